Context: an optimization exercise on an open-source flow, tuned for small area and a short achievable clock period. The choices shown serve that exercise and are no tape-out recipe. RTL that was checked went through simulation tests only; none was proved equivalent to the original. The runs stand in the order in which they began. Some may have run side by side, so a run need not build on the results above it, and the first need not be the original design. Not every run is shown, and edits may drop behaviour that the tests do not exercise. The RTL of runs 2 and 3 was laid out without a check of its function. No driver is modelled on the clock port, so clocking that relies on it looks cheaper here than on a real chip. No activity file was given, so power comes from the tool's default toggle rates.

===== design/flow/run.sh =====
#!/bin/bash
# synth_recipe.tcl (not shown) runs the flow's synth.tcl, then flattens the netlist and writes it again
# the make line also repeats each setting of config.mk as NAME=value (left out here)
make -C /OpenROAD-flow-scripts/flow DESIGN_CONFIG=/design/flow/config.mk WORK_HOME=/design/flow/orfs CLKGATE_MAP_FILE= SYNTH_SCRIPT=/design/flow/synth_recipe.tcl finish

===== design/flow/config.mk =====
export PLATFORM = sky130hd
export DESIGN_NAME = drive_datapath
export DESIGN_NICKNAME = drive_datapath
export VERILOG_FILES = /design/flow/design.v
export SDC_FILE = /design/flow/constraint.sdc
export NUM_CORES = 4
export LEC_CHECK = 0
export CAP_MARGIN = 20
export CORE_MARGIN = 2
export CORE_UTILIZATION = 40
export SLEW_MARGIN = 20

===== design/flow/constraint.sdc =====
create_clock -name core_clock -period 7.0 [get_ports {clk}]
set_input_delay 1.4000 -clock core_clock [delete_from_list [all_inputs] [get_ports {clk}]]
set_output_delay 1.4000 -clock core_clock [all_outputs]
set_load 0.01 [all_outputs]

===== design/flow/design.v =====
package drive_pkg;
    localparam int OP_W       = 2;
    localparam int ENV_ADDR_W = 6;    
    localparam int LEN_W      = 4;    
    localparam int PHASE_W    = 8;    
    localparam int INST_W     = 12;
    localparam int PC_W       = 5;    
    localparam int AMP_W      = 8;
    localparam int IQ_SUM_W   = 10;   
    localparam int MAX_BANK   = 4;
    typedef enum logic [OP_W-1:0] {
        OP_NOP  = 2'd0,
        OP_PLAY = 2'd1,
        OP_RZ   = 2'd2
    } opcode_t;
    localparam int OP_LSB   = INST_W - OP_W;
    localparam int ADDR_LSB = LEN_W;
endpackage
`timescale 1ns/1ps
import drive_pkg::*;
module drive_inst_fetch #(
    parameter int NUM_BANK = 2
) (
    input  logic                                    clk,
    input  logic                                    rst_i,
    input  logic                                    update_pc_i,
    input  logic [NUM_BANK-1:0]                     bank_wr_sel_i,
    input  logic                                    inst_wr_en_i,
    input  logic [drive_pkg::PC_W-1:0]              inst_wr_addr_i,
    input  logic [drive_pkg::INST_W-1:0]            inst_wr_data_i,
    output logic                                    inst_valid_o,
    output logic [NUM_BANK*drive_pkg::INST_W-1:0]   inst_o
);
    localparam int LIST_DEPTH = 1 << PC_W;
    logic [PC_W-1:0] pc_q;
    always_ff @(posedge clk) begin
        if (rst_i) begin
            pc_q         <= '0;
            inst_valid_o <= 1'b0;
        end else begin
            inst_valid_o <= update_pc_i;
            if (update_pc_i) begin
                pc_q <= pc_q + 1'b1;  
            end
        end
    end
    genvar b;
    generate
        for (b = 0; b < NUM_BANK; b++) begin : g_list
            logic [INST_W-1:0] list_mem [LIST_DEPTH];
            logic [INST_W-1:0] inst_q;
            always_ff @(posedge clk) begin
                if (inst_wr_en_i && bank_wr_sel_i[b]) begin
                    list_mem[inst_wr_addr_i] <= inst_wr_data_i;
                end
                if (update_pc_i) begin
                    inst_q <= list_mem[pc_q];  
                end
            end
            assign inst_o[b*INST_W +: INST_W] = inst_q;
        end
    endgenerate
endmodule
`timescale 1ns/1ps
import drive_pkg::*;
module drive_sequencer (
    input  logic                                clk,
    input  logic                                rst_i,
    input  logic                                inst_valid_i,
    input  logic [drive_pkg::INST_W-1:0]        inst_i,
    output logic                                busy_o,
    output logic                                rd_valid_o,
    output logic [drive_pkg::ENV_ADDR_W-1:0]    rd_addr_o,
    output logic [1:0]                          quadrant_o
);
    logic [OP_W-1:0]        op;
    logic [ENV_ADDR_W-1:0]  play_addr;
    logic [LEN_W-1:0]       play_len;
    logic [PHASE_W-1:0]     rz_imm;
    logic                   is_play;
    logic                   is_rz;
    logic                   start_play;
    logic                   do_rz;
    logic                   busy_q;
    logic [LEN_W-1:0]       remain_q;
    logic [ENV_ADDR_W-1:0]  addr_q;
    logic [1:0]             quad_q;
    logic [PHASE_W-1:0]     phase_q;
    assign op        = inst_i[OP_LSB +: OP_W];
    assign play_addr = inst_i[ADDR_LSB +: ENV_ADDR_W];
    assign play_len  = inst_i[LEN_W-1:0];
    assign rz_imm    = inst_i[PHASE_W-1:0];
    always_comb begin
        is_play = 1'b0;
        is_rz   = 1'b0;
        case (op)
            OP_PLAY: is_play = inst_valid_i;
            OP_RZ:   is_rz   = inst_valid_i;
            default: ;  
        endcase
    end
    assign start_play = is_play & ~busy_q;
    assign do_rz      = is_rz & ~busy_q;
    always_ff @(posedge clk) begin
        if (rst_i) begin
            phase_q <= '0;
        end else if (do_rz) begin
            phase_q <= phase_q + rz_imm;  
        end
    end
    always_ff @(posedge clk) begin
        if (rst_i) begin
            busy_q   <= 1'b0;
            remain_q <= '0;
        end else if (busy_q) begin
            if (remain_q == '0) begin
                busy_q <= 1'b0;  
            end else begin
                remain_q <= remain_q - 1'b1;
            end
        end else if (start_play) begin
            busy_q   <= 1'b1;
            remain_q <= play_len;
        end
    end
    always_ff @(posedge clk) begin
        if (busy_q) begin
            addr_q <= addr_q + 1'b1;
        end else if (start_play) begin
            addr_q <= play_addr;
            quad_q <= phase_q[PHASE_W-1 -: 2];
        end
    end
    assign busy_o     = busy_q;
    assign rd_valid_o = busy_q;  
    assign rd_addr_o  = addr_q;
    assign quadrant_o = quad_q;
endmodule
`timescale 1ns/1ps
import drive_pkg::*;
module drive_iq_modulator (
    input  logic                                clk,
    input  logic                                rst_i,
    input  logic                                env_wr_en_i,
    input  logic [drive_pkg::ENV_ADDR_W-1:0]    env_wr_addr_i,
    input  logic [drive_pkg::AMP_W-1:0]         env_wr_data_i,
    input  logic                                rd_valid_i,
    input  logic [drive_pkg::ENV_ADDR_W-1:0]    rd_addr_i,
    input  logic [1:0]                          quadrant_i,
    output logic                                valid_o,
    output logic [drive_pkg::AMP_W-1:0]         i_o,
    output logic [drive_pkg::AMP_W-1:0]         q_o
);
    localparam int ENV_DEPTH = 1 << ENV_ADDR_W;
    logic [AMP_W-1:0] env_mem [ENV_DEPTH];
    logic [AMP_W-1:0] sample;
    always_ff @(posedge clk) begin
        if (env_wr_en_i) begin
            env_mem[env_wr_addr_i] <= env_wr_data_i;
        end
    end
    assign sample = env_mem[rd_addr_i];
    always_ff @(posedge clk) begin
        if (rst_i) begin
            valid_o <= 1'b0;
            i_o     <= '0;
            q_o     <= '0;
        end else begin
            valid_o <= rd_valid_i;
            i_o     <= '0;
            q_o     <= '0;
            if (rd_valid_i) begin
                case (quadrant_i)
                    2'd0: i_o <= sample;        
                    2'd1: q_o <= sample;        
                    2'd2: i_o <= -sample;       
                    default: q_o <= -sample;    
                endcase
            end
        end
    end
endmodule
`timescale 1ns/1ps
import drive_pkg::*;
module drive_bank_sum #(
    parameter int NUM_BANK = 2
) (
    input  logic                                    clk,
    input  logic                                    rst_i,
    input  logic [NUM_BANK-1:0]                     lane_valid_i,
    input  logic [NUM_BANK*drive_pkg::AMP_W-1:0]    lane_i_i,
    input  logic [NUM_BANK*drive_pkg::AMP_W-1:0]    lane_q_i,
    output logic                                    valid_o,
    output logic [drive_pkg::IQ_SUM_W-1:0]          i_o,
    output logic [drive_pkg::IQ_SUM_W-1:0]          q_o
);
    logic signed [IQ_SUM_W-1:0] i_acc;
    logic signed [IQ_SUM_W-1:0] q_acc;
    generate
        if (NUM_BANK < 1 || NUM_BANK > MAX_BANK) begin : g_bank_check
            $error("drive_bank_sum: NUM_BANK out of range");
        end
    endgenerate
    always_comb begin
        logic signed [AMP_W-1:0] li;
        logic signed [AMP_W-1:0] lq;
        i_acc = '0;
        q_acc = '0;
        for (int b = 0; b < NUM_BANK; b++) begin
            li = lane_i_i[b*AMP_W +: AMP_W];
            lq = lane_q_i[b*AMP_W +: AMP_W];
            if (lane_valid_i[b]) begin
                i_acc = i_acc + li;  
                q_acc = q_acc + lq;
            end
        end
    end
    always_ff @(posedge clk) begin
        if (rst_i) begin
            valid_o <= 1'b0;
            i_o     <= '0;
            q_o     <= '0;
        end else begin
            valid_o <= |lane_valid_i;
            i_o     <= i_acc;
            q_o     <= q_acc;
        end
    end
endmodule
`timescale 1ns/1ps
import drive_pkg::*;
module drive_datapath #(
    parameter int NUM_BANK = 4
) (
    input  logic                                clk,
    input  logic                                rst_i,
    input  logic                                update_pc_i,
    input  logic [NUM_BANK-1:0]                 bank_wr_sel_i,
    input  logic                                inst_wr_en_i,
    input  logic [drive_pkg::PC_W-1:0]          inst_wr_addr_i,
    input  logic [drive_pkg::INST_W-1:0]        inst_wr_data_i,
    input  logic                                env_wr_en_i,
    input  logic [drive_pkg::ENV_ADDR_W-1:0]    env_wr_addr_i,
    input  logic [drive_pkg::AMP_W-1:0]         env_wr_data_i,
    output logic [NUM_BANK-1:0]                 bank_busy_o,
    output logic                                valid_o,
    output logic [drive_pkg::IQ_SUM_W-1:0]      i_o,
    output logic [drive_pkg::IQ_SUM_W-1:0]      q_o
);
    logic                       inst_valid;
    logic [NUM_BANK*INST_W-1:0] inst;
    logic [NUM_BANK-1:0]        lane_valid;
    logic [NUM_BANK*AMP_W-1:0]  lane_i;
    logic [NUM_BANK*AMP_W-1:0]  lane_q;
    drive_inst_fetch #(
        .NUM_BANK(NUM_BANK)
    ) u_fetch (
        .clk(clk),
        .rst_i(rst_i),
        .update_pc_i(update_pc_i),
        .bank_wr_sel_i(bank_wr_sel_i),
        .inst_wr_en_i(inst_wr_en_i),
        .inst_wr_addr_i(inst_wr_addr_i),
        .inst_wr_data_i(inst_wr_data_i),
        .inst_valid_o(inst_valid),
        .inst_o(inst)
    );
    genvar b;
    generate
        for (b = 0; b < NUM_BANK; b++) begin : g_bank
            logic                   rd_valid;
            logic [ENV_ADDR_W-1:0]  rd_addr;
            logic [1:0]             quadrant;
            logic                   env_wr_en;
            assign env_wr_en = env_wr_en_i & bank_wr_sel_i[b];
            drive_sequencer u_seq (
                .clk(clk),
                .rst_i(rst_i),
                .inst_valid_i(inst_valid),
                .inst_i(inst[b*INST_W +: INST_W]),
                .busy_o(bank_busy_o[b]),
                .rd_valid_o(rd_valid),
                .rd_addr_o(rd_addr),
                .quadrant_o(quadrant)
            );
            drive_iq_modulator u_mod (
                .clk(clk),
                .rst_i(rst_i),
                .env_wr_en_i(env_wr_en),
                .env_wr_addr_i(env_wr_addr_i),
                .env_wr_data_i(env_wr_data_i),
                .rd_valid_i(rd_valid),
                .rd_addr_i(rd_addr),
                .quadrant_i(quadrant),
                .valid_o(lane_valid[b]),
                .i_o(lane_i[b*AMP_W +: AMP_W]),
                .q_o(lane_q[b*AMP_W +: AMP_W])
            );
        end
    endgenerate
    drive_bank_sum #(
        .NUM_BANK(NUM_BANK)
    ) u_sum (
        .clk(clk),
        .rst_i(rst_i),
        .lane_valid_i(lane_valid),
        .lane_i_i(lane_i),
        .lane_q_i(lane_q),
        .valid_o(valid_o),
        .i_o(i_o),
        .q_o(q_o)
    );
endmodule

==> reports/results.tsv, run 1 <==
stage	metric	value	unit
flow_run	cap_violations	0	
timing	fmax	0.185	GHz
place	hpwl	232000	um
synthesis	syn_area	151000	um2
cts	clock-sinks	3835	
timing	finalCritPeriodShare	77.4	%
synthesis	ys_types	80	
cts	cts_resized	0	
route	drt-pass1-iter-count	10	
pwr	vdd_drop_max	0.237	mV
global_route	grt_max_degree	193	
synthesis	synthArstFlopShare	0	%
timing	rsz0062_at_grt	false	
synthesis	syn_avg_cell_area	20.6	um2
route	initialDrtViolationCount	8544	
timing	hold_viol	0	
layout	layout.nets	7729	
synthesis	yosysMostFrequentCell	edfxtp_1	
cts	cts-root-buf	clkbuf_16	
global_route	grt_pass1_wl	543000	um
synthesis	synth_seq_area_share	75.1	%
floorplan	dieWidth	619	um
route	via_per_inst	5.69	
global_route	grt_usage	19.6	%
global_route	antenna_found_initial	19	
synthesis	yosys-top-cells-count	edfxtp_1, mux4_2, nor2_1	
cts	post_cts_buffers	0	
critical_path	path_class	flip-flop to flip-flop	
global_route	grt_overflow	0	
layout	final_area	171000	um2
layout	drive_gt1_share	25.2	%
synthesis	synth-seq-cells	3835	
synthesis	synthFlopType	edfxtp_1	
hold_path	min_path_type	flip-flop to flip-flop	
synthesis	syn_nets	7462	
critical_path	crit_fanout	20	
layout	area_growth	12.9	%
synthesis	yosys.area.top_type_share	72.8	%
critical_path	cp-end-kind	flip-flop	
cts	cts_tree	done	
synthesis	synth_area_leader_cell	edfxtp_1	
synthesis	synth.top_cells.by_area	edfxtp_1, mux4_2, dfxtp_1	
synthesis	synth_edf_count	3664	
floorplan	dieArea	383000	um2
place	routabilityCongestion	0.845	
timing	final.setup.tns	0	ns
route	detail-route-antenna-nets	0	
timing	skew	0.0490	ns
floorplan	die_h	619	um
cts	clock_path_buffers	4	
critical_path	start_kind	flip-flop	
timing	finalSetupViolCount	0	
global_route	first_global_vias	73301	
floorplan	io-pin-count	65	
critical_path	required	7.82	ns
pwr	p_leak	53.1	nW
cts	clk_pin_slew	0.06	ns
critical_path	arrival	6.24	ns
cts	clock_latency	0.89	ns
floorplan	num_rows	225	
cts	numCtsBuffers	373	
route	route.detailed.drc	0	
floorplan	core_region_area	376000	um2
timing	drv_slew	0	
place	io_buffers	64	
timing	maxSlewHeadroom	16.0	%
route	wl_per_cell	29.5	um
timing	min_period	5.42	ns
outcome	status	complete, no violations	
cts	holdBufCountCts	0	
timing	worst_pin_slew	1.26	ns
pwr	powerDensity	289	nW/um2
route	totalWireLength	380000	um
route	vias	73441	
cts	htree_levels	5	
floorplan	start_util	40.2	%
place	place_area	158000	um2
synthesis	ys_warn_count	4	
synthesis	syn_inst	7317	
[critical path, stage by stage (launching register included)]
cell and delay, ns:
dfxtp_1 0.65, and2_1 0.23, ha_1 0.17, inv_1 0.06, fa_1 0.42, nand2b_1 0.15, and3b_1 0.19, o31ai_1 0.22
a21oi_1 0.13, xnor2_1 0.13, mux2_2 0.27, ha_1 0.22, a2111oi_0 0.53, nor3_1 0.16, xnor2_1 0.16, nand2_1 0.08
and2_1 0.22, ha_1 0.22, nor3_1 0.18, o21ai_0 0.17, a211o_1 0.29, a31oi_1 0.18, xnor3_1 0.23, nor2_1 0.09
[report_power, final]
group | switching, mW | total, mW | leakage, nW | internal [mW]
registers | 0.234 | 25.5 | 34.4 | 25.3
clock network | 8.52 | 20.2 | 5.98 | 11.7
logic | 2.04 | 3.43 | 12.7 | 1.40
[routing by layer]
metal / global-route usage [%] / vias up / routed length (um)
li1: - / 30604 / -
met1: 28.0 / 39362 / 160000
met2: 30.9 / 2890 / 179000
met3: 3.64 / 571 / 29500
met4: 5.46 / 14 / 11800
met5: 0 / - / 92
[worst paths after layout]
path	startpoint	end	slack (ns)	cells past startpoint
worst max register to register	g_bank[0].u_mod.valid_o$_SDFF_PP0_	u_sum.i_o[9]$_SDFF_PP0_	1.58	23
worst min register to register	g_bank[1].u_seq.phase_q[7]$_SDFFE_PP0P_	g_bank[1].u_seq.quad_q[1]$_DFFE_PP_	0.46	0
worst min-delay path	g_bank[1].u_seq.phase_q[7]$_SDFFE_PP0P_	g_bank[1].u_seq.quad_q[1]$_DFFE_PP_	0.46	0
worst max-delay path	g_bank[0].u_mod.valid_o$_SDFF_PP0_	u_sum.i_o[9]$_SDFF_PP0_	1.58	23
[layout by cell type, fill, tap and decap left out, types with 21 or more instances in the layout]
cell type and count:
nor2b_1 49, buf_4 196, clkbuf_16 384, a21o_1 27, clkinv_2 67, nor2_1 553, clkinv_1 60, edfxtp_1 3664
nand3_1 33, mux2_2 103, nor2_2 43, xor2_1 37, nand2b_1 46, nand2_1 232, ha_1 95, clkbuf_8 26
clkdlybuf4s50_1 42, o21bai_1 21, a221oi_1 25, a22oi_1 79, mux2i_1 112, a22o_1 25, mux4_2 1020, and2_1 26
xnor2_1 55, nor3_1 37, bufinv_16 40, a21oi_1 110, dfxtp_1 155, inv_1 95, o21ai_0 51, o22ai_1 27
clkbuf_1 81
[registers in the layout (all words and copies together) (netlist names), 10 cells and up, named ones only]
signal,flops
g_bank.u_seq.addr_q,24
g_bank.u_mod.env_mem,2048
g_bank.u_mod.q_o,32
u_fetch.g_list.list_mem,1536
u_sum.q_o,10
g_bank.u_seq.remain_q,16
g_bank.u_seq.phase_q,32
g_bank.u_mod.i_o,32
u_fetch.g_list.inst_q,48
u_sum.i_o,10
[stage by stage]
step / utilization (%) / total power, mW / worst slack, ns / cells / hold slack (ns)
floorplan: - / 28.0 / 2.01 / 7317 / 0.423
CTS: 45.3 / 49.5 / 1.60 / 12877 / 0.454
detailed placement: 42.1 / 29.5 / 1.62 / 12199 / 0.440
global route: 45.4 / 50.6 / 1.09 / 12883 / 0.463
global placement: 42.1 / 29.4 / 1.49 / 12194 / 0.437
finish: 45.4 / 49.2 / 1.58 / 12899 / 0.456
[area by class of cell]
cell class / instances / area (um2)
inverter: 97 / 364
antenna: 18 / 45.0
fill: 31372 / 205000
multi-input combinational: 3007 / 35800
sequential: 3835 / 113000
clock inverter: 192 / 2030
clock buffer: 486 / 10200
tap: 4994 / 6250
timing repair buffer: 270 / 2470
[kinds of logic (layout without fill, tap and decap cells)]
logic type / Yosys count / after routing / share of synthesized area (%)
xor+xnor: 94 / 94 / 0.564
buf+inv: 475 / 1045 / 1.35
mux: 1235 / 1235 / 16.7
simple gates: 1102 / 1102 / 3.19
fa+ha+maj: 106 / 106 / 0.926
compound gates: 470 / 470 / 2.16
flops: 3835 / 3835 / 75.1
other cells: 0 / 18 / 0
==> run 2, diff against run 1 <==
==> design/flow/design.v (replaced) <==
package drive_pkg;
    localparam int OP_W       = 2;
    localparam int ENV_ADDR_W = 6;    
    localparam int LEN_W      = 4;    
    localparam int PHASE_W    = 8;    
    localparam int INST_W     = 12;
    localparam int PC_W       = 5;    
    localparam int AMP_W      = 8;
    localparam int IQ_SUM_W   = 10;   
    localparam int MAX_BANK   = 4;
    localparam int ENC_W      = 11;
endpackage
`timescale 1ns/1ps
import drive_pkg::*;
module drive_inst_fetch #(
    parameter int NUM_BANK = 4
) (
    input  logic                                    clk,
    input  logic                                    rst_i,
    input  logic                                    update_pc_i,
    input  logic [NUM_BANK-1:0]                     bank_wr_sel_i,
    input  logic                                    inst_wr_en_i,
    input  logic [drive_pkg::PC_W-1:0]              inst_wr_addr_i,
    input  logic [drive_pkg::INST_W-1:0]            inst_wr_data_i,
    output logic [NUM_BANK-1:0]                     play_o,
    output logic [NUM_BANK-1:0]                     rz_o,
    output logic [NUM_BANK*10-1:0]                  arg_o
);
    localparam int LIST_DEPTH = 1 << PC_W;
    logic [PC_W-1:0]  pc_q;
    logic [ENC_W-1:0] wr_enc;
    logic             wr_play;
    always_ff @(posedge clk) begin
        if (rst_i) begin
            pc_q <= '0;
        end else if (update_pc_i) begin
            pc_q <= pc_q + 1'b1;  
        end
    end
    assign wr_play = (inst_wr_data_i[11:10] == 2'd1);
    assign wr_enc  = {wr_play,
                      wr_play ? inst_wr_data_i[9] : (inst_wr_data_i[11:10] == 2'd2),
                      inst_wr_data_i[8:0]};
    genvar b;
    generate
        for (b = 0; b < NUM_BANK; b++) begin : g_list
            logic [ENC_W-1:0] list_mem [LIST_DEPTH];
            logic [ENC_W-1:0] word;
            logic             play_q;
            logic             rz_q;
            logic [9:0]       arg_q;
            always_ff @(posedge clk) begin
                if (inst_wr_en_i && bank_wr_sel_i[b]) begin
                    list_mem[inst_wr_addr_i] <= wr_enc;
                end
            end
            assign word = list_mem[pc_q];
            always_ff @(posedge clk) begin
                if (rst_i || !update_pc_i) begin
                    play_q <= 1'b0;
                    rz_q   <= 1'b0;
                end else begin
                    play_q <= word[10];
                    rz_q   <= ~word[10] & word[9];
                end
                arg_q <= word[9:0];
            end
            assign play_o[b] = play_q;
            assign rz_o[b]   = rz_q;
            assign arg_o[b*10 +: 10] = arg_q;
        end
    endgenerate
endmodule
`timescale 1ns/1ps
import drive_pkg::*;
module drive_sequencer (
    input  logic                                clk,
    input  logic                                rst_i,
    input  logic                                play_i,
    input  logic                                rz_i,
    input  logic [9:0]                          arg_i,
    output logic                                busy_o,
    output logic [drive_pkg::ENV_ADDR_W-1:0]    rd_addr_o,
    output logic [1:0]                          quadrant_o
);
    logic                   busy_q;
    logic [LEN_W-1:0]       remain_q;
    logic [ENV_ADDR_W-1:0]  addr_q;
    logic [1:0]             quad_q;
    logic [PHASE_W-1:0]     phase_q;
    always_ff @(posedge clk) begin
        if (rst_i) begin
            phase_q <= '0;
        end else if (rz_i && !busy_q) begin
            phase_q <= phase_q + arg_i[PHASE_W-1:0];  
        end
    end
    always_ff @(posedge clk) begin
        if (rst_i) begin
            busy_q <= 1'b0;
        end else if (busy_q) begin
            busy_q <= (remain_q != '0);
        end else begin
            busy_q <= play_i;
        end
    end
    always_ff @(posedge clk) begin
        if (busy_q) begin
            remain_q <= remain_q - 1'b1;
            addr_q   <= addr_q + 1'b1;
        end else begin
            remain_q <= arg_i[LEN_W-1:0];
            addr_q   <= arg_i[LEN_W +: ENV_ADDR_W];
            quad_q   <= phase_q[PHASE_W-1 -: 2];
        end
    end
    assign busy_o     = busy_q;
    assign rd_addr_o  = addr_q;
    assign quadrant_o = quad_q;
endmodule
`timescale 1ns/1ps
import drive_pkg::*;
module drive_iq_modulator (
    input  logic                                clk,
    input  logic                                rst_i,
    input  logic                                env_wr_en_i,
    input  logic [drive_pkg::ENV_ADDR_W-1:0]    env_wr_addr_i,
    input  logic [drive_pkg::AMP_W-1:0]         env_wr_data_i,
    input  logic                                rd_valid_i,
    input  logic [drive_pkg::ENV_ADDR_W-1:0]    rd_addr_i,
    input  logic [1:0]                          quadrant_i,
    output logic                                to_i_o,
    output logic                                to_q_o,
    output logic [drive_pkg::AMP_W-1:0]         val_o
);
    localparam int ENV_DEPTH = 1 << ENV_ADDR_W;
    logic [AMP_W-1:0] env_mem [ENV_DEPTH];
    logic [AMP_W-1:0] sample;
    always_ff @(posedge clk) begin
        if (env_wr_en_i) begin
            env_mem[env_wr_addr_i] <= env_wr_data_i;
        end
    end
    assign sample = env_mem[rd_addr_i];
    always_ff @(posedge clk) begin
        if (rst_i) begin
            to_i_o <= 1'b0;
            to_q_o <= 1'b0;
        end else begin
            to_i_o <= rd_valid_i & ~quadrant_i[0];
            to_q_o <= rd_valid_i &  quadrant_i[0];
        end
        val_o <= quadrant_i[1] ? -sample : sample;
    end
endmodule
`timescale 1ns/1ps
import drive_pkg::*;
module drive_bank_sum #(
    parameter int NUM_BANK = 4
) (
    input  logic                                    clk,
    input  logic                                    rst_i,
    input  logic [NUM_BANK-1:0]                     to_i_i,
    input  logic [NUM_BANK-1:0]                     to_q_i,
    input  logic [NUM_BANK*drive_pkg::AMP_W-1:0]    val_i,
    output logic                                    valid_o,
    output logic [drive_pkg::IQ_SUM_W-1:0]          i_o,
    output logic [drive_pkg::IQ_SUM_W-1:0]          q_o
);
    logic signed [IQ_SUM_W-1:0] i_acc;
    logic signed [IQ_SUM_W-1:0] q_acc;
    always_comb begin
        logic signed [AMP_W-1:0] v;
        i_acc = '0;
        q_acc = '0;
        for (int b = 0; b < NUM_BANK; b++) begin
            v = val_i[b*AMP_W +: AMP_W];
            i_acc = i_acc + (to_i_i[b] ? IQ_SUM_W'(v) : '0);  
            q_acc = q_acc + (to_q_i[b] ? IQ_SUM_W'(v) : '0);
        end
    end
    always_ff @(posedge clk) begin
        if (rst_i) begin
            valid_o <= 1'b0;
            i_o     <= '0;
            q_o     <= '0;
        end else begin
            valid_o <= |(to_i_i | to_q_i);
            i_o     <= i_acc;
            q_o     <= q_acc;
        end
    end
endmodule
`timescale 1ns/1ps
import drive_pkg::*;
module drive_datapath #(
    parameter int NUM_BANK = 4
) (
    input  logic                                clk,
    input  logic                                rst_i,
    input  logic                                update_pc_i,
    input  logic [NUM_BANK-1:0]                 bank_wr_sel_i,
    input  logic                                inst_wr_en_i,
    input  logic [drive_pkg::PC_W-1:0]          inst_wr_addr_i,
    input  logic [drive_pkg::INST_W-1:0]        inst_wr_data_i,
    input  logic                                env_wr_en_i,
    input  logic [drive_pkg::ENV_ADDR_W-1:0]    env_wr_addr_i,
    input  logic [drive_pkg::AMP_W-1:0]         env_wr_data_i,
    output logic [NUM_BANK-1:0]                 bank_busy_o,
    output logic                                valid_o,
    output logic [drive_pkg::IQ_SUM_W-1:0]      i_o,
    output logic [drive_pkg::IQ_SUM_W-1:0]      q_o
);
    logic [NUM_BANK-1:0]        play;
    logic [NUM_BANK-1:0]        rz;
    logic [NUM_BANK*10-1:0]     arg;
    logic [NUM_BANK-1:0]        to_i;
    logic [NUM_BANK-1:0]        to_q;
    logic [NUM_BANK*AMP_W-1:0]  val;
    drive_inst_fetch #(
        .NUM_BANK(NUM_BANK)
    ) u_fetch (
        .clk(clk),
        .rst_i(rst_i),
        .update_pc_i(update_pc_i),
        .bank_wr_sel_i(bank_wr_sel_i),
        .inst_wr_en_i(inst_wr_en_i),
        .inst_wr_addr_i(inst_wr_addr_i),
        .inst_wr_data_i(inst_wr_data_i),
        .play_o(play),
        .rz_o(rz),
        .arg_o(arg)
    );
    genvar b;
    generate
        for (b = 0; b < NUM_BANK; b++) begin : g_bank
            logic [ENV_ADDR_W-1:0]  rd_addr;
            logic [1:0]             quadrant;
            drive_sequencer u_seq (
                .clk(clk),
                .rst_i(rst_i),
                .play_i(play[b]),
                .rz_i(rz[b]),
                .arg_i(arg[b*10 +: 10]),
                .busy_o(bank_busy_o[b]),
                .rd_addr_o(rd_addr),
                .quadrant_o(quadrant)
            );
            drive_iq_modulator u_mod (
                .clk(clk),
                .rst_i(rst_i),
                .env_wr_en_i(env_wr_en_i & bank_wr_sel_i[b]),
                .env_wr_addr_i(env_wr_addr_i),
                .env_wr_data_i(env_wr_data_i),
                .rd_valid_i(bank_busy_o[b]),
                .rd_addr_i(rd_addr),
                .quadrant_i(quadrant),
                .to_i_o(to_i[b]),
                .to_q_o(to_q[b]),
                .val_o(val[b*AMP_W +: AMP_W])
            );
        end
    endgenerate
    drive_bank_sum #(
        .NUM_BANK(NUM_BANK)
    ) u_sum (
        .clk(clk),
        .rst_i(rst_i),
        .to_i_i(to_i),
        .to_q_i(to_q),
        .val_i(val),
        .valid_o(valid_o),
        .i_o(i_o),
        .q_o(q_o)
    );
endmodule
--- a/design/flow/config.mk
+++ b/design/flow/config.mk
@@ -7,5 +7,7 @@
 export LEC_CHECK = 0
 export CAP_MARGIN = 20
 export CORE_MARGIN = 2
-export CORE_UTILIZATION = 40
+export CORE_UTILIZATION = 50
+export PLACE_DENSITY = 0.65
+export SETUP_SLACK_MARGIN = 4.3
 export SLEW_MARGIN = 20
==> run 2 against run 1 <==
Against the previous run: still clean on timing, DRC and antenna; via count is 1.3% higher; design area is 0.87% higher; utilization is 15 points higher; clock skew is 0.011 ns lower; global-route usage is 7.7 points higher; power is 4.0% higher; final cell count is 9.1% lower; sequential share of layout area is 3.7 points lower; combinational power is 91% higher; largest power group unchanged.
==> reports/results.tsv, run 2 <==
stage	metric	value	unit
floorplan	dieArea	290000	um2
critical_path	path_cells	and2_4, fa_1, inv_1, fa_1, inv_2, ha_4, inv_2, fa_2, nor2b_2, o21ai_2, a21boi_2, o21ai_2, a21oi_2, o21a_1, or3_1, a21oi_2	
synthesis	ys_warn_count	4	
route	via_per_inst	6.34	
synthesis	yosys-top-cells-count	edfxtp_1, mux4_2, nor2_1	
timing	hold_viol	0	
synthesis	synth_compound_area_share	2.75	%
critical_path	critPathBufInv	3	
layout	final_util	60.4	%
synthesis	synthFlopType	edfxtp_1	
cts	numCtsBuffers	364	
pwr	pwr-share-comb	12.8	%
pwr	vdd_drop_max	0.410	mV
synthesis	yosysMostFrequentCell	edfxtp_1	
timing	worst_pin_slew	1.14	ns
synthesis	synth_comb_area_leader	multiplexers	
timing	finalCritPeriodShare	48.9	%
pwr	seqPwrFrac	47.9	%
floorplan	core_region_area	285000	um2
hold_path	min_path_type	flip-flop to flip-flop	
layout	finalNonFillerCells	11731	
global_route	antenna_found_initial	13	
cts	clk_pin_slew	0.06	ns
place	placedCellCount	10605	
route	totalWireLength	403000	um
timing	fmax	0.292	GHz
route	initialDrtViolationCount	10196	
synthesis	synthSimpleGateAreaFrac	2.89	%
layout	fillers	19532	
timing	finalSetupViolCount	0	
global_route	grt_max_degree	153	
critical_path	cpMaxStageDelayCell	fa_1	
synthesis	synth_mux_area_share	15.7	%
global_route	grt_overflow	0	
cts	clock-sinks	3659	
critical_path	slowest_delay	0.52	ns
floorplan	io-pin-count	65	
global_route	first_global_vias	73294	
place	routabilityCongestion	0.907	
timing	skew	0.0381	ns
synthesis	syn_avg_cell_area	20.3	um2
global_route	grt_pass1_wl	563000	um
synthesis	synth_seq_area_share	75.4	%
critical_path	critPathTopFamily	adder cells	
cts	holdBufCountCts	0	
pwr	p_clk_share	39.3	%
critical_path	required	7.85	ns
flow_run	cap_violations	0	
synthesis	synth.top_cells.by_area	edfxtp_1, mux4_2, dfxtp_1	
timing	maxSlewHeadroom	24.3	%
layout	area_growth	20.3	%
timing	rsz0062_at_grt	true	
synthesis	yosys.area.top_type_share	72.7	%
pwr	powerDensity	297	nW/um2
synthesis	ys_types	72	
route	detail-route-antenna-nets	0	
place	detailedPlace.worstSlack	2.31	ns
synthesis	synthAdderAreaFrac	1.08	%
critical_path	path_class	flip-flop to flip-flop	
timing	drv_slew	0	
floorplan	num_rows	196	
global_route	grt_usage	27.3	%
pwr	power	51.2	mW
synthesis	synth-seq-cells	3659	
pwr	p_int	38.7	mW
pwr	switchingPower	12.4	mW
outcome	status	complete, no violations	
synthesis	syn_inst	7062	
layout	final_common_cell	edfxtp_1	
timing	final.setup.tns	0	ns
critical_path	start_kind	flip-flop	
synthesis	syn_nets	7203	
cts	clock_path_buffers	4	
layout	regMostFlops	g_bank.u_mod.env_mem	
route	route.detailed.drc	0	
route	vias	74386	
place	hpwl	230000	um
place	io_buffers	64	
pwr	sw_frac_of_total	24.3	%
floorplan	start_util	50.2	%
pwr	p_leak	54.9	nW
cts	cts-root-buf	clkbuf_16	
layout	layout.nets	7794	
synthesis	synthArstFlopShare	0	%
layout	mostFrequentLayoutCells	edfxtp_1, mux4_2, clkbuf_16	
synthesis	synth_edf_count	3464	
layout	largest_register_ffs	2048	
route	drt-pass1-iter-count	6	
layout	drive_gt1_share	36.4	%
floorplan	die_h	539	um
synthesis	syn_area	143000	um2
critical_path	arrival	4.28	ns
route	wl_per_cell	34.3	um
critical_path	r2r_slack	3.58	ns
synthesis	synth_xor_area_share	0.490	%
cts	htree_levels	5	
timing	min_period	3.42	ns
critical_path	crit_fanout	5	
cts	clock_latency	0.94	ns
floorplan	dieWidth	539	um
critical_path	cp-end-kind	flip-flop	
cts	cts_tree	done	
timing	fin_ws	3.58	ns
synthesis	synth_area_leader_cell	edfxtp_1	
run 2: cell types whose count changed in the layout (fill, tap and decap cells not counted), sizes merged, moves of 92 or more:
| cell | before | now |
|---|---|---|
| buf | 220 | 543 |
| edfxtp | 3664 | 3464 |
| mux2i | 112 | 331 |
| mux4 | 1020 | 812 |
| nor2 | 596 | 484 |
| o221ai | 6 | 98 |
run 2: repair_timing:
action,in CTS,in global routing
gates resized for setup,1330,231
gates cloned,46,5
pin swaps,137,194
setup endpoints to repair,3779,1890
setup buffers,261,132
run 2: kinds of logic after synthesis:
group                      after synthesis
xor gates and xnor gates                80
adders and majority gates              101
muxes                                 1214
buffers and inverters                  490
DFF                                   3659
AOI/OAI and AO/OA                      563
and+or+nand+nor                        955
run 2: final cells by class:
class / count / area, um2 / area share, %
antenna: 8 / 20.0 / 0.0116
clock buffer: 446 / 9710 / 5.65
clock inverter: 228 / 2560 / 1.49
inverter: 111 / 423 / 0.246
multi-input combinational: 2918 / 38400 / 22.3
sequential: 3659 / 108000 / 62.8
tap: 3762 / 4710 / 2.74
timing repair buffer: 599 / 8250 / 4.79
run 2: path summary, 6_finish.rpt:
kind | startpoint | endpoint | cells after the start
max | g_bank[1].u_mod.to_q_o$_SDFF_PP0_ | u_sum.q_o[9]$_SDFF_PP0_ | 16
max reg2reg | g_bank[1].u_mod.to_q_o$_SDFF_PP0_ | u_sum.q_o[9]$_SDFF_PP0_ | 16
min | g_bank[0].u_seq.phase_q[6]$_SDFFE_PP0P_ | g_bank[0].u_seq.quad_q[0]$_DFFE_PN_ | 0
min reg2reg | g_bank[0].u_seq.phase_q[6]$_SDFFE_PP0P_ | g_bank[0].u_seq.quad_q[0]$_DFFE_PN_ | 0
run 2: per-stage QoR:
step / cell area [um2] / hold WS, ns
detailed placement: 148000 / 0.443
global route: 172000 / 0.470
CTS: 169000 / 0.460
global placement: 148000 / 0.432
finish: 172000 / 0.458
floorplan: 144000 / 0.407
run 2: power groups by stage:
stage / Clock, mW / Sequential, mW / Combinational (mW)
global placement: 0 / 25.1 / 4.58
CTS: 20.3 / 24.5 / 6.18
finish: 20.1 / 24.5 / 6.54
detailed placement: 0 / 25.1 / 4.62
floorplan: 0 / 24.8 / 3.07
global route: 21.2 / 24.5 / 6.76
run 2: per-layer routing:
metal | global-route usage [%] | share of wire [%] | vias to the layer above | routed length, um
met3 | 4.87 | 9.1 | 791 | 36700
li1 | - | - | 30100 | -
met2 | 42.9 | 48 | 4314 | 192000
met5 | 0 | 0.013 | - | 52
met4 | 12.8 | 5.3 | 8 | 21400
met1 | 37.5 | 38 | 39173 | 153000
==> run 3, diff against run 2 <==
--- a/design/flow/design.v
+++ b/design/flow/design.v
@@ -80,10 +80,12 @@
     input  logic                                rz_i,
     input  logic [9:0]                          arg_i,
     output logic                                busy_o,
+    output logic                                busy_out_o,
     output logic [drive_pkg::ENV_ADDR_W-1:0]    rd_addr_o,
     output logic [1:0]                          quadrant_o
 );
     logic                   busy_q;
+    logic                   busy_out_q;
     logic [LEN_W-1:0]       remain_q;
     logic [ENV_ADDR_W-1:0]  addr_q;
     logic [1:0]             quad_q;
@@ -103,6 +105,9 @@
         end else begin
             busy_q <= play_i;
         end
+    end
+    always_ff @(posedge clk) begin
+        busy_out_q <= ~rst_i & (busy_q ? |remain_q : play_i);
     end
     always_ff @(posedge clk) begin
         if (busy_q) begin
@@ -115,6 +120,7 @@
         end
     end
     assign busy_o     = busy_q;
+    assign busy_out_o = busy_out_q;
     assign rd_addr_o  = addr_q;
     assign quadrant_o = quad_q;
 endmodule
@@ -167,17 +173,36 @@
     output logic [drive_pkg::IQ_SUM_W-1:0]          i_o,
     output logic [drive_pkg::IQ_SUM_W-1:0]          q_o
 );
-    logic signed [IQ_SUM_W-1:0] i_acc;
-    logic signed [IQ_SUM_W-1:0] q_acc;
+    logic [IQ_SUM_W-1:0] i_acc;
+    logic [IQ_SUM_W-1:0] q_acc;
+    function automatic logic [IQ_SUM_W-1:0] sum4(input logic [4*AMP_W-1:0] op);
+        logic [AMP_W-1:0] a, b, c, d;
+        logic [AMP_W-1:0] s1, c1;
+        logic [AMP_W:0]   s2, c2, x;
+        a = op[0*AMP_W +: AMP_W];
+        b = op[1*AMP_W +: AMP_W];
+        c = op[2*AMP_W +: AMP_W];
+        d = op[3*AMP_W +: AMP_W];
+        s1 = a ^ b ^ c;
+        c1 = (a & b) | (a & c) | (b & c);
+        x  = {c1, 1'b0};
+        s2 = {1'b0, s1} ^ x ^ {1'b0, d};
+        c2 = ({1'b0, s1} & x) | ({1'b0, s1} & {1'b0, d}) | (x & {1'b0, d});
+        sum4 = IQ_SUM_W'(s2) + IQ_SUM_W'({c2, 1'b0});
+    endfunction
     always_comb begin
-        logic signed [AMP_W-1:0] v;
-        i_acc = '0;
-        q_acc = '0;
+        logic [4*AMP_W-1:0] i_ops;
+        logic [4*AMP_W-1:0] q_ops;
+        logic [AMP_W-1:0]   v;
         for (int b = 0; b < NUM_BANK; b++) begin
             v = val_i[b*AMP_W +: AMP_W];
-            i_acc = i_acc + (to_i_i[b] ? IQ_SUM_W'(v) : '0);  
-            q_acc = q_acc + (to_q_i[b] ? IQ_SUM_W'(v) : '0);
-        end
+            i_ops[b*AMP_W +: AMP_W] = {~(to_i_i[b] & v[AMP_W-1]), v[AMP_W-2:0] & {(AMP_W-1){to_i_i[b]}}};
+            q_ops[b*AMP_W +: AMP_W] = {~(to_q_i[b] & v[AMP_W-1]), v[AMP_W-2:0] & {(AMP_W-1){to_q_i[b]}}};
+        end
+        i_acc = sum4(i_ops);
+        q_acc = sum4(q_ops);
+        i_acc[IQ_SUM_W-1] = ~i_acc[IQ_SUM_W-1];
+        q_acc[IQ_SUM_W-1] = ~q_acc[IQ_SUM_W-1];
     end
     always_ff @(posedge clk) begin
         if (rst_i) begin
@@ -236,13 +261,15 @@
         for (b = 0; b < NUM_BANK; b++) begin : g_bank
             logic [ENV_ADDR_W-1:0]  rd_addr;
             logic [1:0]             quadrant;
+            logic                   busy;
             drive_sequencer u_seq (
                 .clk(clk),
                 .rst_i(rst_i),
                 .play_i(play[b]),
                 .rz_i(rz[b]),
                 .arg_i(arg[b*10 +: 10]),
-                .busy_o(bank_busy_o[b]),
+                .busy_o(busy),
+                .busy_out_o(bank_busy_o[b]),
                 .rd_addr_o(rd_addr),
                 .quadrant_o(quadrant)
             );
@@ -252,7 +279,7 @@
                 .env_wr_en_i(env_wr_en_i & bank_wr_sel_i[b]),
                 .env_wr_addr_i(env_wr_addr_i),
                 .env_wr_data_i(env_wr_data_i),
-                .rd_valid_i(bank_busy_o[b]),
+                .rd_valid_i(busy),
                 .rd_addr_i(rd_addr),
                 .quadrant_i(quadrant),
                 .to_i_o(to_i[b]),
--- a/design/flow/config.mk
+++ b/design/flow/config.mk
@@ -7,7 +7,9 @@
 export LEC_CHECK = 0
 export CAP_MARGIN = 20
 export CORE_MARGIN = 2
-export CORE_UTILIZATION = 50
-export PLACE_DENSITY = 0.65
-export SETUP_SLACK_MARGIN = 4.3
+export CORE_UTILIZATION = 60
+export CTS_CLUSTER_DIAMETER = 80
+export CTS_CLUSTER_SIZE = 30
+export PLACE_DENSITY = 0.72
+export SETUP_SLACK_MARGIN = 4.2
 export SLEW_MARGIN = 20
==> run 3 against run 2 <==
Against the previous run: first-iteration DRC count decreased by 4.0%; clock-buffer cell count decreased by 223; synthesized cell count increased by 1.2%; combinational power decreased by 3.4%; area after synthesis increased by 0.42%; global-route usage increased by 3.0 points; critical path type unchanged; clock skew increased by 0.014 ns; maximum frequency increased by 0.82%; register-to-register slack improved by 0.03 ns; via count decreased by 2.5%; clock power decreased by 45%; critical endpoint is now u_sum.i_o[8]$_SDFF_PP0_; flip-flop and latch count increased by 4.
==> reports/results.tsv, run 3 <==
stage	metric	value	unit
cts	clock_latency	0.87	ns
critical_path	start_kind	flip-flop	
route	drt-pass1-iter-count	9	
cts	cts_tree	done	
timing	hold_viol	0	
layout	largest_register_ffs	2048	
place	detailedPlace.worstSlack	2.24	ns
cts	numCtsBuffers	148	
critical_path	path_class	flip-flop to flip-flop	
timing	finalSetupViolCount	0	
synthesis	syn_avg_cell_area	20.1	um2
layout	layout.nets	7547	
layout	drive_gt1_share	31.3	%
pwr	p_leak	50.4	nW
timing	skew	0.0525	ns
global_route	grt_max_degree	155	
hold_path	hold_path.startpoint	g_bank[1].u_seq.phase_q[3]$_SDFFE_PP0P_	
timing	rsz0062_at_grt	true	
critical_path	arrival	4.12	ns
place	hpwl	215000	um
cts	cts-root-buf	clkbuf_16	
global_route	antenna_found_initial	11	
critical_path	r2r_start	g_bank[2].u_mod.to_i_o$_SDFF_PP0_	
global_route	first_global_vias	70597	
floorplan	num_rows	179	
timing	hold_ws	0.461	ns
timing	fin_ws	3.60	ns
synthesis	syn_inst	7149	
cts	htree_levels	4	
route	totalWireLength	372000	um
synthesis	synthFlopType	edfxtp_1	
critical_path	required	7.73	ns
cts	clk_pin_slew	0.11	ns
floorplan	dieArea	243000	um2
synthesis	synth_xor_area_share	0.476	%
synthesis	yosys-top-cells-count	edfxtp_1, mux4_2, nor2_1	
timing	fmax	0.294	GHz
critical_path	crit_fanout	5	
synthesis	synthAdderAreaFrac	1.02	%
synthesis	synth_area_leader_cell	edfxtp_1	
synthesis	synth_seq_area_share	75.2	%
place	place_area	148000	um2
route	wl_per_cell	34.8	um
cts	clock-sinks	3663	
floorplan	dieWidth	493	um
synthesis	yosysMostFrequentCell	edfxtp_1	
timing	maxSlewHeadroom	24.0	%
synthesis	synth_mux_area_share	15.7	%
pwr	powerDensity	259	nW/um2
critical_path	crit_start	g_bank[2].u_mod.to_i_o$_SDFF_PP0_	
floorplan	die_h	493	um
synthesis	synth-seq-cells	3663	
global_route	grt_usage	30.3	%
pwr	vdd_drop_max	0.217	mV
cts	clock_path_buffers	3	
synthesis	synth_comb_area_leader	multiplexers	
synthesis	synth_compound_area_share	2.82	%
outcome	status	complete, no violations	
floorplan	start_util	60.3	%
critical_path	cp-end-kind	flip-flop	
route	initialDrtViolationCount	9785	
layout	mostFrequentLayoutCells	edfxtp_1, mux4_2, nor2_4	
synthesis	synth_edf_count	3464	
synthesis	synth.top_cells.by_area	edfxtp_1, mux4_2, dfxtp_1	
synthesis	syn_nets	7284	
timing	drv_slew	0	
timing	worst_pin_slew	1.14	ns
layout	final_area	162000	um2
floorplan	core_region_area	238000	um2
route	vias	72539	
timing	final.setup.tns	0	ns
place	routabilityCongestion	0.900	
layout	final_common_cell	edfxtp_1	
synthesis	synthSimpleGateAreaFrac	3.05	%
synthesis	synthArstFlopShare	0	%
timing	min_period	3.40	ns
floorplan	io-pin-count	65	
layout	regMostFlops	g_bank.u_mod.env_mem	
synthesis	ys_types	88	
synthesis	ys_warn_count	4	
synthesis	syn_area	144000	um2
timing	finalCritPeriodShare	48.5	%
route	via_per_inst	6.79	
hold_path	min_path_type	flip-flop to flip-flop	
synthesis	yosys.area.top_type_share	72.4	%
flow_run	cap_violations	0	
route	detail-route-antenna-nets	0	
route	route.detailed.drc	0	
global_route	grt_pass1_wl	522000	um
place	io_buffers	64	
global_route	grt_overflow	0	
layout	area_growth	12.7	%
## run 3: cell types whose count changed in the layout (fill, tap and decap cells not counted), sizes merged, moves of 23 or more
| cell | before | now |
|---|---|---|
| buf | 543 | 435 |
| mux2i | 331 | 354 |
| o22ai | 12 | 43 |
| clkinv | 143 | 10 |
| bufinv | 46 | 4 |
| o221ai | 98 | 65 |
| clkbuf | 464 | 244 |
## run 3: area by class of cell
| cell class | instances | area, um2 |
|---|---|---|
| antenna | 6 | 15.0 |
| clock buffer | 223 | 4260 |
| clock inverter | 30 | 423 |
| fill | 14384 | 76200 |
| inverter | 106 | 424 |
| multi-input combinational | 2999 | 38000 |
| sequential | 3663 | 108000 |
| tap | 3167 | 3960 |
| timing repair buffer | 494 | 6650 |
## run 3: layer usage
layer / vias up / wire length (um) / track usage [%] / part of all wire, %
met3: 690 / 37700 / 4.94 / 10
met1: 38110 / 137000 / 42.9 / 37
met4: 2 / 20700 / 13.6 / 5.6
met5: - / 10 / 0 / 0.0027
met2: 4344 / 177000 / 47.3 / 48
li1: 29393 / - / - / -
## run 3: report_power, final
group,total [mW],internal [mW],switching (mW)
registers,24.6,24.2,0.327
logic,6.32,2.72,3.59
clock network,11.0,4.51,6.48
total,41.9,31.5,10.4
## run 3: logic make-up (layout without fill, tap and decap cells)
group                      after synthesis  in the layout
and+or+nand+nor                        997            999
xor gates and xnor gates                78             78
adders and majority gates               95             95
AOI/OAI and AO/OA                      590            590
DFF                                   3663           3663
other                                    0              6
buffers and inverters                  489            853
muxes                                 1237           1237
## run 3: final timing paths
check | endpoint | slack (ns) | depth (start not counted)
worst min-delay path | g_bank[1].u_seq.phase_q[3]$_SDFFE_PP0P_ | 0.46 | 2
worst max-delay path | u_sum.i_o[8]$_SDFF_PP0_ | 3.60 | 14
worst min register to register | g_bank[1].u_seq.phase_q[3]$_SDFFE_PP0P_ | 0.46 | 2
worst max register to register | u_sum.i_o[8]$_SDFF_PP0_ | 3.60 | 14
## run 3: timing repair
action / in CTS / in global routing
pin swaps: 88 / 138
setup buffers: 175 / 115
resized for setup: 1114 / 330
gates cloned: 33 / 12
setup endpoints to repair: 3761 / 2898
hold buffers: 0 / 0
## run 3: per-stage QoR
step / utilization [%] / power, mW / std cells
2_1_floorplan: - / 28.0 / 7149
4_1_cts: 66.7 / 41.4 / 10555
5_1_grt: 68.0 / 42.8 / 10684
6_report: 68.0 / 41.9 / 10688
3_3_place_gp: 62.0 / 29.7 / 10094
3_5_place_dp: 62.0 / 29.8 / 10094
## run 3: critical path, cell delays in order, from the launching register on
cell and delay, ns:
dfxtp_4 0.38, and2_4 0.16, fa_1 0.54, inv_1 0.05, fa_1 0.51, inv_1 0.05, ha_1 0.27, a21o_1 0.18
a21oi_2 0.17, o21bai_2 0.09, a21oi_2 0.19, o21bai_1 0.10, a21oi_2 0.20, xor2_2 0.28, nor2_1 0.09
==> run 4, diff against run 3 <==
--- a/design/flow/design.v
+++ b/design/flow/design.v
@@ -81,15 +81,17 @@
     input  logic [9:0]                          arg_i,
     output logic                                busy_o,
     output logic                                busy_out_o,
-    output logic [drive_pkg::ENV_ADDR_W-1:0]    rd_addr_o,
+    output logic [drive_pkg::ENV_ADDR_W-1:0]    ra_o,
+    output logic [7:0]                          ra_lo_o,
     output logic [1:0]                          quadrant_o
 );
     logic                   busy_q;
     logic                   busy_out_q;
     logic [LEN_W-1:0]       remain_q;
-    logic [ENV_ADDR_W-1:0]  addr_q;
+    logic [ENV_ADDR_W-1:0]  nx_q;
     logic [1:0]             quad_q;
     logic [PHASE_W-1:0]     phase_q;
+    logic [ENV_ADDR_W-1:0]  ra;
     always_ff @(posedge clk) begin
         if (rst_i) begin
             phase_q <= '0;
@@ -112,51 +114,61 @@
     always_ff @(posedge clk) begin
         if (busy_q) begin
             remain_q <= remain_q - 1'b1;
-            addr_q   <= addr_q + 1'b1;
         end else begin
             remain_q <= arg_i[LEN_W-1:0];
-            addr_q   <= arg_i[LEN_W +: ENV_ADDR_W];
             quad_q   <= phase_q[PHASE_W-1 -: 2];
         end
     end
+    assign ra = busy_q ? nx_q : arg_i[LEN_W +: ENV_ADDR_W];
+    always_ff @(posedge clk) begin
+        nx_q <= ra + 1'b1;
+    end
+    genvar k;
+    generate
+        for (k = 1; k < 4; k++) begin : g_lo
+            logic [1:0] nx_lo_q;
+            logic [1:0] ra_lo;
+            assign ra_lo = busy_q ? nx_lo_q : arg_i[LEN_W +: 2];
+            always_ff @(posedge clk) begin
+                nx_lo_q <= ra_lo + 1'b1;
+            end
+            assign ra_lo_o[2*k +: 2] = ra_lo;
+        end
+    endgenerate
+    assign ra_lo_o[1:0] = ra[1:0];
     assign busy_o     = busy_q;
     assign busy_out_o = busy_out_q;
-    assign rd_addr_o  = addr_q;
+    assign ra_o       = ra;
     assign quadrant_o = quad_q;
 endmodule
 `timescale 1ns/1ps
 import drive_pkg::*;
 module drive_iq_modulator (
     input  logic                                clk,
-    input  logic                                rst_i,
     input  logic                                env_wr_en_i,
     input  logic [drive_pkg::ENV_ADDR_W-1:0]    env_wr_addr_i,
     input  logic [drive_pkg::AMP_W-1:0]         env_wr_data_i,
-    input  logic                                rd_valid_i,
-    input  logic [drive_pkg::ENV_ADDR_W-1:0]    rd_addr_i,
-    input  logic [1:0]                          quadrant_i,
-    output logic                                to_i_o,
-    output logic                                to_q_o,
-    output logic [drive_pkg::AMP_W-1:0]         val_o
+    input  logic [drive_pkg::ENV_ADDR_W-1:0]    ra_i,
+    input  logic [7:0]                          ra_lo_i,
+    output logic [drive_pkg::AMP_W-1:0]         sample_o
 );
     localparam int ENV_DEPTH = 1 << ENV_ADDR_W;
     logic [AMP_W-1:0] env_mem [ENV_DEPTH];
-    logic [AMP_W-1:0] sample;
+    logic [AMP_W-1:0] rd;
+    logic             fwd;
     always_ff @(posedge clk) begin
         if (env_wr_en_i) begin
             env_mem[env_wr_addr_i] <= env_wr_data_i;
         end
     end
-    assign sample = env_mem[rd_addr_i];
-    always_ff @(posedge clk) begin
-        if (rst_i) begin
-            to_i_o <= 1'b0;
-            to_q_o <= 1'b0;
-        end else begin
-            to_i_o <= rd_valid_i & ~quadrant_i[0];
-            to_q_o <= rd_valid_i &  quadrant_i[0];
+    always_comb begin
+        for (int j = 0; j < AMP_W; j++) begin
+            rd[j] = env_mem[{ra_i[ENV_ADDR_W-1:2], ra_lo_i[2*(j/2) +: 2]}][j];
         end
-        val_o <= quadrant_i[1] ? -sample : sample;
+    end
+    assign fwd = env_wr_en_i & (env_wr_addr_i == ra_i);
+    always_ff @(posedge clk) begin
+        sample_o <= fwd ? env_wr_data_i : rd;
     end
 endmodule
 `timescale 1ns/1ps
@@ -166,53 +178,78 @@
 ) (
     input  logic                                    clk,
     input  logic                                    rst_i,
-    input  logic [NUM_BANK-1:0]                     to_i_i,
-    input  logic [NUM_BANK-1:0]                     to_q_i,
-    input  logic [NUM_BANK*drive_pkg::AMP_W-1:0]    val_i,
+    input  logic [NUM_BANK-1:0]                     busy_i,
+    input  logic [NUM_BANK*2-1:0]                   quad_i,
+    input  logic [NUM_BANK*drive_pkg::AMP_W-1:0]    sample_i,
     output logic                                    valid_o,
     output logic [drive_pkg::IQ_SUM_W-1:0]          i_o,
     output logic [drive_pkg::IQ_SUM_W-1:0]          q_o
 );
-    logic [IQ_SUM_W-1:0] i_acc;
-    logic [IQ_SUM_W-1:0] q_acc;
-    function automatic logic [IQ_SUM_W-1:0] sum4(input logic [4*AMP_W-1:0] op);
-        logic [AMP_W-1:0] a, b, c, d;
-        logic [AMP_W-1:0] s1, c1;
-        logic [AMP_W:0]   s2, c2, x;
-        a = op[0*AMP_W +: AMP_W];
-        b = op[1*AMP_W +: AMP_W];
-        c = op[2*AMP_W +: AMP_W];
-        d = op[3*AMP_W +: AMP_W];
-        s1 = a ^ b ^ c;
-        c1 = (a & b) | (a & c) | (b & c);
-        x  = {c1, 1'b0};
-        s2 = {1'b0, s1} ^ x ^ {1'b0, d};
-        c2 = ({1'b0, s1} & x) | ({1'b0, s1} & {1'b0, d}) | (x & {1'b0, d});
-        sum4 = IQ_SUM_W'(s2) + IQ_SUM_W'({c2, 1'b0});
-    endfunction
+    logic [4*AMP_W-1:0] i_ops;
+    logic [4*AMP_W-1:0] q_ops;
+    logic [AMP_W:0]     i_s, q_s;
+    logic [AMP_W-1:0]   i_c, q_c;
+    logic [AMP_W:0]     i_s_q, q_s_q;
+    logic [AMP_W-1:0]   i_c_q, q_c_q;
+    logic               valid_q;
+    logic [IQ_SUM_W-1:0] i_sum, q_sum;
+    task automatic csa4(input  logic [4*AMP_W-1:0] op,
+                        output logic [AMP_W:0]     s,
+                        output logic [AMP_W-1:0]   c);
+        logic [AMP_W-1:0] a, b, x, d, s1, c1;
+        logic [AMP_W:0]   y;
+        a  = op[0*AMP_W +: AMP_W];
+        b  = op[1*AMP_W +: AMP_W];
+        x  = op[2*AMP_W +: AMP_W];
+        d  = op[3*AMP_W +: AMP_W];
+        s1 = a ^ b ^ x;
+        c1 = (a & b) | (a & x) | (b & x);
+        y  = {c1, 1'b0};
+        s  = {1'b0, s1 ^ y[AMP_W-1:0] ^ d};
+        s[AMP_W] = y[AMP_W];
+        c  = (s1 & y[AMP_W-1:0]) | (s1 & d) | (y[AMP_W-1:0] & d);
+    endtask
     always_comb begin
-        logic [4*AMP_W-1:0] i_ops;
-        logic [4*AMP_W-1:0] q_ops;
-        logic [AMP_W-1:0]   v;
+        logic [AMP_W-1:0] s;
+        logic [AMP_W-1:0] r;
+        logic             gi, gq;
         for (int b = 0; b < NUM_BANK; b++) begin
-            v = val_i[b*AMP_W +: AMP_W];
-            i_ops[b*AMP_W +: AMP_W] = {~(to_i_i[b] & v[AMP_W-1]), v[AMP_W-2:0] & {(AMP_W-1){to_i_i[b]}}};
-            q_ops[b*AMP_W +: AMP_W] = {~(to_q_i[b] & v[AMP_W-1]), v[AMP_W-2:0] & {(AMP_W-1){to_q_i[b]}}};
-        end
-        i_acc = sum4(i_ops);
-        q_acc = sum4(q_ops);
-        i_acc[IQ_SUM_W-1] = ~i_acc[IQ_SUM_W-1];
-        q_acc[IQ_SUM_W-1] = ~q_acc[IQ_SUM_W-1];
+            s  = sample_i[b*AMP_W +: AMP_W];
+            r  = quad_i[2*b+1] ? -s : s;  
+            gi = busy_i[b] & ~quad_i[2*b];
+            gq = busy_i[b] &  quad_i[2*b];
+            i_ops[b*AMP_W +: AMP_W] = {~(gi & r[AMP_W-1]), r[AMP_W-2:0] & {(AMP_W-1){gi}}};
+            q_ops[b*AMP_W +: AMP_W] = {~(gq & r[AMP_W-1]), r[AMP_W-2:0] & {(AMP_W-1){gq}}};
+        end
+        csa4(i_ops, i_s, i_c);
+        csa4(q_ops, q_s, q_c);
     end
     always_ff @(posedge clk) begin
         if (rst_i) begin
+            valid_q <= 1'b0;
+        end else begin
+            valid_q <= |busy_i;
+        end
+        i_s_q <= i_s;
+        i_c_q <= i_c;
+        q_s_q <= q_s;
+        q_c_q <= q_c;
+    end
+    always_comb begin
+        i_sum = IQ_SUM_W'(i_s_q) + IQ_SUM_W'({i_c_q, 1'b0});
+        q_sum = IQ_SUM_W'(q_s_q) + IQ_SUM_W'({q_c_q, 1'b0});
+        i_sum[IQ_SUM_W-1] = ~i_sum[IQ_SUM_W-1];
+        q_sum[IQ_SUM_W-1] = ~q_sum[IQ_SUM_W-1];
+    end
+    always_ff @(posedge clk) begin
+        if (rst_i || !valid_q) begin
             valid_o <= 1'b0;
             i_o     <= '0;
             q_o     <= '0;
         end else begin
-            valid_o <= |(to_i_i | to_q_i);
-            i_o     <= i_acc;
-            q_o     <= q_acc;
+            valid_o <= 1'b1;
+            i_o     <= i_sum;
+            q_o     <= q_sum;
         end
     end
 endmodule
@@ -239,9 +276,9 @@
     logic [NUM_BANK-1:0]        play;
     logic [NUM_BANK-1:0]        rz;
     logic [NUM_BANK*10-1:0]     arg;
-    logic [NUM_BANK-1:0]        to_i;
-    logic [NUM_BANK-1:0]        to_q;
-    logic [NUM_BANK*AMP_W-1:0]  val;
+    logic [NUM_BANK-1:0]        busy;
+    logic [NUM_BANK*2-1:0]      quad;
+    logic [NUM_BANK*AMP_W-1:0]  sample;
     drive_inst_fetch #(
         .NUM_BANK(NUM_BANK)
     ) u_fetch (
@@ -259,32 +296,28 @@
     genvar b;
     generate
         for (b = 0; b < NUM_BANK; b++) begin : g_bank
-            logic [ENV_ADDR_W-1:0]  rd_addr;
-            logic [1:0]             quadrant;
-            logic                   busy;
+            logic [ENV_ADDR_W-1:0]  ra;
+            logic [7:0]             ra_lo;
             drive_sequencer u_seq (
                 .clk(clk),
                 .rst_i(rst_i),
                 .play_i(play[b]),
                 .rz_i(rz[b]),
                 .arg_i(arg[b*10 +: 10]),
-                .busy_o(busy),
+                .busy_o(busy[b]),
                 .busy_out_o(bank_busy_o[b]),
-                .rd_addr_o(rd_addr),
-                .quadrant_o(quadrant)
+                .ra_o(ra),
+                .ra_lo_o(ra_lo),
+                .quadrant_o(quad[2*b +: 2])
             );
             drive_iq_modulator u_mod (
                 .clk(clk),
-                .rst_i(rst_i),
                 .env_wr_en_i(env_wr_en_i & bank_wr_sel_i[b]),
                 .env_wr_addr_i(env_wr_addr_i),
                 .env_wr_data_i(env_wr_data_i),
-                .rd_valid_i(busy),
-                .rd_addr_i(rd_addr),
-                .quadrant_i(quadrant),
-                .to_i_o(to_i[b]),
-                .to_q_o(to_q[b]),
-                .val_o(val[b*AMP_W +: AMP_W])
+                .ra_i(ra),
+                .ra_lo_i(ra_lo),
+                .sample_o(sample[b*AMP_W +: AMP_W])
             );
         end
     endgenerate
@@ -293,9 +326,9 @@
     ) u_sum (
         .clk(clk),
         .rst_i(rst_i),
-        .to_i_i(to_i),
-        .to_q_i(to_q),
-        .val_i(val),
+        .busy_i(busy),
+        .quad_i(quad),
+        .sample_i(sample),
         .valid_o(valid_o),
         .i_o(i_o),
         .q_o(q_o)
==> design/flow/flow/run.sh (new file) <==
#!/bin/bash
# Standard ORFS layout with two changes:
#  - clock tree: larger sink clusters and no dummy loads
#  - after CTS, a second setup repair pass with a plain move sequence
# make's full output goes to flow_make.log; each ORFS step logs under orfs/logs.
set -euo pipefail
here=$(pwd)
bash standard.sh \
  CTS_ARGS="-sink_clustering_enable -repair_clock_nets -sink_clustering_size 30 -sink_clustering_max_diameter 80 -dont_use_dummy_load" \
  POST_CTS_TCL="$here/flow/post_cts.tcl" \
  finish > "$here/flow_make.log" 2>&1
==> design/flow/flow/post_cts.tcl (new file) <==
# Second setup repair after CTS. The default pass stops early on paths the
# first moves of its sequence cannot improve; sizing and buffering alone
# fixes most of what it leaves.
estimate_parasitics -placement
repair_timing -setup -setup_margin $::env(SETUP_SLACK_MARGIN) -repair_tns 100 \
  -match_cell_footprint -sequence "sizeup,buffer,swap" -verbose
detailed_placement
check_placement -verbose
estimate_parasitics -placement
report_worst_slack
report_design_area
==> design/flow/standard.sh (new file) <==
#!/bin/bash
# synth_recipe.tcl (not shown) runs the flow's synth.tcl, then flattens the netlist and writes it again
# the make line also repeats each setting of config.mk as NAME=value (left out here)
make -C /OpenROAD-flow-scripts/flow DESIGN_CONFIG=/design/flow/config.mk WORK_HOME=/design/flow/orfs CLKGATE_MAP_FILE= SYNTH_SCRIPT=/design/flow/synth_recipe.tcl "${@:-finish}"
--- a/design/flow/config.mk
+++ b/design/flow/config.mk
@@ -8,8 +8,6 @@
 export CAP_MARGIN = 20
 export CORE_MARGIN = 2
 export CORE_UTILIZATION = 60
-export CTS_CLUSTER_DIAMETER = 80
-export CTS_CLUSTER_SIZE = 30
 export PLACE_DENSITY = 0.72
 export SETUP_SLACK_MARGIN = 4.2
 export SLEW_MARGIN = 20
removed: design/flow/run.sh
==> run 4 against run 3 <==
Against the previous run: first-iteration DRC count up 52%; highest routed layer unchanged; clock power down 6%; routed wire length increased by 18%; sequential share of layout area is 0.35 points higher; critical endpoint is now g_bank[3].u_mod.env_mem[50][2]$_DFFE_PP_; critical path depth fell by 9; power up 0.21%; combinational power rose by 5.7%; clock-buffer cell count down 68; critical path type is now primary input to flip-flop.
==> reports/results.tsv, run 4 <==
stage	metric	value	unit
layout	regMostFlops	g_bank.u_mod.env_mem	
floorplan	io-pin-count	65	
global_route	grt_usage	35.1	%
place	hpwl	257000	um
layout	drive_gt1_share	23.6	%
layout	multi_input_area	38700	um2
cts	clk_pin_slew	0.10	ns
timing	worst_pin_slew	1.22	ns
timing	finalCritPeriodShare	42.0	%
floorplan	dieArea	245000	um2
layout	mostFrequentLayoutCells	edfxtp_1, o22ai_1, mux4_2	
synthesis	ys_warn_count	4	
synthesis	ys_types	82	
synthesis	synthArstFlopShare	0	%
global_route	grt_pass1_wl	604000	um
route	totalWireLength	440000	um
route	detail-route-antenna-nets	0	
route	wl_per_cell	37.1	um
synthesis	syn_avg_cell_area	17.0	um2
critical_path	arrival	3.46	ns
pwr	power	41.9	mW
hold_path	min_path_type	flip-flop to flip-flop	
layout	fillers	15127	
layout	layout.nets	8820	
global_route	first_global_vias	80972	
route	route.detailed.drc	0	
synthesis	yosysMostFrequentCell	edfxtp_1	
synthesis	syn_inst	8504	
critical_path	crit_fanout	8	
floorplan	dieWidth	495	um
critical_path	start_kind	primary input	
floorplan	core_region_area	240000	um2
layout	final_common_cell	edfxtp_1	
synthesis	synth-seq-cells	3714	
timing	fmax	0.340	GHz
pwr	vdd_drop_max	0.322	mV
critical_path	path_class	primary input to flip-flop	
cts	cts_tree	done	
timing	rsz0062_at_grt	true	
cts	clock-sinks	3714	
floorplan	num_rows	180	
timing	drv_slew	0	
pwr	powerDensity	258	nW/um2
global_route	antenna_found_initial	15	
global_route	grt_overflow	0	
critical_path	required	7.52	ns
synthesis	syn_nets	8639	
synthesis	synth_area_leader_cell	edfxtp_1	
synthesis	syn_area	145000	um2
timing	hold_viol	0	
global_route	grt_max_degree	159	
timing	skew	0.0934	ns
timing	finalSetupViolCount	0	
floorplan	start_util	60.3	%
synthesis	synthFlopType	edfxtp_1	
critical_path	cp-end-kind	flip-flop	
cts	clock_latency	0.87	ns
route	initialDrtViolationCount	14868	
pwr	p_leak	49.9	nW
synthesis	yosys.area.top_type_share	71.8	%
layout	ff_latch_area	109000	um2
floorplan	die_h	495	um
synthesis	synth_seq_area_share	75.2	%
route	vias	85539	
place	io_buffers	64	
timing	min_period	2.94	ns
synthesis	yosys-top-cells-count	edfxtp_1, nor2_1, o22ai_1	
synthesis	synth_edf_count	3464	
timing	final.setup.tns	0	ns
synthesis	synth.top_cells.by_area	edfxtp_1, mux4_2, dfxtp_1	
place	routabilityCongestion	0.996	
layout	largest_register_ffs	2048	
layout	area_growth	12.1	%
flow_run	cap_violations	0	
outcome	status	complete, no violations	
route	via_per_inst	7.21	
timing	maxSlewHeadroom	18.0	%
route	drt-pass1-iter-count	7	
run 4: changes by cell type in the layout (fill, tap and decap cells not counted), sizes merged, moves of 29 or more:
cell,previous run,this run
mux4,798,472
nor3,17,411
o21ai,99,205
o31ai,5,34
nor4,2,57
nor2,492,659
a221oi,59,11
nand2,278,465
mux2i,354,182
o22ai,43,565
o21a,2,31
nand3,11,108
clkbuf,244,173
dfxtp,199,250
run 4: path summary, 6_finish.rpt:
check                                             startpoint                                        to  slack (ns)  cells past startpoint
setup / recovery                            env_wr_addr_i[4]  g_bank[3].u_mod.env_mem[50][2]$_DFFE_PP_        4.06                      5
hold / removal                        u_sum.q_s_q[0]$_DFF_P_                   u_sum.q_o[0]$_SDFF_PN0_        0.45                      1
setup reg to reg  g_bank[1].u_seq.g_lo[2].nx_lo_q[1]$_DFF_P_       g_bank[1].u_mod.sample_o[5]$_DFF_P_        4.12                      7
hold reg to reg                       u_sum.q_s_q[0]$_DFF_P_                   u_sum.q_o[0]$_SDFF_PN0_        0.45                      1
run 4: worst max-delay path, cell delays in order:
cell	delay, ns
clkdlybuf4s15_2	0.41
buf_4	0.28
and3b_2	0.49
nand2_2	0.45
nor2_4	0.41
run 4: area by class of cell:
| type | instances | share of cell area, % |
|---|---|---|
| Clock buffer | 155 | 2.39 |
| Antenna cell | 3 | 0.00462 |
| Sequential cell | 3714 | 67.1 |
| Inverter | 102 | 0.274 |
| Timing Repair Buffer | 491 | 3.94 |
| Tap cell | 3185 | 2.45 |
| Multi-Input combinational cell | 4221 | 23.8 |
run 4: per-stage QoR:
step	worst slack [ns]	hold WS, ns	std cells	cell area, um2	util, %
floorplan	3.29	0.406	8504	145000	-
global placement	2.14	0.419	11426	150000	62.3
detailed placement	2.09	0.430	11426	150000	62.3
global route	4.06	0.470	11870	162000	67.6
finish	4.06	0.451	11871	162000	67.6
run 4: logic make-up (layout without fill, tap and decap cells):
group	after synthesis	count (layout)	synth area share, %
simple gates	1947	1954	6.13
flops	3714	3714	75.2
xor+xnor	92	92	0.556
buf+inv	580	748	1.64
other cells	0	3	0
compound gates	1312	1315	5.95
mux	764	765	9.47
fa+ha+maj	95	95	1.01
run 4: metal layers:
metal / routed length [um] / up-vias / GRT usage (%)
met3: 62400 / 1353 / 9.82
li1: - / 34134 / -
met2: 200000 / 7198 / 53.3
met4: 30300 / 12 / 18.3
met5: 92 / - / 0
met1: 147000 / 42842 / 46.8
run 4: where the power goes:
group          switching, mW  internal, mW  total (mW)
clock network           6.35          3.99        10.3
registers              0.362          24.6        24.9
logic                   4.42          2.26        6.68
==> run 5, diff against run 4 <==
--- a/design/flow/design.v
+++ b/design/flow/design.v
@@ -24,7 +24,8 @@
     input  logic [drive_pkg::INST_W-1:0]            inst_wr_data_i,
     output logic [NUM_BANK-1:0]                     play_o,
     output logic [NUM_BANK-1:0]                     rz_o,
-    output logic [NUM_BANK*10-1:0]                  arg_o
+    output logic [NUM_BANK*10-1:0]                  arg_o,
+    output logic [NUM_BANK*ENV_ADDR_W-1:0]          start_d_o
 );
     localparam int LIST_DEPTH = 1 << PC_W;
     logic [PC_W-1:0]  pc_q;
@@ -41,6 +42,14 @@
     assign wr_enc  = {wr_play,
                       wr_play ? inst_wr_data_i[9] : (inst_wr_data_i[11:10] == 2'd2),
                       inst_wr_data_i[8:0]};
+    logic [NUM_BANK-1:0] wr_en_q;
+    logic [PC_W-1:0]     wr_addr_q;
+    logic [ENC_W-1:0]    wr_enc_q;
+    always_ff @(posedge clk) begin
+        wr_en_q   <= {NUM_BANK{inst_wr_en_i}} & bank_wr_sel_i;
+        wr_addr_q <= inst_wr_addr_i;
+        wr_enc_q  <= wr_enc;
+    end
     genvar b;
     generate
         for (b = 0; b < NUM_BANK; b++) begin : g_list
@@ -50,11 +59,11 @@
             logic             rz_q;
             logic [9:0]       arg_q;
             always_ff @(posedge clk) begin
-                if (inst_wr_en_i && bank_wr_sel_i[b]) begin
-                    list_mem[inst_wr_addr_i] <= wr_enc;
+                if (wr_en_q[b]) begin
+                    list_mem[wr_addr_q] <= wr_enc_q;
                 end
             end
-            assign word = list_mem[pc_q];
+            assign word = (wr_en_q[b] && wr_addr_q == pc_q) ? wr_enc_q : list_mem[pc_q];
             always_ff @(posedge clk) begin
                 if (rst_i || !update_pc_i) begin
                     play_q <= 1'b0;
@@ -68,6 +77,7 @@
             assign play_o[b] = play_q;
             assign rz_o[b]   = rz_q;
             assign arg_o[b*10 +: 10] = arg_q;
+            assign start_d_o[b*ENV_ADDR_W +: ENV_ADDR_W] = word[LEN_W +: ENV_ADDR_W];
         end
     endgenerate
 endmodule
@@ -79,19 +89,24 @@
     input  logic                                play_i,
     input  logic                                rz_i,
     input  logic [9:0]                          arg_i,
+    input  logic [drive_pkg::ENV_ADDR_W-1:0]    start_d_i,
     output logic                                busy_o,
+    output logic                                busy_lane_o,
     output logic                                busy_out_o,
     output logic [drive_pkg::ENV_ADDR_W-1:0]    ra_o,
     output logic [7:0]                          ra_lo_o,
     output logic [1:0]                          quadrant_o
 );
     logic                   busy_q;
+    logic                   busy_d;
     logic                   busy_out_q;
+    logic                   busy_lane_q;
+    logic                   busy_ra_q;
+    logic                   busy_ra_d;
     logic [LEN_W-1:0]       remain_q;
-    logic [ENV_ADDR_W-1:0]  nx_q;
     logic [1:0]             quad_q;
     logic [PHASE_W-1:0]     phase_q;
-    logic [ENV_ADDR_W-1:0]  ra;
+    logic [ENV_ADDR_W-1:0]  ra_q;
     always_ff @(posedge clk) begin
         if (rst_i) begin
             phase_q <= '0;
@@ -99,17 +114,23 @@
             phase_q <= phase_q + arg_i[PHASE_W-1:0];  
         end
     end
+    assign busy_d = ~rst_i & (busy_q ? (remain_q != '0) : play_i);
+    always_ff @(posedge clk) begin
+        busy_q <= busy_d;
+    end
+    always_ff @(posedge clk) begin
+        busy_out_q <= ~rst_i & (busy_q ? |remain_q : play_i);
+    end
     always_ff @(posedge clk) begin
         if (rst_i) begin
-            busy_q <= 1'b0;
-        end else if (busy_q) begin
-            busy_q <= (remain_q != '0);
+            busy_lane_q <= 1'b0;
         end else begin
-            busy_q <= play_i;
+            busy_lane_q <= busy_lane_q ? (remain_q != '0) : play_i;
         end
     end
+    assign busy_ra_d = ~rst_i & (busy_ra_q ? |remain_q : play_i);
     always_ff @(posedge clk) begin
-        busy_out_q <= ~rst_i & (busy_q ? |remain_q : play_i);
+        busy_ra_q <= busy_ra_d;
     end
     always_ff @(posedge clk) begin
         if (busy_q) begin
@@ -119,27 +140,25 @@
             quad_q   <= phase_q[PHASE_W-1 -: 2];
         end
     end
-    assign ra = busy_q ? nx_q : arg_i[LEN_W +: ENV_ADDR_W];
     always_ff @(posedge clk) begin
-        nx_q <= ra + 1'b1;
+        ra_q <= busy_ra_d ? ra_q + 1'b1 : start_d_i;
     end
     genvar k;
     generate
         for (k = 1; k < 4; k++) begin : g_lo
-            logic [1:0] nx_lo_q;
-            logic [1:0] ra_lo;
-            assign ra_lo = busy_q ? nx_lo_q : arg_i[LEN_W +: 2];
+            logic [1:0] ra_lo_q;
             always_ff @(posedge clk) begin
-                nx_lo_q <= ra_lo + 1'b1;
+                ra_lo_q <= busy_ra_d ? ra_lo_q + 1'b1 : start_d_i[1:0];
             end
-            assign ra_lo_o[2*k +: 2] = ra_lo;
+            assign ra_lo_o[2*k +: 2] = ra_lo_q;
         end
     endgenerate
-    assign ra_lo_o[1:0] = ra[1:0];
-    assign busy_o     = busy_q;
-    assign busy_out_o = busy_out_q;
-    assign ra_o       = ra;
-    assign quadrant_o = quad_q;
+    assign ra_lo_o[1:0] = ra_q[1:0];
+    assign busy_o      = busy_q;
+    assign busy_lane_o = busy_lane_q;
+    assign busy_out_o  = busy_out_q;
+    assign ra_o        = ra_q;
+    assign quadrant_o  = quad_q;
 endmodule
 `timescale 1ns/1ps
 import drive_pkg::*;
@@ -148,6 +167,9 @@
     input  logic                                env_wr_en_i,
     input  logic [drive_pkg::ENV_ADDR_W-1:0]    env_wr_addr_i,
     input  logic [drive_pkg::AMP_W-1:0]         env_wr_data_i,
+    input  logic                                pend_en_i,
+    input  logic [drive_pkg::ENV_ADDR_W-1:0]    pend_addr_i,
+    input  logic [drive_pkg::AMP_W-1:0]         pend_data_i,
     input  logic [drive_pkg::ENV_ADDR_W-1:0]    ra_i,
     input  logic [7:0]                          ra_lo_i,
     output logic [drive_pkg::AMP_W-1:0]         sample_o
@@ -155,10 +177,11 @@
     localparam int ENV_DEPTH = 1 << ENV_ADDR_W;
     logic [AMP_W-1:0] env_mem [ENV_DEPTH];
     logic [AMP_W-1:0] rd;
-    logic             fwd;
+    logic             fwd_live;
+    logic             fwd_pend;
     always_ff @(posedge clk) begin
-        if (env_wr_en_i) begin
-            env_mem[env_wr_addr_i] <= env_wr_data_i;
+        if (pend_en_i) begin
+            env_mem[pend_addr_i] <= pend_data_i;
         end
     end
     always_comb begin
@@ -166,9 +189,10 @@
             rd[j] = env_mem[{ra_i[ENV_ADDR_W-1:2], ra_lo_i[2*(j/2) +: 2]}][j];
         end
     end
-    assign fwd = env_wr_en_i & (env_wr_addr_i == ra_i);
+    assign fwd_live = env_wr_en_i & (env_wr_addr_i == ra_i);
+    assign fwd_pend = pend_en_i & (pend_addr_i == ra_i);
     always_ff @(posedge clk) begin
-        sample_o <= fwd ? env_wr_data_i : rd;
+        sample_o <= fwd_live ? env_wr_data_i : (fwd_pend ? pend_data_i : rd);
     end
 endmodule
 `timescale 1ns/1ps
@@ -277,8 +301,18 @@
     logic [NUM_BANK-1:0]        rz;
     logic [NUM_BANK*10-1:0]     arg;
     logic [NUM_BANK-1:0]        busy;
+    logic [NUM_BANK-1:0]        busy_lane;
     logic [NUM_BANK*2-1:0]      quad;
     logic [NUM_BANK*AMP_W-1:0]  sample;
+    logic [NUM_BANK*ENV_ADDR_W-1:0] start_d;
+    logic [NUM_BANK-1:0]        env_pend_en_q;
+    logic [ENV_ADDR_W-1:0]      env_pend_addr_q;
+    logic [AMP_W-1:0]           env_pend_data_q;
+    always_ff @(posedge clk) begin
+        env_pend_en_q   <= {NUM_BANK{env_wr_en_i}} & bank_wr_sel_i;
+        env_pend_addr_q <= env_wr_addr_i;
+        env_pend_data_q <= env_wr_data_i;
+    end
     drive_inst_fetch #(
         .NUM_BANK(NUM_BANK)
     ) u_fetch (
@@ -291,7 +325,8 @@
         .inst_wr_data_i(inst_wr_data_i),
         .play_o(play),
         .rz_o(rz),
-        .arg_o(arg)
+        .arg_o(arg),
+        .start_d_o(start_d)
     );
     genvar b;
     generate
@@ -304,7 +339,9 @@
                 .play_i(play[b]),
                 .rz_i(rz[b]),
                 .arg_i(arg[b*10 +: 10]),
+                .start_d_i(start_d[b*ENV_ADDR_W +: ENV_ADDR_W]),
                 .busy_o(busy[b]),
+                .busy_lane_o(busy_lane[b]),
                 .busy_out_o(bank_busy_o[b]),
                 .ra_o(ra),
                 .ra_lo_o(ra_lo),
@@ -315,6 +352,9 @@
                 .env_wr_en_i(env_wr_en_i & bank_wr_sel_i[b]),
                 .env_wr_addr_i(env_wr_addr_i),
                 .env_wr_data_i(env_wr_data_i),
+                .pend_en_i(env_pend_en_q[b]),
+                .pend_addr_i(env_pend_addr_q),
+                .pend_data_i(env_pend_data_q),
                 .ra_i(ra),
                 .ra_lo_i(ra_lo),
                 .sample_o(sample[b*AMP_W +: AMP_W])
@@ -326,7 +366,7 @@
     ) u_sum (
         .clk(clk),
         .rst_i(rst_i),
-        .busy_i(busy),
+        .busy_i(busy_lane),
         .quad_i(quad),
         .sample_i(sample),
         .valid_o(valid_o),
==> run 5 against run 4 <==
Against the previous run: still clean on timing, DRC and antenna; clock skew decreased by 0.026 ns; critical endpoint is now g_bank[2].u_mod.env_mem[55][4]$_DFFE_PP_; sequential power increased by 2%; design area decreased by 2.4%; global-route usage decreased by 4.5 points; clock power about the same.
==> reports/results.tsv, run 5 <==
stage	metric	value	unit
outcome	status	complete, no violations	
floorplan	num_rows	182	
critical_path	reg2reg_to	g_bank[2].u_mod.env_mem[55][4]$_DFFE_PP_	
synthesis	syn_nets	7817	
timing	hold_viol	0	
timing	finalCritPeriodShare	43.4	%
pwr	powerDensity	259	nW/um2
place	hpwl	242000	um
timing	final.setup.tns	0	ns
layout	multi_input_area	36900	um2
critical_path	cp-end-kind	flip-flop	
synthesis	ys_types	68	
route	met3_length	39200	um
cts	clock_latency	0.86	ns
synthesis	synth_edf_count	3464	
cts	clock-sinks	3748	
route	drt-pass1-iter-count	8	
timing	maxSlewHeadroom	20.0	%
hold_path	min_path_cells	1	
layout	fillers	16349	
critical_path	rr_worst_depth	5	
synthesis	ys_warn_count	5	
route	totalWireLength	386000	um
layout	layout.nets	7877	
floorplan	core_region_area	246000	um2
timing	min_period	3.04	ns
route	met1Wirelength	147000	um
synthesis	synthArstFlopShare	0	%
critical_path	arrival	3.54	ns
synthesis	syn_area	148000	um2
timing	rsz0062_at_grt	true	
synthesis	yosys-top-cells-count	edfxtp_1, mux4_2, mux2i_1	
global_route	grt_usage	30.6	%
route	vias	75854	
timing	fmax	0.329	GHz
floorplan	die_h	501	um
layout	ff_latch_area	110000	um2
critical_path	r2r_start	env_pend_addr_q[5]$_DFF_P_	
layout	mostFrequentLayoutCells	edfxtp_1, mux4_2, mux2i_1	
timing	worst_pin_slew	1.20	ns
critical_path	path_class	flip-flop to flip-flop	
route	detail-route-antenna-nets	0	
global_route	grt_overflow	0	
synthesis	synth_area_leader_cell	edfxtp_1	
route	wl_per_cell	35.0	um
synthesis	synth.top_cells.by_area	edfxtp_1, mux4_2, dfxtp_1	
route	initialDrtViolationCount	11265	
layout	area_growth	6.97	%
route	met2WireLength	183000	um
global_route	antenna_found_initial	51	
critical_path	crit_fanout	13	
pwr	vdd_drop_max	0.299	mV
critical_path	cpMostUsedCell	buf_4	
place	routabilityCongestion	0.939	
route	dr.max_layer_used	met5	
layout	drive_gt1_share	19.4	%
critical_path	start_kind	flip-flop	
global_route	first_global_vias	73097	
synthesis	yosysMostFrequentCell	edfxtp_1	
timing	finalSetupViolCount	0	
pwr	p_leak	49.6	nW
flow_run	cap_violations	0	
synthesis	synthFlopType	edfxtp_1	
critical_path	required	7.50	ns
cts	cts_tree	done	
floorplan	dieArea	251000	um2
timing	skew	0.0678	ns
layout	final_common_cell	edfxtp_1	
hold_path	hold_path.startpoint	g_bank[1].u_seq.g_lo[3].ra_lo_q[0]$_DFF_P_	
synthesis	synth-seq-cells	3748	
synthesis	synth_seq_area_share	74.0	%
global_route	grt_max_degree	261	
route	via_per_inst	6.87	
critical_path	slowest_delay	0.89	ns
floorplan	dieWidth	501	um
place	io_buffers	64	
synthesis	syn_inst	7682	
critical_path	r2r_slack	3.96	ns
cts	clk_pin_slew	0.11	ns
floorplan	start_util	60.3	%
timing	drv_slew	0	
layout	regMostFlops	g_bank.u_mod.env_mem	
place	place_area	153000	um2
critical_path	cpMaxStageDelayCell	nor2_1	
hold_path	hold_path_end	g_bank[1].u_seq.g_lo[3].ra_lo_q[0]$_DFF_P_	
hold_path	min_path_type	flip-flop to flip-flop	
layout	final_area	159000	um2
layout	largest_register_ffs	2048	
synthesis	yosys.area.top_type_share	70.2	%
synthesis	syn_avg_cell_area	19.3	um2
route	route.detailed.drc	0	
global_route	grt_pass1_wl	542000	um
floorplan	io-pin-count	65	
critical_path	path_cells	buf_4, nand3b_1, nor2_1, buf_4, and2_1	
[run 5: cell types whose count changed after synthesis, moves of 49 or more]
cell,delta
a22oi_1,+93
and2_1,+337
buf_1,-58
mux2_2,-85
mux2i_1,+223
mux4_2,+302
nand2_1,-268
nand4_1,+49
nor2_1,-350
nor3_1,-332
o21ai_0,-118
o22ai_1,-512
[run 5: through the flow]
step | power, mW | setup WS (ns) | cells | hold slack [ns] | util, %
final | 41.1 | 3.96 | 11036 | 0.450 | 64.5
after global placement | 30.8 | 2.77 | 10742 | 0.409 | 62.2
after global routing | 42.0 | 4.00 | 10973 | 0.463 | 64.5
after detailed placement | 30.9 | 2.78 | 10745 | 0.421 | 62.2
after floorplan | 29.0 | 4.05 | 7682 | 0.406 | -
[run 5: metal layers]
metal | vias up | track usage, %
li1 | 30867 | -
met1 | 39770 | 43.5
met2 | 4450 | 47.3
met3 | 737 | 5.85
met4 | 30 | 12.6
met5 | - | 0
[run 5: worst max path at each step]
stage                                    start                                        to  slack (ns)  cells after the start
floorplan                     env_wr_addr_i[4]       g_bank[2].u_mod.sample_o[3]$_DFF_P_        4.05                      7
global placement              bank_wr_sel_i[3]       g_bank[3].u_mod.sample_o[1]$_DFF_P_        2.77                      7
detailed placement            bank_wr_sel_i[3]       g_bank[3].u_mod.sample_o[0]$_DFF_P_        2.78                      7
global route        env_pend_addr_q[1]$_DFF_P_  g_bank[0].u_mod.env_mem[38][3]$_DFFE_PP_        4.00                      4
finish              env_pend_addr_q[5]$_DFF_P_  g_bank[2].u_mod.env_mem[55][4]$_DFFE_PP_        3.96                      5
[run 5: cell families (layout without fill, tap and decap cells)]
kind of cell | count (synthesis) | after routing | synth area share, %
flip-flops | 3748 | 3748 | 74.0
AND/OR/NAND/NOR | 1395 | 1395 | 4.92
multiplexers | 1224 | 1224 | 15.1
AO/OA/AOI/OAI | 583 | 583 | 2.63
buffers and inverters | 507 | 565 | 1.56
XOR/XNOR | 130 | 130 | 0.768
adder cells (fa/ha/maj) | 95 | 95 | 0.984
other | 0 | 76 | 0
[run 5: cell type report]
type | count | area share [%]
Clock buffer | 154 | 2.43
Antenna cell | 76 | 0.120
Tap cell | 3220 | 2.54
Sequential cell | 3748 | 69.3
Multi-Input combinational cell | 3427 | 23.3
Inverter | 91 | 0.215
Timing Repair Buffer | 320 | 2.09
[run 5: critical path, delay by kind of cell, from the launching register on]
family / cells / cell delay (ns)
AND/OR/NAND/NOR: 3 / 1.74
buffers and inverters: 2 / 0.59
flip-flops: 1 / 0.33
[run 5: power by group]
group | switching [mW] | internal, mW
Clock | 6.35 | 3.97
Combinational | 3.21 | 2.14
Sequential | 0.611 | 24.8
==> run 6, diff against run 5 <==
--- a/design/flow/design.v
+++ b/design/flow/design.v
@@ -306,11 +306,15 @@
     logic [NUM_BANK*AMP_W-1:0]  sample;
     logic [NUM_BANK*ENV_ADDR_W-1:0] start_d;
     logic [NUM_BANK-1:0]        env_pend_en_q;
-    logic [ENV_ADDR_W-1:0]      env_pend_addr_q;
+    logic [ENV_ADDR_W-1:0]      env_pend_addr_q [NUM_BANK];
     logic [AMP_W-1:0]           env_pend_data_q;
     always_ff @(posedge clk) begin
         env_pend_en_q   <= {NUM_BANK{env_wr_en_i}} & bank_wr_sel_i;
-        env_pend_addr_q <= env_wr_addr_i;
+        for (int k = 0; k < NUM_BANK; k++) begin
+            if (env_wr_en_i && bank_wr_sel_i[k]) begin
+                env_pend_addr_q[k] <= env_wr_addr_i;
+            end
+        end
         env_pend_data_q <= env_wr_data_i;
     end
     drive_inst_fetch #(
@@ -353,7 +357,7 @@
                 .env_wr_addr_i(env_wr_addr_i),
                 .env_wr_data_i(env_wr_data_i),
                 .pend_en_i(env_pend_en_q[b]),
-                .pend_addr_i(env_pend_addr_q),
+                .pend_addr_i(env_pend_addr_q[b]),
                 .pend_data_i(env_pend_data_q),
                 .ra_i(ra),
                 .ra_lo_i(ra_lo),
==> run 6 against run 5 <==
Against the previous run: largest power group unchanged; still clean on timing, DRC and antenna; critical endpoint is now g_bank[0].u_mod.env_mem[35][2]$_DFFE_PP_; register-to-register slack gained 0.16 ns; critical path depth shrank 2; final cell count shrank 0.49%; routed wire length shrank 5.7%.
==> reports/results.tsv, run 6 <==
stage	metric	value	unit
route	wl_per_cell	33.2	um
route	detail-route-antenna-nets	0	
synthesis	synth_area_leader_cell	edfxtp_1	
synthesis	syn_nets	7870	
synthesis	yosys-top-cells-count	edfxtp_1, mux4_2, nor2_1	
layout	final_area	158000	um2
critical_path	start_kind	flip-flop	
layout	regMostFlops	g_bank.u_mod.env_mem	
hold_path	min_path_type	flip-flop to flip-flop	
timing	min_period	2.88	ns
global_route	first_global_vias	74283	
timing	worst_pin_slew	1.28	ns
timing	final.setup.tns	0	ns
floorplan	die_h	501	um
synthesis	syn_avg_cell_area	19.2	um2
critical_path	path_cells	nor2b_1, nand3_1, nor2_1	
synthesis	yosysMostFrequentCell	edfxtp_1	
pwr	power	41.2	mW
floorplan	start_util	60.3	%
route	drt-pass1-iter-count	8	
place	routabilityCongestion	0.906	
pwr	vdd_drop_max	0.228	mV
timing	fmax	0.348	GHz
timing	finalCritPeriodShare	41.1	%
cts	clock-sinks	3766	
cts	cts_tree	done	
layout	final_common_cell	edfxtp_1	
layout	drive_gt1_share	18.7	%
timing	rsz0062_at_grt	true	
timing	drv_slew	0	
synthesis	ys_warn_count	7	
critical_path	critPathBufInv	0	
layout	largest_register_ffs	2048	
timing	hold_viol	0	
timing	skew	0.121	ns
global_route	grt_pass1_wl	521000	um
synthesis	syn_area	148000	um2
floorplan	dieWidth	501	um
timing	finalSetupViolCount	0	
floorplan	io-pin-count	65	
layout	layout.nets	7888	
critical_path	required	7.47	ns
flow_run	cap_violations	0	
synthesis	synthFlopType	edfxtp_1	
synthesis	syn_inst	7735	
route	route.detailed.drc	0	
layout	finalNonFillerCells	10982	
layout	mostFrequentLayoutCells	edfxtp_1, mux4_2, nor2_1	
cts	clock_latency	0.88	ns
global_route	grt_overflow	0	
route	initialDrtViolationCount	10462	
place	place_area	153000	um2
synthesis	synth.top_cells.by_area	edfxtp_1, mux4_2, dfxtp_1	
critical_path	arrival	3.35	ns
synthesis	ys_types	68	
critical_path	cp-end-kind	flip-flop	
global_route	grt_usage	28.9	%
synthesis	synth_seq_area_share	74.4	%
synthesis	synth_edf_count	3488	
critical_path	cpMaxStageDelayCell	nor2_1	
timing	maxSlewHeadroom	14.7	%
place	io_buffers	64	
pwr	powerDensity	260	nW/um2
synthesis	synthArstFlopShare	0	%
floorplan	num_rows	182	
synthesis	yosys.area.top_type_share	70.6	%
floorplan	core_region_area	246000	um2
critical_path	slowest_delay	0.91	ns
synthesis	synth-seq-cells	3766	
global_route	grt_max_degree	172	
global_route	antenna_found_initial	12	
cts	clk_pin_slew	0.10	ns
route	via_per_inst	6.88	
route	vias	75565	
layout	final_util	64.3	%
critical_path	critPathTopFamily	simple AND/OR/NAND/NOR gates	
place	hpwl	222000	um
place	placedCellCount	10752	
critical_path	crit_fanout	8	
route	totalWireLength	364000	um
layout	fillers	16340	
layout	area_growth	6.67	%
pwr	p_leak	49.0	nW
floorplan	dieArea	251000	um2
critical_path	path_class	flip-flop to flip-flop	
outcome	status	complete, no violations	
[run 6: changes by cell type after synthesis, moves of 10 or more]
cell / change
nand4_1: -12
mux4_2: +14
nor2_1: +217
nand2_1: +46
nand3_1: +48
o22ai_1: -10
edfxtp_1: +24
buf_1: +11
nor3_1: +32
and2_1: -287
o21ai_0: +23
a22oi_1: -29
mux2i_1: -25
[run 6: final cells by class]
class	instances	area, um2	share of cell area [%]
Antenna cell	11	27.5	0.0174
Sequential cell	3766	110000	69.9
Clock buffer	154	3850	2.44
Multi-Input combinational cell	3461	36600	23.1
Tap cell	3220	4030	2.55
Timing Repair Buffer	277	2860	1.81
Inverter	93	349	0.221
[run 6: worst reg2reg max path: stages (launching register included)]
cell and delay (ns):
edfxtp_1 0.57, nor2b_1 0.31, nand3_1 0.70, nor2_1 0.92
[run 6: per-layer routing]
metal / wire length [um] / global-route usage (%) / share of wire [%] / vias up
met2: 174000 / 45.5 / 48 / 4385
met3: 37000 / 5.17 / 10 / 671
met1: 140000 / 41.7 / 39 / 39545
met5: 24 / 0 / 0.0066 / -
met4: 12900 / 9.58 / 3.5 / 6
li1: - / - / - / 30958
[run 6: worst paths after layout]
kind	from	end	slack, ns	depth (start not counted)
setup / recovery	env_pend_addr_q[0][2]$_DFFE_PP_	g_bank[0].u_mod.env_mem[35][2]$_DFFE_PP_	4.12	3
hold / removal	u_sum.i_s_q[0]$_DFF_P_	u_sum.i_o[0]$_SDFF_PN0_	0.45	1
setup reg to reg	env_pend_addr_q[0][2]$_DFFE_PP_	g_bank[0].u_mod.env_mem[35][2]$_DFFE_PP_	4.12	3
hold reg to reg	u_sum.i_s_q[0]$_DFF_P_	u_sum.i_o[0]$_SDFF_PN0_	0.45	1
[run 6: through the flow]
step | setup slack, ns | hold WS (ns)
detailed placement | 2.36 | 0.436
global placement | 2.44 | 0.426
global route | 4.12 | 0.478
floorplan | 3.92 | 0.406
finish | 4.12 | 0.448
[run 6: where the power goes]
part	internal, mW	switching (mW)
logic	2.12	3.24
clock network	3.97	6.29
registers	24.9	0.618
[run 6: cells by family after synthesis]
family	synth area share [%]
simple gates	4.67
flops	74.4
mux	15.0
buf+inv	1.53
compound gates	2.61
fa+ha+maj	0.984
xor+xnor	0.768
==> run 7, diff against run 6 <==
--- a/design/flow/config.mk
+++ b/design/flow/config.mk
@@ -10,4 +10,4 @@
 export CORE_UTILIZATION = 60
 export PLACE_DENSITY = 0.72
 export SETUP_SLACK_MARGIN = 4.2
-export SLEW_MARGIN = 20
+export SLEW_MARGIN = 40
==> run 7 against run 6 <==
Against the previous run: via count is 0.57% lower; sequential share of layout area down 0.18 points; clock power barely moved; critical path depth stayed put; maximum frequency is 1.5% lower; clock skew decreased by 0.046 ns; synthesized cell count did not move; still clean on timing, DRC and antenna; area after synthesis is the same; sequential power barely moved; first-iteration DRC count decreased by 1.9%; flip-flop and latch count unchanged.
==> reports/results.tsv, run 7 <==
stage	metric	value	unit
place	routabilityCongestion	0.906	
layout	final_area	159000	um2
synthesis	synth_area_leader_cell	edfxtp_1	
synthesis	synth.top_cells.by_area	edfxtp_1, mux4_2, dfxtp_1	
cts	clock-sinks	3766	
synthesis	synth_seq_area_share	74.4	%
critical_path	cp-end-kind	flip-flop	
layout	mostFrequentLayoutCells	edfxtp_1, mux4_2, nor2_1	
cts	clk_pin_slew	0.11	ns
place	placedCellCount	10768	
timing	finalSetupViolCount	0	
critical_path	crit_fanout	8	
critical_path	path_class	flip-flop to flip-flop	
global_route	grt_usage	28.9	%
synthesis	synth-seq-cells	3766	
synthesis	yosys.area.top_type_share	70.6	%
timing	min_period	2.92	ns
timing	maxSlewHeadroom	35.0	%
pwr	vdd_drop_max	0.269	mV
route	initialDrtViolationCount	10261	
synthesis	ys_types	68	
route	totalWireLength	363000	um
timing	rsz0062_at_grt	true	
floorplan	dieWidth	501	um
layout	regMostFlops	g_bank.u_mod.env_mem	
timing	hold_viol	0	
layout	largest_register_ffs	2048	
outcome	status	complete, no violations	
floorplan	io-pin-count	65	
place	io_buffers	64	
global_route	first_global_vias	74244	
layout	drive_gt1_share	19.9	%
synthesis	yosys-top-cells-count	edfxtp_1, mux4_2, nor2_1	
route	wl_per_cell	33.0	um
floorplan	start_util	60.3	%
synthesis	synth_edf_count	3488	
pwr	power	41.3	mW
timing	fmax	0.342	GHz
layout	final_common_cell	edfxtp_1	
floorplan	die_h	501	um
layout	finalNonFillerCells	10979	
floorplan	dieArea	251000	um2
critical_path	required	7.47	ns
timing	worst_pin_slew	0.972	ns
hold_path	min_path_cells	1	
flow_run	cap_violations	0	
critical_path	arrival	3.39	ns
floorplan	core_region_area	246000	um2
synthesis	syn_avg_cell_area	19.2	um2
global_route	grt_overflow	0	
timing	skew	0.0750	ns
route	route.detailed.drc	0	
synthesis	synthArstFlopShare	0	%
place	place_area	153000	um2
synthesis	synthFlopType	edfxtp_1	
synthesis	syn_area	148000	um2
pwr	p_leak	49.2	nW
hold_path	min_path_type	flip-flop to flip-flop	
synthesis	ys_warn_count	7	
cts	cts_tree	done	
route	drt-pass1-iter-count	6	
cts	clock_latency	0.87	ns
timing	finalCritPeriodShare	41.7	%
global_route	grt_pass1_wl	522000	um
place	hpwl	223000	um
global_route	grt_max_degree	172	
timing	drv_slew	0	
timing	final.setup.tns	0	ns
layout	area_growth	6.96	%
route	detail-route-antenna-nets	0	
floorplan	num_rows	182	
layout	layout.nets	7887	
synthesis	syn_inst	7735	
critical_path	start_kind	flip-flop	
route	via_per_inst	6.84	
critical_path	rr_worst_depth	3	
timing	hold_ws	0.423	ns
synthesis	yosysMostFrequentCell	edfxtp_1	
global_route	antenna_found_initial	13	
route	vias	75132	
synthesis	syn_nets	7870	
pwr	powerDensity	261	nW/um2
[run 7: cell counts after synthesis]
Identical to the previous run, type by type.
[run 7: layer usage]
layer	track usage, %	part of all wire, %	wire (um)
met1	41.5	38	139000
met2	45.6	48	174000
met3	5.34	10	37200
met4	8.97	3.3	12000
met5	0.270	0.037	135
[run 7: logic make-up after synthesis]
kind of cell    after synthesis  share of synthesized area (%)
flops                      3766                           74.4
buf+inv                     508                           1.53
simple gates               1445                           4.67
xor+xnor                    130                          0.768
fa+ha+maj                    95                          0.984
mux                        1204                           15.0
compound gates              587                           2.61
[run 7: per-stage QoR]
stage	util, %	setup WS [ns]
after global placement	62.1	2.44
after global routing	64.5	4.07
after detailed placement	62.3	2.51
final	64.5	4.08
after floorplan	-	3.92
[run 7: final timing paths]
kind	start	end	slack, ns
setup / recovery	env_pend_addr_q[0][2]$_DFFE_PP_	g_bank[0].u_mod.env_mem[27][0]$_DFFE_PP_	4.08
hold / removal	u_sum.q_s_q[0]$_DFF_P_	u_sum.q_o[0]$_SDFF_PN0_	0.42
setup reg to reg	env_pend_addr_q[0][2]$_DFFE_PP_	g_bank[0].u_mod.env_mem[27][0]$_DFFE_PP_	4.08
hold reg to reg	u_sum.q_s_q[0]$_DFF_P_	u_sum.q_o[0]$_SDFF_PN0_	0.42
[run 7: cell type report]
| class | count | area [um2] |
|---|---|---|
| Sequential cell | 3766 | 110000 |
| Fill cell | 16222 | 87300 |
| Multi-Input combinational cell | 3461 | 36800 |
| Tap cell | 3220 | 4030 |
| Clock buffer | 157 | 3930 |
| Timing Repair Buffer | 273 | 2960 |
| Inverter | 93 | 352 |
| Antenna cell | 9 | 22.5 |
[run 7: where the power goes]
group	internal, mW	switching (mW)	total [mW]	leakage (nW)
logic	2.15	3.26	5.41	13.7
registers	24.9	0.604	25.5	33.5
clock network	4.04	6.34	10.4	1.93
[run 7: critical path, stage by stage, from the launching register on]
cell      delay, ns
edfxtp_1       0.59
nor2b_1        0.30
nand3_1        0.74
nor2_1         0.88
==> run 8, diff against run 7 <==
--- a/design/flow/design.v
+++ b/design/flow/design.v
@@ -43,11 +43,15 @@
                       wr_play ? inst_wr_data_i[9] : (inst_wr_data_i[11:10] == 2'd2),
                       inst_wr_data_i[8:0]};
     logic [NUM_BANK-1:0] wr_en_q;
-    logic [PC_W-1:0]     wr_addr_q;
+    logic [PC_W-1:0]     wr_addr_q [NUM_BANK];
     logic [ENC_W-1:0]    wr_enc_q;
     always_ff @(posedge clk) begin
         wr_en_q   <= {NUM_BANK{inst_wr_en_i}} & bank_wr_sel_i;
-        wr_addr_q <= inst_wr_addr_i;
+        for (int k = 0; k < NUM_BANK; k++) begin
+            if (inst_wr_en_i && bank_wr_sel_i[k]) begin
+                wr_addr_q[k] <= inst_wr_addr_i;
+            end
+        end
         wr_enc_q  <= wr_enc;
     end
     genvar b;
@@ -60,10 +64,10 @@
             logic [9:0]       arg_q;
             always_ff @(posedge clk) begin
                 if (wr_en_q[b]) begin
-                    list_mem[wr_addr_q] <= wr_enc_q;
+                    list_mem[wr_addr_q[b]] <= wr_enc_q;
                 end
             end
-            assign word = (wr_en_q[b] && wr_addr_q == pc_q) ? wr_enc_q : list_mem[pc_q];
+            assign word = (wr_en_q[b] && wr_addr_q[b] == pc_q) ? wr_enc_q : list_mem[pc_q];
             always_ff @(posedge clk) begin
                 if (rst_i || !update_pc_i) begin
                     play_q <= 1'b0;
--- a/design/flow/flow/run.sh
+++ b/design/flow/flow/run.sh
@@ -6,6 +6,6 @@
 set -euo pipefail
 here=$(pwd)
 bash standard.sh \
-  CTS_ARGS="-sink_clustering_enable -repair_clock_nets -sink_clustering_size 30 -sink_clustering_max_diameter 80 -dont_use_dummy_load" \
+  CTS_ARGS="-sink_clustering_enable -repair_clock_nets -sink_clustering_size 25 -sink_clustering_max_diameter 70 -dont_use_dummy_load" \
   POST_CTS_TCL="$here/flow/post_cts.tcl" \
   finish > "$here/flow_make.log" 2>&1
==> run 8 against run 7 <==
Against the previous run: area after synthesis about the same; first-iteration DRC count decreased by 2.2%; power increased by 1.6%.
==> reports/results.tsv, run 8 <==
stage	metric	value	unit
pwr	vdd_drop_max	0.293	mV
synthesis	ys_warn_count	8	
timing	finalSetupViolCount	0	
floorplan	core_region_area	246000	um2
synthesis	syn_nets	7829	
critical_path	reg2reg_to	g_bank[2].u_mod.env_mem[35][4]$_DFFE_PP_	
synthesis	yosys-top-cells-count	edfxtp_1, mux4_2, nor2_1	
critical_path	arrival	3.33	ns
timing	fmax	0.353	GHz
pwr	powerDensity	264	nW/um2
global_route	grt_pass1_wl	513000	um
global_route	grt-busiest-layer	met2	
pwr	sw_frac_of_total	24.3	%
route	detail-route-antenna-nets	0	
route	vias	74811	
pwr	p_int	31.8	mW
timing	final.setup.tns	0	ns
timing	finalCritPeriodShare	40.5	%
route	drt-pass1-iter-count	7	
pwr	p_clk_share	26.4	%
synthesis	synthFlopType	edfxtp_1	
global_route	grt_usage	28.4	%
route	via_per_inst	6.82	
critical_path	path_cells	nor2b_1, nand3_1, nor2_1	
critical_path	r2r_start	env_pend_addr_q[2][2]$_DFFE_PP_	
pwr	pwr-share-comb	12.5	%
layout	mostFrequentLayoutCells	edfxtp_1, mux4_2, nor2_1	
hold_path	min_path_type	flip-flop to flip-flop	
global_route	grt_overflow	0	
critical_path	crit_fanout	8	
route	initialDrtViolationCount	10035	
floorplan	num_rows	182	
critical_path	required	7.49	ns
synthesis	yosys.area.top_type_share	71.0	%
global_route	grt_util_met2	44.4	%
floorplan	dieArea	251000	um2
critical_path	cp-end-kind	flip-flop	
synthesis	synth.top_cells.by_area	edfxtp_1, mux4_2, dfxtp_1	
place	detailedPlace.worstSlack	2.73	ns
place	place_area	153000	um2
place	routabilityCongestion	0.889	
layout	regMostFlops	g_bank.u_mod.env_mem	
timing	skew	0.0846	ns
flow_run	cap_violations	0	
timing	maxSlewHeadroom	35.9	%
cts	clock-sinks	3781	
cts	clk_pin_slew	0.09	ns
critical_path	path_class	flip-flop to flip-flop	
critical_path	start_kind	flip-flop	
layout	final_common_cell	edfxtp_1	
synthesis	synthArstFlopShare	0	%
place	io_buffers	64	
place	hpwl	222000	um
layout	layout.nets	7874	
layout	area_growth	7.08	%
synthesis	synth-seq-cells	3781	
timing	drv_slew	0	
layout	largest_register_ffs	2048	
global_route	met1_usage	41.3	%
global_route	grt_max_degree	188	
global_route	met3_usage	4.75	%
layout	drive_gt1_share	20.5	%
timing	hold_viol	0	
synthesis	yosysMostFrequentCell	edfxtp_1	
floorplan	io-pin-count	65	
critical_path	cpMaxStageDelayCell	nor2_1	
layout	final_area	159000	um2
route	totalWireLength	356000	um
critical_path	endpoint	g_bank[2].u_mod.env_mem[35][4]$_DFFE_PP_	
critical_path	rr_worst_depth	3	
pwr	seqPwrFrac	61.1	%
timing	rsz0062_at_grt	true	
synthesis	ys_types	65	
pwr	switchingPower	10.2	mW
synthesis	synth_edf_count	3508	
route	wl_per_cell	32.5	um
floorplan	die_h	501	um
critical_path	crit_start	env_pend_addr_q[2][2]$_DFFE_PP_	
synthesis	syn_inst	7694	
critical_path	slowest_delay	0.96	ns
synthesis	syn_avg_cell_area	19.3	um2
route	route.detailed.drc	0	
synthesis	synth_area_leader_cell	edfxtp_1	
timing	worst_pin_slew	0.958	ns
outcome	status	complete, no violations	
cts	cts_tree	done	
floorplan	dieWidth	501	um
global_route	antenna_found_initial	12	
critical_path	r2r_slack	4.17	ns
global_route	first_global_vias	73067	
layout	fillers	16121	
pwr	p_leak	48.8	nW
timing	min_period	2.83	ns
cts	clock_latency	0.89	ns
synthesis	syn_area	148000	um2
timing	fin_ws	4.17	ns
floorplan	start_util	60.3	%
synthesis	synth_seq_area_share	74.7	%
-- run 8: metrics by stage --
step                power, mW  std cells  util, %  hold slack [ns]
detailed placement       31.2      10736     62.2            0.443
finish                   42.0      10962     64.6            0.461
global placement         31.1      10724     62.0            0.424
floorplan                29.3       7694        -            0.406
global route             43.1      10960     64.6            0.461
-- run 8: worst min-delay path by stage --
stage	startpoint	to	slack (ns)	cells past startpoint
floorplan	u_sum.i_s_q[0]$_DFF_P_	u_sum.i_o[0]$_SDFF_PN0_	0.41	1
global placement	g_bank[3].u_seq.g_lo[3].ra_lo_q[0]$_DFF_P_	g_bank[3].u_seq.g_lo[3].ra_lo_q[0]$_DFF_P_	0.42	1
detailed placement	g_bank[3].u_seq.g_lo[3].ra_lo_q[0]$_DFF_P_	g_bank[3].u_seq.g_lo[3].ra_lo_q[0]$_DFF_P_	0.44	1
global route	g_bank[3].u_seq.phase_q[7]$_SDFFE_PP0P_	g_bank[3].u_seq.quad_q[1]$_DFFE_PN_	0.46	0
finish	g_bank[1].u_seq.g_lo[3].ra_lo_q[0]$_DFF_P_	g_bank[1].u_seq.g_lo[3].ra_lo_q[0]$_DFF_P_	0.46	1
-- run 8: critical path, delay by kind of cell (launching register included) --
kind,cells,cell delay [ns]
and+or+nand+nor,3,1.94
DFF,1,0.52
-- run 8: area by class of cell --
cell class,count,area (um2),share of cell area (%)
multi-input cells,3422,36000,22.7
repair buffers,267,2920,1.84
inverters,86,323,0.203
diodes,5,12.5,0.00788
flip-flops and latches,3781,111000,69.9
well taps,3220,4030,2.54
clock buffers,181,4530,2.85
-- run 8: logic make-up after synthesis --
logic type                 share of synthesized area (%)
xor gates and xnor gates                           0.862
adders and majority gates                          0.984
muxes                                               14.6
buffers and inverters                               1.54
DFF                                                 74.7
and+or+nand+nor                                     4.29
AOI/OAI and AO/OA                                   3.03
-- run 8: metal layers --
| metal | vias to the layer above | wire length, um | part of all wire (%) |
|---|---|---|---|
| met1 | 39236 | 139000 | 39 |
| met3 | 595 | 34800 | 9.8 |
| met4 | 4 | 13000 | 3.6 |
| li1 | 30916 | - | - |
| met5 | - | 79 | 0.022 |
| met2 | 4060 | 170000 | 48 |
-- run 8: power by group through the flow --
stage	logic (mW)	clock network, mW	registers, mW
after global placement	4.89	0	26.2
after global routing	5.50	11.9	25.7
after floorplan	3.42	0	25.9
final	5.23	11.1	25.7
after detailed placement	5.03	0	26.2
==> run 9, diff against run 8 <==
--- a/design/flow/config.mk
+++ b/design/flow/config.mk
@@ -9,5 +9,5 @@
 export CORE_MARGIN = 2
 export CORE_UTILIZATION = 60
 export PLACE_DENSITY = 0.72
-export SETUP_SLACK_MARGIN = 4.2
+export SETUP_SLACK_MARGIN = 4.35
 export SLEW_MARGIN = 40
==> run 9 against run 8 <==
Against the previous run: via count rose by 0.97%; sequential share of layout area decreased by 0.39 points; combinational power rose by 3%; largest cell class unchanged; die area unchanged; first-iteration DRC count is 7.5% higher; global-route usage rose by 0.55 points; sequential power barely moved; area after synthesis did not move; clock-buffer cell count grew 4; non-clock buffer count rose by 29; design area is 0.57% higher; critical endpoint is now i_o[7]; setup slack better by 0.032 ns.
==> reports/results.tsv, run 9 <==
stage	metric	value	unit
timing	hold_viol	0	
timing	worst_pin_slew	0.969	ns
layout	drive_gt1_share	21.5	%
layout	area_growth	7.69	%
global_route	antenna_found_initial	18	
synthesis	syn_nets	7829	
layout	final_area	160000	um2
critical_path	rr_worst_depth	3	
layout	mostFrequentLayoutCells	edfxtp_1, mux4_2, nor2_1	
timing	finalCritPeriodShare	40.0	%
synthesis	synthArstFlopShare	0	%
cts	clk_pin_slew	0.09	ns
place	hpwl	220000	um
pwr	pwr-share-comb	12.7	%
hold_path	min_path_cells	0	
pwr	switchingPower	10.4	mW
critical_path	slowest_delay	0.42	ns
layout	layout.nets	7907	
timing	drv_slew	0	
global_route	grt_usage	28.9	%
floorplan	io-pin-count	65	
cts	clock-sinks	3781	
global_route	grt_overflow	0	
global_route	grt_max_degree	196	
route	vias	75534	
critical_path	cp-end-kind	output port	
outcome	status	complete, no violations	
layout	final_common_cell	edfxtp_1	
synthesis	syn_inst	7694	
critical_path	critPathBufInv	1	
route	drt-pass1-iter-count	8	
critical_path	r2r_slack	4.26	ns
synthesis	synth-seq-cells	3781	
place	routabilityCongestion	0.903	
synthesis	yosysMostFrequentCell	edfxtp_1	
timing	finalSetupViolCount	0	
critical_path	reg2reg_to	g_bank[1].u_mod.env_mem[21][0]$_DFFE_PP_	
critical_path	start_kind	flip-flop	
hold_path	hold_path.startpoint	g_bank[0].u_seq.phase_q[7]$_SDFFE_PP0P_	
hold_path	hold_path_end	g_bank[0].u_seq.quad_q[1]$_DFFE_PN_	
synthesis	synth_edf_count	3508	
pwr	seqPwrFrac	60.7	%
route	totalWireLength	363000	um
floorplan	num_rows	182	
layout	largest_register_ffs	2048	
synthesis	syn_avg_cell_area	19.3	um2
timing	maxSlewHeadroom	35.1	%
critical_path	arrival	1.40	ns
timing	fmax	0.357	GHz
floorplan	die_h	501	um
synthesis	ys_types	65	
route	wl_per_cell	33.0	um
timing	final.setup.tns	0	ns
place	place_area	153000	um2
critical_path	critPathTopFamily	flip-flops	
flow_run	cap_violations	0	
hold_path	min_path_type	flip-flop to flip-flop	
floorplan	dieArea	251000	um2
pwr	powerDensity	265	nW/um2
timing	rsz0062_at_grt	true	
layout	fillers	16014	
floorplan	dieWidth	501	um
critical_path	cpMaxStageDelayCell	dfxtp_4	
route	route.detailed.drc	0	
timing	skew	0.0805	ns
route	detail-route-antenna-nets	0	
place	io_buffers	64	
critical_path	crit_fanout	1	
floorplan	start_util	60.3	%
layout	regMostFlops	g_bank.u_mod.env_mem	
pwr	vdd_drop_max	0.279	mV
floorplan	core_region_area	246000	um2
global_route	grt_pass1_wl	522000	um
pwr	sw_frac_of_total	24.5	%
synthesis	synth_seq_area_share	74.7	%
critical_path	required	5.60	ns
route	initialDrtViolationCount	10788	
pwr	p_leak	49.2	nW
critical_path	r2r_start	env_pend_addr_q[1][0]$_DFFE_PP_	
synthesis	synthFlopType	edfxtp_1	
synthesis	ys_warn_count	8	
pwr	p_clk_share	26.6	%
synthesis	syn_area	148000	um2
pwr	p_int	32.0	mW
synthesis	synth.top_cells.by_area	edfxtp_1, mux4_2, dfxtp_1	
route	via_per_inst	6.86	
synthesis	yosys.area.top_type_share	71.0	%
global_route	first_global_vias	73714	
synthesis	yosys-top-cells-count	edfxtp_1, mux4_2, nor2_1	
cts	clock_latency	0.90	ns
critical_path	path_cells	buf_6	
synthesis	synth_area_leader_cell	edfxtp_1	
cts	cts_tree	done	
timing	min_period	2.80	ns
critical_path	path_class	flip-flop to output port	
[run 9: cell count changes in the layout (fill, tap and decap cells not counted), moves of 8 or more]
cell	delta
buf_6	+12
dfxtp_1	-11
clkbuf_16	+9
diode_2	+11
dfxtp_2	+11
buf_12	+8
nor2_2	+8
nor2_1	-9
buf_16	+9
[run 9: how the worst max path moves through the flow]
| stage | slack, ns | from | depth (start not counted) | endpoint |
|---|---|---|---|---|
| 2_1_floorplan | 3.99 | env_wr_addr_i[1] | 7 | g_bank[0].u_mod.sample_o[7]$_DFF_P_ |
| 3_3_place_gp | 2.61 | env_wr_addr_i[1] | 7 | g_bank[3].u_mod.sample_o[4]$_DFF_P_ |
| 3_5_place_dp | 2.80 | bank_wr_sel_i[0] | 8 | g_bank[0].u_mod.sample_o[7]$_DFF_P_ |
| 5_1_grt | 4.17 | g_bank[3].u_seq.busy_out_q$_DFF_P_ | 1 | bank_busy_o[3] |
| 6_report | 4.20 | u_sum.i_o[7]$_SDFF_PN0_ | 1 | i_o[7] |
[run 9: area by class of cell]
class | instances | area, um2 | share of cell area, %
diodes | 16 | 40.0 | 0.0251
clock buffers | 185 | 4630 | 2.90
inverters | 86 | 327 | 0.204
multi-input cells | 3422 | 36200 | 22.7
flip-flops and latches | 3781 | 111000 | 69.5
well taps | 3220 | 4030 | 2.52
repair buffers | 296 | 3480 | 2.18
[run 9: cells by family (layout without fill, tap and decap cells)]
| group | Yosys count | count (layout) | share of synthesized area (%) |
|---|---|---|---|
| other cells | 0 | 16 | 0 |
| buf+inv | 491 | 567 | 1.54 |
| simple gates | 1362 | 1362 | 4.29 |
| compound gates | 671 | 671 | 3.03 |
| flops | 3781 | 3781 | 74.7 |
| fa+ha+maj | 95 | 95 | 0.984 |
| mux | 1148 | 1148 | 14.6 |
| xor+xnor | 146 | 146 | 0.862 |
[run 9: metal layers]
metal | vias to the layer above | global-route usage [%] | part of all wire [%]
met5 | - | 0 | 0.011
met1 | 39542 | 41.5 | 38
li1 | 31007 | - | -
met3 | 651 | 5.31 | 10
met2 | 4328 | 45.4 | 48
met4 | 6 | 9.93 | 3.7
[run 9: power by group through the flow]
stage          sequential (mW)  combinational (mW)  clock [mW]
2_1_floorplan             25.9                3.42           0
3_3_place_gp              26.2                4.88           0
3_5_place_dp              26.2                4.99           0
5_1_grt                   25.7                5.67        12.1
6_report                  25.7                5.38        11.2
[run 9: stage by stage]
stage / setup slack [ns] / hold WS, ns / utilization (%) / power (mW) / cells
final: 4.20 / 0.447 / 65.0 / 42.3 / 11006
after global routing: 4.17 / 0.459 / 64.9 / 43.5 / 10997
after detailed placement: 2.80 / 0.437 / 62.2 / 31.2 / 10728
after global placement: 2.61 / 0.428 / 62.0 / 31.1 / 10723
after floorplan: 3.99 / 0.406 / - / 29.3 / 7694
==> run 10, diff against run 9 <==
--- a/design/flow/config.mk
+++ b/design/flow/config.mk
@@ -7,7 +7,7 @@
 export LEC_CHECK = 0
 export CAP_MARGIN = 20
 export CORE_MARGIN = 2
-export CORE_UTILIZATION = 60
-export PLACE_DENSITY = 0.72
-export SETUP_SLACK_MARGIN = 4.35
+export CORE_UTILIZATION = 65
+export PLACE_DENSITY = 0.76
+export SETUP_SLACK_MARGIN = 4.2
 export SLEW_MARGIN = 40
==> run 10 against run 9 <==
Against the previous run: still clean; via count fell by 0.23%; die area down 7.6%; register-to-register slack got worse by 0.04 ns; flip-flop and latch count did not move; sequential power hardly changed; first-iteration DRC count fell by 0.37%; utilization is 5.0 points higher; critical path type is now primary input to flip-flop.
==> reports/results.tsv, run 10 <==
stage	metric	value	unit
critical_path	cp-end-kind	flip-flop	
timing	finalSetupViolCount	0	
timing	min_period	2.81	ns
layout	drive_gt1_share	20.5	%
critical_path	required	7.74	ns
synthesis	synth-seq-cells	3781	
timing	worst_pin_slew	1.01	ns
route	initialDrtViolationCount	10748	
cts	clock-sinks	3781	
critical_path	r2r_slack	4.22	ns
layout	final_common_cell	edfxtp_1	
global_route	grt_usage	30.9	%
synthesis	yosys.area.top_type_share	71.0	%
floorplan	die_h	482	um
timing	drv_slew	0	
layout	layout.nets	7923	
timing	final.setup.tns	0	ns
layout	largest_register_ffs	2048	
synthesis	synth_seq_area_share	74.7	%
cts	clock_latency	0.88	ns
critical_path	crit_fanout	12	
timing	hold_ws	0.453	ns
synthesis	synth.top_cells.by_area	edfxtp_1, mux4_2, dfxtp_1	
layout	regMostFlops	g_bank.u_mod.env_mem	
place	hpwl	219000	um
pwr	p_leak	49.1	nW
place	io_buffers	64	
synthesis	yosys-top-cells-count	edfxtp_1, mux4_2, nor2_1	
synthesis	synth_area_leader_cell	edfxtp_1	
place	detailedPlace.worstSlack	2.60	ns
layout	final_area	159000	um2
route	drt-pass1-iter-count	6	
layout	area_growth	7.15	%
pwr	powerDensity	265	nW/um2
route	met2WireLength	173000	um
critical_path	crit_start	env_wr_addr_i[1]	
route	dr.max_layer_used	met5	
outcome	status	complete, no violations	
synthesis	ys_types	65	
route	met1Wirelength	132000	um
synthesis	syn_avg_cell_area	19.3	um2
timing	skew	0.0768	ns
timing	hold_viol	0	
floorplan	io-pin-count	65	
cts	cts_tree	done	
route	detail-route-antenna-nets	0	
critical_path	rr_worst_depth	7	
global_route	first_global_vias	74444	
global_route	grt_pass1_wl	514000	um
timing	fin_ws	4.19	ns
synthesis	syn_nets	7829	
floorplan	start_util	65.3	%
layout	final_util	70.0	%
timing	rsz0062_at_grt	true	
place	routabilityCongestion	0.936	
floorplan	core_region_area	227000	um2
route	wl_per_cell	33.0	um
global_route	antenna_found_initial	18	
synthesis	synth_edf_count	3508	
floorplan	dieWidth	482	um
critical_path	reg2reg_to	g_bank[0].u_mod.sample_o[1]$_DFF_P_	
flow_run	cap_violations	0	
route	met3_length	37300	um
pwr	vdd_drop_max	0.295	mV
place	place_area	153000	um2
synthesis	syn_area	148000	um2
synthesis	yosysMostFrequentCell	edfxtp_1	
route	route.detailed.drc	0	
global_route	grt_overflow	0	
route	via_per_inst	6.97	
synthesis	ys_warn_count	8	
floorplan	dieArea	232000	um2
layout	mostFrequentLayoutCells	edfxtp_1, mux4_2, nor2_1	
route	totalWireLength	356000	um
critical_path	arrival	3.54	ns
critical_path	r2r_start	g_bank[0].u_seq.ra_q[3]$_DFF_P_	
cts	clk_pin_slew	0.09	ns
timing	maxSlewHeadroom	32.6	%
critical_path	start_kind	primary input	
floorplan	num_rows	175	
hold_path	min_path_type	flip-flop to flip-flop	
route	vias	75360	
synthesis	synthFlopType	edfxtp_1	
timing	finalCritPeriodShare	40.1	%
critical_path	path_class	primary input to flip-flop	
critical_path	endpoint	g_bank[0].u_mod.sample_o[7]$_DFF_P_	
synthesis	synthArstFlopShare	0	%
timing	fmax	0.356	GHz
global_route	grt_max_degree	205	
synthesis	syn_inst	7694	
-- run 10: layout make-up --
cell class	count	area, um2
sequential	3781	111000
fill	13416	68100
multi-input combinational	3422	35900
clock buffer	182	4550
tap	3009	3760
timing repair buffer	315	3340
inverter	86	327
antenna	15	37.5
-- run 10: power by group --
part	total (mW)	internal (mW)	switching, mW
Clock	11.1	4.63	6.47
Sequential	25.7	25.0	0.623
Combinational	5.28	2.16	3.12
-- run 10: through the flow --
stage	std cells	power, mW
global route	10808	43.1
detailed placement	10549	31.2
global placement	10538	31.0
floorplan	7694	29.3
finish	10810	42.0
-- run 10: logic make-up (layout without fill, tap and decap cells) --
logic type	count (synthesis)	after routing	synth area share, %
flip-flops	3781	3781	74.7
AND/OR/NAND/NOR	1362	1362	4.29
multiplexers	1148	1148	14.6
AO/OA/AOI/OAI	671	671	3.03
buffers and inverters	491	583	1.54
XOR/XNOR	146	146	0.862
adder cells (fa/ha/maj)	95	95	0.984
other	0	15	0
-- run 10: worst min path at each step --
stage	startpoint	endpoint	slack, ns	cells after the start
floorplan	u_sum.i_s_q[0]$_DFF_P_	u_sum.i_o[0]$_SDFF_PN0_	0.41	1
global placement	u_sum.i_s_q[0]$_DFF_P_	u_sum.i_o[0]$_SDFF_PN0_	0.42	1
detailed placement	g_bank[3].u_seq.g_lo[3].ra_lo_q[0]$_DFF_P_	g_bank[3].u_seq.g_lo[3].ra_lo_q[0]$_DFF_P_	0.44	1
global route	g_bank[2].u_seq.phase_q[7]$_SDFFE_PP0P_	g_bank[2].u_seq.quad_q[1]$_DFFE_PN_	0.47	0
finish	g_bank[2].u_seq.phase_q[7]$_SDFFE_PP0P_	g_bank[2].u_seq.quad_q[1]$_DFFE_PN_	0.45	0
-- run 10: routing by layer --
metal / GRT usage, % / up-vias
li1: - / 31025
met1: 43.3 / 39100
met2: 49.1 / 4479
met3: 6.35 / 744
met4: 11.3 / 12
met5: 0 / -
-- run 10: critical path: stages --
cell	delay (ns)
buf_2	0.36
xor2_1	0.12
or4_1	0.54
nor4_2	0.17
buf_4	0.26
nor2b_1	0.17
a22o_1	0.24
a211o_1	0.27
==> run 11, diff against run 10 <==
--- a/design/flow/config.mk
+++ b/design/flow/config.mk
@@ -7,7 +7,7 @@
 export LEC_CHECK = 0
 export CAP_MARGIN = 20
 export CORE_MARGIN = 2
-export CORE_UTILIZATION = 65
-export PLACE_DENSITY = 0.76
-export SETUP_SLACK_MARGIN = 4.2
+export CORE_UTILIZATION = 60
+export PLACE_DENSITY = 0.72
+export SETUP_SLACK_MARGIN = 4.5
 export SLEW_MARGIN = 40
==> run 11 against run 10 <==
Against the previous run: critical endpoint is now q_o[8]; sequential share of layout area down 2.1 points; setup slack lost 0.028 ns; register-to-register slack gained 0.13 ns; critical path type is now flip-flop to output port; clock-buffer cell count grew 5; largest power group unchanged; clock power is essentially flat; combinational power increased by 13%; final cell count grew 3.5%; first-iteration DRC count increased by 3.8%; synthesized cell count unchanged; utilization fell by 3.3 points.
==> reports/results.tsv, run 11 <==
stage	metric	value	unit
critical_path	cp-end-kind	output port	
synthesis	yosys.area.top_type_share	71.0	%
cts	clock_latency	0.91	ns
floorplan	dieArea	251000	um2
timing	finalSetupViolCount	0	
place	routabilityCongestion	0.931	
synthesis	synth_comb_area_leader	multiplexers	
outcome	status	complete, no violations	
timing	final.setup.tns	0	ns
critical_path	start_kind	flip-flop	
place	placedCellCount	10753	
route	vias	77159	
synthesis	synthArstFlopShare	0	%
layout	final_common_cell	edfxtp_1	
place	hpwl	223000	um
synthesis	synth_seq_area_share	74.7	%
synthesis	synth_mux_area_share	14.6	%
critical_path	slowest_delay	0.43	ns
synthesis	synthFlopType	edfxtp_1	
synthesis	synth_xor_area_share	0.862	%
synthesis	synthSimpleGateAreaFrac	4.29	%
synthesis	synth_compound_area_share	3.03	%
synthesis	syn_avg_cell_area	19.3	um2
global_route	grt_pass1_wl	532000	um
timing	fmax	0.353	GHz
timing	worst_pin_slew	0.988	ns
floorplan	num_rows	182	
route	initialDrtViolationCount	11156	
synthesis	synth_edf_count	3508	
synthesis	ys_warn_count	8	
layout	regMostFlops	g_bank.u_mod.env_mem	
pwr	p_leak	50.7	nW
floorplan	core_region_area	246000	um2
place	io_buffers	64	
route	via_per_inst	6.90	
layout	drive_gt1_share	27.1	%
cts	clock-sinks	3781	
flow_run	cap_violations	0	
global_route	grt_usage	29.5	%
timing	hold_viol	0	
cts	clk_pin_slew	0.10	ns
timing	rsz0062_at_grt	true	
synthesis	ys_types	65	
timing	maxSlewHeadroom	33.9	%
route	totalWireLength	375000	um
floorplan	start_util	60.3	%
layout	mostFrequentLayoutCells	edfxtp_1, mux4_2, mux2i_1	
critical_path	required	5.60	ns
layout	largest_register_ffs	2048	
hold_path	min_path_type	flip-flop to flip-flop	
synthesis	synth_area_leader_cell	edfxtp_1	
synthesis	yosys-top-cells-count	edfxtp_1, mux4_2, nor2_1	
timing	finalCritPeriodShare	40.5	%
synthesis	synth.top_cells.by_area	edfxtp_1, mux4_2, dfxtp_1	
synthesis	synth-seq-cells	3781	
timing	drv_slew	0	
synthesis	synthAdderAreaFrac	0.984	%
synthesis	syn_inst	7694	
route	drt-pass1-iter-count	6	
layout	area_growth	10.6	%
floorplan	io-pin-count	65	
pwr	vdd_drop_max	0.227	mV
floorplan	dieWidth	501	um
critical_path	arrival	1.44	ns
route	detail-route-antenna-nets	0	
route	wl_per_cell	33.5	um
route	route.detailed.drc	0	
critical_path	cpMaxStageDelayCell	dfxtp_4	
critical_path	critPathBufInv	1	
global_route	grt_overflow	0	
synthesis	yosysMostFrequentCell	edfxtp_1	
cts	cts_tree	done	
synthesis	syn_nets	7829	
timing	min_period	2.84	ns
timing	skew	0.105	ns
global_route	grt_max_degree	193	
synthesis	syn_area	148000	um2
pwr	powerDensity	262	nW/um2
critical_path	crit_fanout	1	
layout	finalNonFillerCells	11189	
critical_path	path_cells	buf_6	
critical_path	path_class	flip-flop to output port	
critical_path	critPathTopFamily	flip-flops	
floorplan	die_h	501	um
global_route	first_global_vias	75293	
global_route	antenna_found_initial	15	
layout	layout.nets	8102	
run 11: area by class of cell:
class	instances	area (um2)
Sequential cell	3781	111000
Timing Repair Buffer	489	6070
Inverter	86	327
Clock buffer	187	4680
Fill cell	15552	81900
Multi-Input combinational cell	3422	37800
Tap cell	3220	4030
Antenna cell	4	10.0
run 11: through the flow:
step | setup WS [ns] | hold slack [ns] | instance area (um2) | utilization (%) | power [mW]
floorplan | 4.00 | 0.406 | 148000 | - | 29.3
global placement | 2.74 | 0.428 | 153000 | 62.1 | 31.1
detailed placement | 2.66 | 0.437 | 153000 | 62.2 | 31.2
global route | 4.14 | 0.456 | 164000 | 66.7 | 44.0
finish | 4.16 | 0.444 | 164000 | 66.7 | 42.9
run 11: kinds of logic (layout without fill, tap and decap cells):
kind of cell | after synthesis | after routing
XOR/XNOR | 146 | 146
adder cells (fa/ha/maj) | 95 | 95
AND/OR/NAND/NOR | 1362 | 1362
multiplexers | 1148 | 1148
AO/OA/AOI/OAI | 671 | 671
flip-flops | 3781 | 3781
buffers and inverters | 491 | 762
other | 0 | 4
run 11: where the power goes:
part	internal (mW)	leakage, nW	switching [mW]	total (mW)
registers	25.1	33.6	0.624	25.7
logic	2.54	14.7	3.41	5.96
clock network	4.75	2.30	6.56	11.3
total	32.3	50.7	10.6	42.9
run 11: metal layers:
layer | share of wire (%) | up-vias | track usage [%]
met5 | 0.031 | - | 0
met4 | 4.1 | 18 | 10.2
met3 | 11 | 756 | 4.97
met2 | 48 | 4697 | 47.2
met1 | 37 | 40268 | 41.7
li1 | - | 31420 | -
run 11: final timing paths:
check	to	startpoint	slack, ns	cells past startpoint
worst max register to register	g_bank[3].u_mod.env_mem[35][4]$_DFFE_PP_	env_pend_addr_q[3][2]$_DFFE_PP_	4.35	3
worst min register to register	g_bank[0].u_seq.quad_q[1]$_DFFE_PN_	g_bank[0].u_seq.phase_q[7]$_SDFFE_PP0P_	0.44	0
worst max-delay path	q_o[8]	u_sum.q_o[8]$_SDFF_PN0_	4.16	1
worst min-delay path	g_bank[0].u_seq.quad_q[1]$_DFFE_PN_	g_bank[0].u_seq.phase_q[7]$_SDFFE_PP0P_	0.44	0

-- re-timing with driven ports --
How much do the figures lean on ideal ports? The routed layouts below were timed once more, with nothing changed but the port constraints. Step 1 (the two cells are an assumption about what drives the block):
set clk [get_ports {clk}]
set_driving_cell -lib_cell sky130_fd_sc_hd__clkbuf_16 $clk
set_driving_cell -lib_cell sky130_fd_sc_hd__buf_2 [delete_from_list [all_inputs] $clk]
Step 2 also shifts input and output timing later by t, the mid clock arrival at the registers, as if the neighbouring blocks saw the same clock. Slacks: ideal ports / drivers / drivers and shift; pairs: ideal ports / drivers.
run | t (ns) | slack for setup (ns) | hold slack, ns | worst slew at a driven data input, ns
run 1 | 0.974 | 1.580 / 1.580 / 1.580 | 0.456 / 0.456 / 0.456 | 0.18
run 2 | 1.021 | 3.576 / 3.576 / 3.153 | 0.458 / 0.458 / 0.458 | 0.15
run 3 | 0.944 | 3.604 / 3.604 / 3.178 | 0.461 / 0.461 / 0.461 | 0.14
run 4 | 0.925 | 4.060 / 4.092 / 3.167 | 0.451 / 0.451 / 0.451 | 0.17
run 5 | 0.914 | 3.960 / 3.960 / 3.384 | 0.450 / 0.450 / 0.450 | 0.19
run 6 | 0.909 | 4.123 / 4.123 / 3.377 | 0.448 / 0.448 / 0.448 | 0.16
run 7 | 0.925 | 4.080 / 4.080 / 3.314 | 0.423 / 0.423 / 0.423 | 0.15
run 8 | 0.942 | 4.165 / 4.087 / 3.355 | 0.461 / 0.461 / 0.461 | 0.15
run 9 | 0.947 | 4.197 / 4.103 / 3.427 | 0.447 / 0.447 / 0.447 | 0.19
run 10 | 0.944 | 4.193 / 4.114 / 3.313 | 0.453 / 0.453 / 0.453 | 0.11
run 11 | 0.947 | 4.165 / 4.074 / 3.527 | 0.444 / 0.444 / 0.444 | 0.18
After both steps setup and hold are still met in every run listed. For run 4, which loses most, drivers alone change the setup slack by +0.032 ns; drivers and shift together by -0.893 ns.
